From an optimization exercise on the open Yosys and OpenROAD flow, aimed at small area, a short achievable clock period and few clock cycles per item; shortcuts taken in it are not production practice.
Only simulation tests tie the RTL to the original design; equivalence was not proved.
The runs stand in the order in which they began. Some may have run side by side, so a run need not build on the results above it, and the first need not be the original design.
The series may have gaps, and a smaller design here may also do less where the tests do not look.
No activity file was given, so power comes from the tool's default toggle rates.

## config.mk

```make
export PLATFORM = sky130hd
export DESIGN_NAME = relu_backward_unit
export DESIGN_NICKNAME = relu_backward_unit
export VERILOG_FILES = /design/flow/design.v
export SDC_FILE = /design/flow/constraint.sdc
export NUM_CORES = 4
export LEC_CHECK = 0
export CAP_MARGIN = 20
export CORE_MARGIN = 2
export CORE_UTILIZATION = 55
export SLEW_MARGIN = 20
```

## constraint.sdc

```tcl
create_clock -name core_clock -period 5.0 [get_ports {clk}]
set_input_delay 1.0000 -clock core_clock [delete_from_list [all_inputs] [get_ports {clk}]]
set_output_delay 1.0000 -clock core_clock [all_outputs]
set_load 0.01 [all_outputs]
```

## design.v

```verilog
module relu_backward_unit #(
   parameter int Row_Limit = 10,
   parameter int Lanes     = 10
) (
   input  logic                             clk,
   input  logic                             rst,
   input  logic                             fwd_valid,
   output logic                             fwd_ready,
   input  logic [5*Row_Limit*Row_Limit-1:0] fwd_matrix,
   input  logic                             grad_valid,
   output logic                             grad_ready,
   input  logic [5*Row_Limit*Row_Limit-1:0] grad_matrix,
   output logic                             out_valid,
   input  logic                             out_ready,
   output logic [5*Row_Limit*Row_Limit-1:0] out_matrix,
   output logic                             mask_valid,
   output logic                             busy
);
   localparam int NN = Row_Limit * Row_Limit;
   logic [NN-1:0]   mask_q, mask_d;
   logic            mask_valid_q;
   logic [5*NN-1:0] out_q, out_d;
   logic            out_valid_q;
   logic            hold, grad_hs;
   assign hold    = out_valid_q && !out_ready;
   assign grad_hs = grad_valid && grad_ready;
   always_comb begin
      for (int i = 0; i < NN; i++) begin
         if (fwd_valid)
            mask_d[i] = !fwd_matrix[4*NN+i] &&
                        (fwd_matrix[3*NN+i] || fwd_matrix[2*NN+i] ||
                         fwd_matrix[NN+i]   || fwd_matrix[i]);
         else
            mask_d[i] = mask_q[i];
      end
      for (int i = 0; i < NN; i++) begin
         for (int k = 0; k < 5; k++) begin
            out_d[k*NN+i] = hold ? out_q[k*NN+i] : (mask_d[i] & grad_matrix[k*NN+i]);
         end
      end
   end
   always_ff @(posedge clk) begin
      mask_q <= mask_d;
      out_q  <= out_d;
   end
   always_ff @(posedge clk or posedge rst) begin
      if (rst) begin
         mask_valid_q <= 1'b0;
         out_valid_q  <= 1'b0;
      end else begin
         if (fwd_valid) mask_valid_q <= 1'b1;
         out_valid_q <= hold || grad_hs;
      end
   end
   assign fwd_ready  = 1'b1;
   assign grad_ready = mask_valid_q && !hold;
   assign busy       = out_valid_q;
   assign out_valid  = out_valid_q;
   assign out_matrix = out_q;
   assign mask_valid = mask_valid_q;
endmodule
```

## run.sh

```bash
#!/bin/bash
# synth_recipe.tcl (not shown) runs the flow's synth.tcl, then flattens the netlist and writes it again
# the make line also repeats each setting of config.mk as NAME=value (left out here)
make -C /OpenROAD-flow-scripts/flow DESIGN_CONFIG=/design/flow/config.mk WORK_HOME=/design/flow/orfs CLKGATE_MAP_FILE= SYNTH_SCRIPT=/design/flow/synth_recipe.tcl finish
```

==> impl_metrics.env, run 1 <==
export IMPL_yosys_register_bits=602
export IMPL_synthMuxAreaShare_pct=0
export IMPL_synth_comb_area_leader="simple AND/OR/NAND/NOR gates"
export IMPL_fp_dieH_um=238
export IMPL_stop_error="[ERROR PPL-0024] Number of IO pins (1510) exceeds maximum number of available positions (856). Increase the die perimeter from 952.66um to 2053.60um."
export IMPL_synth_simple_gate_area_share_pct=28.4
export IMPL_syn_inst=2422
export IMPL_ys_seq_area_share_pct=59.9
export IMPL_synth_compound_area_share_pct=8.61
export IMPL_die_x_um=238
export IMPL_ys_types=22
export IMPL_syn_nets=3427
export IMPL_start_util_pct=55.8
export IMPL_fp_row_count=85
export IMPL_syn_cell_area_um2=30200
export IMPL_synth_xor_area_share_pct=0
export IMPL_avgSynthCellArea_um2=12.5
export IMPL_stop_stage="3_2_place_iop"
export IMPL_ys_warn_count=1
export IMPL_status="did not finish"
export IMPL_synth_fa_ha_area_share_pct=0
[logic make-up after synthesis]
kind of cell           count (synthesis)
AOI/OAI and AO/OA                    500
DFF                                  602
other                                  1
and+or+nand+nor                     1205
buffers and inverters                114
[synth_stat cells]
master | n | share of area, %
nand3b_1 | 962 | 24
edfxtp_1 | 600 | 60
o21ai_0 | 372 | 6.2
nor2_1 | 100 | 1.2
o21ai_1 | 90 | 1.5
nor4_1 | 74 | 1.5
buf_2 | 51 | 0.85
nand2_1 | 40 | 0.50
buf_6 | 39 | 1.5
o31ai_1 | 38 | 0.95
nor4_2 | 26 | 1.1
clkbuf_8 | 12 | 0.55
buf_4 | 5 | 0.12
clkbuf_1 | 4 | 0.050
dfrtp_1 | 2 | 0.17
and2_1 | 1 | 0.021
buf_8 | 1 | 0.050
clkbuf_2 | 1 | 0.017
conb_1 | 1 | 0.012
inv_1 | 1 | 0.012
nand2b_1 | 1 | 0.021
or2_2 | 1 | 0.021
Testbench counts, summed over its fixed seeds: cycles 1,095, grads 767.
==> inputs of run 2 (changes only) <==
--- a/config.mk
+++ b/config.mk
@@ -7,5 +7,6 @@
 export LEC_CHECK = 0
 export CAP_MARGIN = 20
 export CORE_MARGIN = 2
-export CORE_UTILIZATION = 55
+export CORE_UTILIZATION = 70
+export PLACE_DENSITY = 0.8
 export SLEW_MARGIN = 20
==> run 2 against run 1 <==
The flow again stops in 3_2_place_iop. Synthesized area stayed put. Synthesized cell count stayed put.
==> impl_metrics.env, run 2 <==
export IMPL_fp_dieH_um=212
export IMPL_syn_nets=3427
export IMPL_async_reset_ff_share_pct=0.332
export IMPL_ys_seq_area_share_pct=59.9
export IMPL_synth_compound_area_share_pct=8.61
export IMPL_post_synth_top_area_fraction_pct=59.7
export IMPL_synth_fa_ha_area_share_pct=0
export IMPL_yosys_register_bits=602
export IMPL_avgSynthCellArea_um2=12.5
export IMPL_synth_most_common_cell="nand3b_1"
export IMPL_die_x_um=212
export IMPL_synth_xor_area_share_pct=0
export IMPL_syn_cell_area_um2=30200
export IMPL_synthMuxAreaShare_pct=0
export IMPL_synthTopCellsByCount="nand3b_1 (962), edfxtp_1 (600), o21ai_0 (372), nor2_1 (100), o21ai_1 (90)"
export IMPL_stop_error="[ERROR PPL-0024] Number of IO pins (1510) exceeds maximum number of available positions (760). Increase the die perimeter from 846.26um to 2053.60um."
export IMPL_syn_inst=2422
export IMPL_yosys_top_cells_area="edfxtp_1 (60%), nand3b_1 (24%), o21ai_0 (6.2%), nor4_1 (1.5%), o21ai_1 (1.5%)"
export IMPL_status="did not finish"
export IMPL_synth_top_area_cell="edfxtp_1"
export IMPL_ys_warn_count=1
export IMPL_start_util_pct=70.5
export IMPL_ys_flop_type="edfxtp_1"
export IMPL_ys_types=22
export IMPL_synth_simple_gate_area_share_pct=28.4
export IMPL_synth_edff_count=600
export IMPL_fp_row_count=76
export IMPL_stop_stage="3_2_place_iop"
export IMPL_synth_comb_area_leader="simple AND/OR/NAND/NOR gates"
==> run 2: cell families after synthesis <==
family | Yosys count
AOI/OAI and AO/OA | 500
buffers and inverters | 114
DFF | 602
and+or+nand+nor | 1205
other | 1
==> inputs of run 3 (changes only) <==
--- a/config.mk
+++ b/config.mk
@@ -6,7 +6,6 @@
 export NUM_CORES = 4
 export LEC_CHECK = 0
 export CAP_MARGIN = 20
-export CORE_MARGIN = 2
-export CORE_UTILIZATION = 70
-export PLACE_DENSITY = 0.8
+export CORE_AREA = 2 2 978 82
+export DIE_AREA = 0 0 980 84
 export SLEW_MARGIN = 20
==> run 3 against run 2 <==
Now clean on timing, DRC and antenna. Synthesized cell count did not move. Synthesized area did not move.
==> impl_metrics.env, run 3 <==
export IMPL_status="no timing/DRC/antenna violations"
export IMPL_fp_dieH_um=84
export IMPL_dpl_hpwl_mm=113
export IMPL_start_kind="primary input"
export IMPL_ant_nets=0
export IMPL_ys_seq_area_share_pct=59.9
export IMPL_finClkSkew_ns=0.0279
export IMPL_ys_flop_type="edfxtp_1"
export IMPL_crit_fanout=23
export IMPL_busiest_layer="met1"
export IMPL_ys_types=22
export IMPL_syn_to_final_growth_pct=58.1
export IMPL_synthTopCellsByCount="nand3b_1 (962), edfxtp_1 (600), o21ai_0 (372), nor2_1 (100), o21ai_1 (90)"
export IMPL_ys_warn_count=1
export IMPL_rsz0062_at_grt="false"
export IMPL_worstPathArrival_ns=2.57
export IMPL_gp_congestion=1.27
export IMPL_gr_total_overflow=0
export IMPL_n_fill_cell=6015
export IMPL_dieArea_um2=82300
export IMPL_synth_top_area_cell="edfxtp_1"
export IMPL_seq_area_um2=18100
export IMPL_postCtsSetupBuffers=0
export IMPL_vias_per_cell=5.66
export IMPL_avgRoutedWirePerCell_um=27.9
export IMPL_postCtsHoldBufs=0
export IMPL_drv_slew=0
export IMPL_fmax_ghz=0.280
export IMPL_syn_cell_area_um2=30200
export IMPL_max_slew_margin_pct=26.3
export IMPL_antenna_found_initial=79
export IMPL_grt_pass1_vias=26200
export IMPL_cts_sinks=602
export IMPL_period_minus_slack_ns=3.57
export IMPL_drt_iter0_drc=3309
export IMPL_synth_most_common_cell="nand3b_1"
export IMPL_cts_tree="built"
export IMPL_yosys_register_bits=602
export IMPL_cellPowerDensity_nw_per_um2=284
export IMPL_cp_required_ns=4.00
export IMPL_period_share_pct=71.5
export IMPL_p_leak_nw=15.7
export IMPL_worstSetupEndpointType="output pin"
export IMPL_numCtsBuffers=39
export IMPL_hold_class="in -> async"
export IMPL_drv_cap=0
export IMPL_async_reset_ff_share_pct=0.332
export IMPL_h_tree_depth=2
export IMPL_clk_latency_ns=0.66
export IMPL_layout_common_cells="clkdlybuf4s50_1 (1,507), nand3b_1 (962), edfxtp_1 (600)"
export IMPL_grt_max_degree=147
export IMPL_syn_inst=2422
export IMPL_tightest_slew_ns=1.10
export IMPL_core_area_um2=77000
export IMPL_peakVddDrop_v=0.000263
export IMPL_critPathKind="in -> out"
export IMPL_use_met2_pct=45.1
export IMPL_cts_buffer_depth=3
export IMPL_final_common_cell="clkdlybuf4s50_1"
export IMPL_use_met1_pct=48.0
export IMPL_start_util_pct=39.2
export IMPL_syn_nets=3427
export IMPL_post_synth_top_area_fraction_pct=59.7
export IMPL_yosys_top_cells_area="edfxtp_1 (60%), nand3b_1 (24%), o21ai_0 (6.2%), nor4_1 (1.5%), o21ai_1 (1.5%)"
export IMPL_synth_edff_count=600
export IMPL_num_vias=28600
export IMPL_layout_drive_gt1_share_pct=3.39
export IMPL_ctsResizeCount=0
export IMPL_fin_nets=4895
export IMPL_met3_usage_pct=17.4
export IMPL_setup_violations=0
export IMPL_root_buffer="clkbuf_16"
export IMPL_fp_row_count=29
export IMPL_multiInputGateArea_um2=11200
export IMPL_io_pins=1510
export IMPL_die_x_um=980
export IMPL_grt_first_pass_wirelength_mm=194
export IMPL_clkTransAtPathRegs_ns=0.10
export IMPL_first_pass_iters=6
export IMPL_power_mw=13.5
export IMPL_track_usage_pct=33.2
export IMPL_avgSynthCellArea_um2=12.5
export IMPL_hold_violations=0
export IMPL_drt_total_wl_mm=141
export IMPL_drc=0
export IMPL_io_buffers=1508
export IMPL_setup_tns_ns=0
-- run 3: cell counts after synthesis --
Identical to the previous run, type by type.
-- run 3: worst paths after layout --
check / cells after the start / slack, ns / to / from
max: 4 / 1.43 / grad_ready / out_ready
min: 2 / 0.49 / out_valid_q / rst
max reg2reg: 3 / 2.43 / out_q[35] / out_valid_q
min reg2reg: 1 / 0.56 / mask_valid_q / mask_valid_q
max in group asynchronous: 2 / 4.40 / mask_valid_q / rst
min in group core_clock: 1 / 0.56 / mask_valid_q / mask_valid_q
-- run 3: area by class of cell --
type / instances / share of cell area [%]
diodes: 51 / 0.268
well taps: 1085 / 2.85
clock buffers: 44 / 2.18
inverters: 1 / 0.00787
multi-input cells: 1706 / 23.6
clock inverters: 26 / 0.795
repair buffers: 1540 / 32.4
flip-flops and latches: 602 / 37.9
-- run 3: logic make-up after synthesis --
logic type | count (synthesis) | synth area share [%]
AO/OA/AOI/OAI | 500 | 8.61
buffers and inverters | 114 | 3.10
flip-flops | 602 | 59.9
other | 1 | 0.0124
AND/OR/NAND/NOR | 1205 | 28.4
-- run 3: report_power, final --
group / switching [mW] / total [mW] / internal, mW / leakage, nW
combinational: 1.30 / 2.96 / 1.66 / 8.70
clock: 2.20 / 4.19 / 1.99 / 0.684
sequential: 0.222 / 6.35 / 6.13 / 6.31
total: 3.72 / 13.5 / 9.79 / 15.7
-- run 3: worst max-delay path, cell delays in order --
cell and delay [ns]:
clkdlybuf4s50_1 0.46, nand2b_4 0.37, and2_1 0.20, clkdlybuf4s50_1 0.54
-- run 3: per-layer routing --
layer  vias up  routed length, um  share of wire [%]
met2      1404              55500                 39
li1      12500                  -                  -
met1     14400              64800                 46
met3       187              19000                 13
met5         -                301               0.21
met4        50               1330               0.94
-- run 3: stage by stage --
stage	instance area, um^2	std cells	setup WS [ns]	utilization, %	hold WS (ns)
detailed placement	46100	4933	1.45	59.9	0.520
global placement	46100	4933	1.45	59.8	0.519
finish	47700	5055	1.43	61.9	0.491
floorplan	30200	2422	-0.902	-	0.529
CTS	47500	5003	1.43	61.7	0.456
global route	47600	5008	1.39	61.8	0.459
==> inputs of run 4 (changes only) <==
--- a/design.v
+++ b/design.v
@@ -24,19 +24,16 @@
    logic            hold, grad_hs;
    assign hold    = out_valid_q && !out_ready;
    assign grad_hs = grad_valid && grad_ready;
+   logic [NN-1:0] pos, sel;
    always_comb begin
       for (int i = 0; i < NN; i++) begin
-         if (fwd_valid)
-            mask_d[i] = !fwd_matrix[4*NN+i] &&
-                        (fwd_matrix[3*NN+i] || fwd_matrix[2*NN+i] ||
-                         fwd_matrix[NN+i]   || fwd_matrix[i]);
-         else
-            mask_d[i] = mask_q[i];
-      end
-      for (int i = 0; i < NN; i++) begin
-         for (int k = 0; k < 5; k++) begin
-            out_d[k*NN+i] = hold ? out_q[k*NN+i] : (mask_d[i] & grad_matrix[k*NN+i]);
-         end
+         pos[i] = !fwd_matrix[4*NN+i] &&
+                  (fwd_matrix[3*NN+i] || fwd_matrix[2*NN+i] ||
+                   fwd_matrix[NN+i]   || fwd_matrix[i]);
+         mask_d[i] = (fwd_valid & pos[i]) | (!fwd_valid & mask_q[i]);
+         sel[i] = !hold & mask_d[i];
+         for (int k = 0; k < 5; k++)
+            out_d[k*NN+i] = (hold & out_q[k*NN+i]) | (sel[i] & grad_matrix[k*NN+i]);
       end
    end
    always_ff @(posedge clk) begin
@@ -48,7 +45,7 @@
          mask_valid_q <= 1'b0;
          out_valid_q  <= 1'b0;
       end else begin
-         if (fwd_valid) mask_valid_q <= 1'b1;
+         mask_valid_q <= mask_valid_q | fwd_valid;
          out_valid_q <= hold || grad_hs;
       end
    end
==> flow/run.sh (new file) <==
#!/bin/bash
# Standard layout, with the port buffers inserted as the smallest plain buffer
# instead of the delay buffer buffer_ports picks by default.
set -euo pipefail
export BUFFER_PORTS_ARGS="-buffer_cell sky130_fd_sc_hd__buf_1"
bash standard.sh > standard_flow.log 2>&1
==> standard.sh (new file) <==
#!/bin/bash
# synth_recipe.tcl (not shown) runs the flow's synth.tcl, then flattens the netlist and writes it again
# the make line also repeats each setting of config.mk as NAME=value (left out here)
make -C /OpenROAD-flow-scripts/flow DESIGN_CONFIG=/design/flow/config.mk WORK_HOME=/design/flow/orfs CLKGATE_MAP_FILE= SYNTH_SCRIPT=/design/flow/synth_recipe.tcl "${@:-finish}"
--- a/config.mk
+++ b/config.mk
@@ -5,7 +5,11 @@
 export SDC_FILE = /design/flow/constraint.sdc
 export NUM_CORES = 4
 export LEC_CHECK = 0
+export ABC_AREA = 1
 export CAP_MARGIN = 20
-export CORE_AREA = 2 2 978 82
-export DIE_AREA = 0 0 980 84
+export CORE_AREA = 2 2 998 58
+export CTS_CLUSTER_DIAMETER = 40
+export CTS_CLUSTER_SIZE = 12
+export DIE_AREA = 0 0 1000 60
+export SETUP_SLACK_MARGIN = 2.3
 export SLEW_MARGIN = 20
removed: run.sh
==> run 4 against run 3 <==
Global-route usage grew 4.8 points. Still clean. Critical endpoint unchanged. Critical path type is now reg -> out. Largest power group unchanged. Total power down 13%. Combinational power is 35% lower.
==> impl_metrics.env, run 4 <==
export IMPL_num_vias=26400
export IMPL_fin_cells=5251
export IMPL_p_leak_nw=13.3
export IMPL_synth_edff_count=0
export IMPL_drc=0
export IMPL_io_pins=1510
export IMPL_rr_startpoint="out_valid_q"
export IMPL_finClkSkew_ns=0.0409
export IMPL_cp_required_ns=4.00
export IMPL_gr_total_overflow=0
export IMPL_synth_fa_ha_area_share_pct=0
export IMPL_largest_register="out_q"
export IMPL_core_area_um2=54200
export IMPL_syn_to_final_growth_pct=36.0
export IMPL_ys_types=14
export IMPL_hold_violations=0
export IMPL_yosys_register_bits=602
export IMPL_clkTransAtPathRegs_ns=0.07
export IMPL_tightest_slew_ns=1.02
export IMPL_max_slew_margin_pct=31.7
export IMPL_synth_top_area_cell="dfxtp_1"
export IMPL_rsz0062_at_grt="false"
export IMPL_ys_seq_area_share_pct=55.5
export IMPL_drv_slew=0
export IMPL_syn_inst=2947
export IMPL_vias_per_cell=5.03
export IMPL_start_util_pct=40.1
export IMPL_reg2reg_depth=8
export IMPL_drt_iter0_drc=3721
export IMPL_syn_nets=3952
export IMPL_critPathKind="reg -> out"
export IMPL_dp_cells=5134
export IMPL_grt_max_degree=182
export IMPL_yosys_top_cells_area="dfxtp_1 (55%), nand2_1 (24%), nand3_1 (12%), nor2_1 (5.2%), buf_2 (2.5%)"
export IMPL_layout_common_cells="buf_1 (1,507), nand2_1 (1,403), dfxtp_1 (600)"
export IMPL_hold_class="in -> async"
export IMPL_dieArea_um2=60000
export IMPL_ys_flop_type="dfxtp_1"
export IMPL_drt_total_wl_mm=117
export IMPL_cellPowerDensity_nw_per_um2=396
export IMPL_period_share_pct=51.5
export IMPL_r2r_end="out_q[47]"
export IMPL_async_reset_ff_share_pct=0.332
export IMPL_synthTopCellsByCount="nand2_1 (1,403), dfxtp_1 (600), nand3_1 (500), nor2_1 (301), buf_2 (109)"
export IMPL_avgRoutedWirePerCell_um=22.2
export IMPL_drv_cap=0
export IMPL_synth_xor_area_share_pct=0
export IMPL_syn_cell_area_um2=21700
export IMPL_peakVddDrop_v=0.000284
export IMPL_die_x_mm=1.00
export IMPL_track_usage_pct=37.9
export IMPL_synth_compound_area_share_pct=0
export IMPL_synth_comb_area_leader="simple AND/OR/NAND/NOR gates"
export IMPL_post_synth_top_area_fraction_pct=55.3
export IMPL_root_buffer="clkbuf_16"
export IMPL_clk_latency_ns=0.71
export IMPL_dpl_hpwl_mm=90.1
export IMPL_largest_reg_flops=500
export IMPL_fp_dieH_um=60
export IMPL_final_common_cell="buf_1"
export IMPL_layout_drive_gt1_share_pct=2.06
export IMPL_cts_buffer_depth=3
export IMPL_fmax_ghz=0.388
export IMPL_h_tree_depth=2
export IMPL_first_pass_iters=8
export IMPL_start_kind="flop"
export IMPL_status="no timing/DRC/antenna violations"
export IMPL_fin_nets=5411
export IMPL_ant_nets=0
export IMPL_avgSynthCellArea_um2=7.37
export IMPL_setup_tns_ns=0
export IMPL_synthMuxAreaShare_pct=0
export IMPL_cts_sinks=602
export IMPL_worstSetupEndpointType="output pin"
export IMPL_grt_pass1_vias=21800
export IMPL_ys_warn_count=1
export IMPL_grt_first_pass_wirelength_mm=158
export IMPL_period_minus_slack_ns=2.58
export IMPL_n_fill_cell=5562
export IMPL_layout_setup_ws_ns=2.42
export IMPL_utilization_pct=54.6
export IMPL_synth_most_common_cell="nand2_1"
export IMPL_io_buffers=1508
export IMPL_antenna_found_initial=62
export IMPL_numCtsBuffers=56
export IMPL_synth_simple_gate_area_share_pct=41.0
export IMPL_crit_fanout=12
export IMPL_postCtsHoldBufs=0
export IMPL_worstPathArrival_ns=1.58
export IMPL_reg2reg_slack_ns=2.49
export IMPL_cts_tree="built"
export IMPL_gp_congestion=1.52
export IMPL_dp_slack_ns=1.97
export IMPL_fp_row_count=20
export IMPL_setup_violations=0
export IMPL_largestRegisters="out_q x500, mask_q x100"
==> run 4: power by group <==
group	total, mW	switching, mW	leakage [nW]	internal, mW
logic	1.93	1.34	7.62	0.588
registers	5.48	0.227	5.00	5.26
clock network	4.28	2.26	0.719	2.01
total	11.7	3.84	13.3	7.86
==> run 4: through the flow <==
stage	hold WS (ns)	cell area, um^2	total power, mW
after floorplan	0.474	21700	6.42
after global placement	0.436	27900	7.39
after detailed placement	0.437	27900	7.40
after CTS	0.118	29400	11.6
after global routing	0.126	29500	12.1
final	0.147	29600	11.7
==> run 4: area by class of cell <==
cell class / instances / area, um^2 / area share (%)
diodes: 50 / 125 / 0.423
clock buffers: 58 / 1430 / 4.84
clock inverters: 3 / 28.8 / 0.0974
inverters: 5 / 33.8 / 0.114
multi-input cells: 2206 / 8910 / 30.2
flip-flops and latches: 602 / 12100 / 40.8
well taps: 792 / 991 / 3.35
repair buffers: 1535 / 5970 / 20.2
==> run 4: how the worst max path moves through the flow <==
stage,startpoint,end,slack [ns],cells past startpoint
2_1_floorplan,out_ready,grad_ready,2.48,3
3_3_place_gp,out_ready,grad_ready,1.99,5
3_5_place_dp,out_ready,grad_ready,1.97,5
4_1_cts,out_valid_q,grad_ready,2.32,5
5_1_grt,out_valid_q,grad_ready,2.34,5
6_report,out_valid_q,grad_ready,2.42,5
==> run 4: repair_timing <==
action	in CTS	in global routing
pin swaps	1	1
cloned	1	1
endpoints found under the hold margin	0	0
setup endpoints to repair	1	1
setup buffers	1	3
resized for setup	3	1
==> run 4: kinds of logic (layout without fill, tap and decap cells) <==
| family | count (synthesis) | after routing |
|---|---|---|
| DFF | 602 | 602 |
| and+or+nand+nor | 2205 | 2205 |
| other | 1 | 51 |
| buffers and inverters | 139 | 1601 |
==> run 4: per-layer routing <==
layer	GRT usage [%]	vias to the layer above	wire [um]
met3	25.6	198	21100
met1	57.5	12300	57100
met4	3.33	46	1000
met2	39.4	1578	36800
li1	-	12300	-
met5	11.3	-	775
==> run 4: critical path, stage by stage (launching register included) <==
cell	delay, ns
dfrtp_1	0.38
inv_1	0.09
nor2_4	0.05
buf_12	0.14
nor2_1	0.09
clkbuf_2	0.14
Testbench counts for the RTL of run 4, summed over its fixed seeds: cycles 1,095, grads 767.
==> inputs of run 5 (changes only) <==
--- a/design.v
+++ b/design.v
@@ -22,6 +22,8 @@
    logic [5*NN-1:0] out_q, out_d;
    logic            out_valid_q;
    logic            hold, grad_hs;
+   logic            mask_valid_d, out_valid_d;
+   logic            accept_free_q, accept_if_q;
    assign hold    = out_valid_q && !out_ready;
    assign grad_hs = grad_valid && grad_ready;
    logic [NN-1:0] pos, sel;
@@ -42,15 +44,21 @@
    end
    always_ff @(posedge clk or posedge rst) begin
       if (rst) begin
-         mask_valid_q <= 1'b0;
-         out_valid_q  <= 1'b0;
+         mask_valid_q  <= 1'b0;
+         out_valid_q   <= 1'b0;
+         accept_free_q <= 1'b0;
+         accept_if_q   <= 1'b0;
       end else begin
-         mask_valid_q <= mask_valid_q | fwd_valid;
-         out_valid_q <= hold || grad_hs;
+         mask_valid_q  <= mask_valid_d;
+         out_valid_q   <= out_valid_d;
+         accept_free_q <= mask_valid_d && !out_valid_d;
+         accept_if_q   <= mask_valid_d && out_valid_d;
       end
    end
    assign fwd_ready  = 1'b1;
-   assign grad_ready = mask_valid_q && !hold;
+   assign mask_valid_d = mask_valid_q || fwd_valid;
+   assign out_valid_d  = hold || grad_hs;
+   assign grad_ready   = accept_free_q || (accept_if_q && out_ready);
    assign busy       = out_valid_q;
    assign out_valid  = out_valid_q;
    assign out_matrix = out_q;
==> flow/run.sh (replaced) <==
#!/bin/bash
# Standard layout, with the port buffers inserted as the smallest plain buffer
# instead of the delay buffer buffer_ports picks by default, and pins allowed
# on every routing track so the die can be smaller.
set -euo pipefail
export BUFFER_PORTS_ARGS="-buffer_cell sky130_fd_sc_hd__buf_1"
export PLACE_PINS_ARGS="-min_distance 1 -min_distance_in_tracks"
bash standard.sh > standard_flow.log 2>&1
--- a/config.mk
+++ b/config.mk
@@ -7,9 +7,7 @@
 export LEC_CHECK = 0
 export ABC_AREA = 1
 export CAP_MARGIN = 20
-export CORE_AREA = 2 2 998 58
-export CTS_CLUSTER_DIAMETER = 40
-export CTS_CLUSTER_SIZE = 12
-export DIE_AREA = 0 0 1000 60
-export SETUP_SLACK_MARGIN = 2.3
+export CORE_AREA = 2 2 398 108
+export DIE_AREA = 0 0 400 110
+export SETUP_SLACK_MARGIN = 2.7
 export SLEW_MARGIN = 20
==> run 5 against run 4 <==
The run now fails in 5_1_grt. Synthesized cell count up 0.14%. Synthesized area rose by 1.5%.
==> impl_metrics.env, run 5 <==
export IMPL_synth_edff_count=0
export IMPL_io_buffers=1508
export IMPL_synth_most_common_cell="nand2_1"
export IMPL_grt_first_pass_wirelength_mm=125
export IMPL_gp_congestion=0.958
export IMPL_synthMuxAreaShare_pct=0
export IMPL_ys_seq_area_share_pct=54.9
export IMPL_io_pins=1510
export IMPL_fp_row_count=38
export IMPL_status="did not finish"
export IMPL_cts_buffer_depth=3
export IMPL_start_util_pct=53.9
export IMPL_async_reset_ff_share_pct=0.662
export IMPL_yosys_top_cells_area="dfxtp_1 (54%), nand2_1 (22%), nand3_1 (11%), nor2_1 (5.1%), nand2_2 (2.8%)"
export IMPL_synth_compound_area_share_pct=0.0567
export IMPL_ys_types=16
export IMPL_synth_xor_area_share_pct=0
export IMPL_synthTopCellsByCount="nand2_1 (1,302), dfxtp_1 (600), nand3_1 (500), nor2_1 (302), buf_2 (119)"
export IMPL_ys_warn_count=1
export IMPL_synth_fa_ha_area_share_pct=0
export IMPL_ys_flop_type="dfxtp_1"
export IMPL_avgSynthCellArea_um2=7.47
export IMPL_syn_cell_area_um2=22000
export IMPL_root_buffer="clkbuf_16"
export IMPL_grt_pass1_vias=24600
export IMPL_grt_max_degree=241
export IMPL_dpl_hpwl_mm=59.0
export IMPL_stop_stage="5_1_grt"
export IMPL_fp_dieH_um=110
export IMPL_syn_inst=2951
export IMPL_yosys_register_bits=604
export IMPL_dp_slack_ns=1.85
export IMPL_syn_nets=3956
export IMPL_synth_top_area_cell="dfxtp_1"
export IMPL_cts_sinks=604
export IMPL_numCtsBuffers=44
export IMPL_h_tree_depth=2
export IMPL_gr_total_overflow=14
export IMPL_post_synth_top_area_fraction_pct=54.5
export IMPL_synth_simple_gate_area_share_pct=41.5
export IMPL_stop_error="[ERROR GRT-0116] Global routing finished with congestion. Check the congestion regions in the DRC Viewer."
export IMPL_dp_cells=4897
export IMPL_postCtsHoldBufs=0
export IMPL_die_x_um=400
export IMPL_synth_comb_area_leader="simple AND/OR/NAND/NOR gates"
export IMPL_track_usage_pct=36.8
run 5: cell count changes after synthesis, moves of 2 or more:
cell      previous run  this run
nand2_1           1403      1302
nand2_2              0       100
buf_2              109       119
clkbuf_1             9         0
buf_4                5         2
dfrtp_1              2         4
run 5: power groups by stage:
stage | clock network [mW] | logic [mW] | registers (mW)
detailed placement | 0 | 1.93 | 5.66
global placement | 0 | 1.89 | 5.65
CTS | 4.08 | 1.97 | 5.56
floorplan | 0 | 0.844 | 5.86
run 5: worst max path at each step:
stage,startpoint,end,cells after the start
3_3_place_gp,out_ready,out_q[236],6
2_1_floorplan,out_ready,grad_ready,1
3_5_place_dp,out_ready,out_q[338],6
4_1_cts,out_ready,grad_ready,3
run 5: metrics by stage:
step                      hold slack [ns]  total power, mW  util (%)  instance area [um^2]
after global placement              0.435             7.54      68.1                 27900
after CTS                           0.261             11.6      72.3                 29600
after detailed placement            0.437             7.59      68.1                 27900
after floorplan                     0.471             6.71         -                 22000
run 5: cell families after synthesis:
kind of cell / Yosys count
other: 1
AOI/OAI and AO/OA: 2
and+or+nand+nor: 2205
DFF: 604
buffers and inverters: 139
run 5: per-layer routing:
layer / overflow / GRT usage, %
met2: 10 / 58.2
met4: 3 / 38.8
met3: 1 / 12.3
met5: 0 / 3.13
met1: 0 / 38.3
run 5: what timing repair did:
| item | 4_1_cts |
|---|---|
| gates cloned | 1 |
| setup buffers | 6 |
| resized for setup | 5 |
| pin swaps | 1 |
| setup endpoints to repair | 42 |
Testbench counts for the RTL of run 5, summed over its fixed seeds: cycles 1,095, grads 767.
==> inputs of run 6 (changes only) <==
==> flow/run.sh (replaced) <==
#!/bin/bash
# Standard layout, with the port buffers inserted as the smallest plain buffer
# instead of the delay buffer buffer_ports picks by default.
set -euo pipefail
export BUFFER_PORTS_ARGS="-buffer_cell sky130_fd_sc_hd__buf_1"
bash standard.sh > standard_flow.log 2>&1
--- a/config.mk
+++ b/config.mk
@@ -7,7 +7,7 @@
 export LEC_CHECK = 0
 export ABC_AREA = 1
 export CAP_MARGIN = 20
-export CORE_AREA = 2 2 398 108
-export DIE_AREA = 0 0 400 110
+export CORE_AREA = 2 2 758 62
+export DIE_AREA = 0 0 760 64
 export SETUP_SLACK_MARGIN = 2.7
 export SLEW_MARGIN = 20
==> run 6 against run 5 <==
Synthesized area unchanged. Synthesized cell count unchanged. The run now finishes clean.
==> impl_metrics.env, run 6 <==
export IMPL_status="no timing/DRC/antenna violations"
export IMPL_gp_congestion=0.930
export IMPL_clk_latency_ns=0.63
export IMPL_hold_class="in -> async"
export IMPL_max_slew_margin_pct=37.0
export IMPL_setup_tns_ns=0
export IMPL_period_share_pct=47.8
export IMPL_stdcell_area_um2=29300
export IMPL_period_minus_slack_ns=2.39
export IMPL_worstSetupEndpointType="output pin"
export IMPL_fp_dieH_um=64
export IMPL_grt_first_pass_wirelength_mm=114
export IMPL_setup_violations=0
export IMPL_finClkSkew_ns=0.0221
export IMPL_fin_hold_ws_ns=0.225
export IMPL_p_leak_nw=13.2
export IMPL_fp_row_count=21
export IMPL_power_frac_comb_pct=17.4
export IMPL_ys_types=16
export IMPL_worstPathArrival_ns=1.39
export IMPL_ys_seq_area_share_pct=54.9
export IMPL_drt_total_wl_mm=73.7
export IMPL_drc=0
export IMPL_track_usage_pct=29.4
export IMPL_vias_per_cell=4.72
export IMPL_post_synth_top_area_fraction_pct=54.5
export IMPL_io_buffers=1508
export IMPL_num_vias=23700
export IMPL_synth_most_common_cell="nand2_1"
export IMPL_syn_to_final_growth_pct=32.8
export IMPL_root_buffer="clkbuf_16"
export IMPL_largest_reg_flops=500
export IMPL_h_tree_depth=2
export IMPL_yosys_top_cells_area="dfxtp_1 (54%), nand2_1 (22%), nand3_1 (11%), nor2_1 (5.1%), nand2_2 (2.8%)"
export IMPL_start_kind="primary input"
export IMPL_synthTopCellsByCount="nand2_1 (1,302), dfxtp_1 (600), nand3_1 (500), nor2_1 (302), buf_2 (119)"
export IMPL_synth_edff_count=0
export IMPL_peakVddDrop_v=0.000228
export IMPL_layout_common_cells="buf_1 (1,505), nand2_1 (1,302), dfxtp_1 (599)"
export IMPL_drv_cap=0
export IMPL_numCtsBuffers=35
export IMPL_largest_register="out_q"
export IMPL_die_x_um=760
export IMPL_dpl_hpwl_mm=54.2
export IMPL_cts_buffer_depth=3
export IMPL_n_fill_cell=4070
export IMPL_cellPowerDensity_nw_per_um2=378
export IMPL_crit_path_start="out_ready"
export IMPL_dieArea_um2=48600
export IMPL_critPathKind="in -> out"
export IMPL_drt_iter0_drc=1535
export IMPL_cts_sinks=604
export IMPL_syn_nets=3956
export IMPL_final_common_cell="buf_1"
export IMPL_tightest_slew_ns=0.945
export IMPL_crit_fanout=2
export IMPL_ys_flop_type="dfxtp_1"
export IMPL_first_pass_iters=5
export IMPL_rr_startpoint="out_valid_q"
export IMPL_seqPwrFrac_pct=50.3
export IMPL_ant_nets=0
export IMPL_fmax_ghz=0.419
export IMPL_hold_violations=0
export IMPL_ys_warn_count=1
export IMPL_start_util_pct=51.1
export IMPL_grt_max_degree=189
export IMPL_avgRoutedWirePerCell_um=14.7
export IMPL_fin_nets=5386
export IMPL_pwr_share_clk_pct=32.3
export IMPL_p_switching_mw=3.35
export IMPL_largestRegisters="out_q x500, mask_q x100"
export IMPL_syn_cell_area_um2=22000
export IMPL_clkTransAtPathRegs_ns=0.09
export IMPL_postCtsSetupBuffers=0
export IMPL_drv_slew=0
export IMPL_async_reset_ff_share_pct=0.662
export IMPL_antenna_found_initial=2
export IMPL_grt_pass1_vias=22200
export IMPL_internal_power_mw=7.70
export IMPL_rsz0062_at_grt="true"
export IMPL_layout_drive_gt1_share_pct=4.18
export IMPL_avgSynthCellArea_um2=7.47
export IMPL_synth_top_area_cell="dfxtp_1"
export IMPL_swShare_pct=30.3
export IMPL_io_pins=1510
export IMPL_power_mw=11.1
export IMPL_gr_total_overflow=0
export IMPL_yosys_register_bits=604
export IMPL_cp_required_ns=4.00
export IMPL_cts_tree="built"
export IMPL_syn_inst=2951
export IMPL_placed_area_um2=28000
export IMPL_core_area_um2=43100
run 6: cell counts after synthesis:
No cell type changed its count.
run 6: worst paths after layout:
kind	slack, ns	cells past startpoint	endpoint
max	2.61	3	grad_ready
min	0.22	2	accept_free_q
max reg2reg	2.89	6	out_q[267]
min reg2reg	0.45	2	out_q[440]
max in group asynchronous	4.61	2	out_valid_q
min in group core_clock	0.45	2	out_q[440]
run 6: per-stage QoR:
step / setup slack (ns) / util (%) / cells
after floorplan: 2.83 / - / 2951
after global placement: 2.26 / 64.9 / 4964
after detailed placement: 2.18 / 64.9 / 4964
after CTS: 2.58 / 67.8 / 5026
after global routing: 2.60 / 67.9 / 5028
final: 2.61 / 67.9 / 5029
run 6: final cells by class:
class / count / area [um^2] / area share [%]
timing repair buffer: 1527 / 5940 / 20.3
clock inverter: 15 / 215 / 0.735
sequential: 604 / 12100 / 41.4
tap: 621 / 777 / 2.65
inverter: 5 / 33.8 / 0.115
multi-input combinational: 2208 / 9180 / 31.3
antenna: 2 / 5.00 / 0.0171
clock buffer: 47 / 1010 / 3.46
run 6: cell families after synthesis:
logic type | Yosys count | share of synthesized area (%)
AND/OR/NAND/NOR | 2205 | 41.5
flip-flops | 604 | 54.9
buffers and inverters | 139 | 3.45
AO/OA/AOI/OAI | 2 | 0.0567
other | 1 | 0.0170
run 6: worst max-delay path: stages:
cell and delay [ns]:
buf_6 0.10, a21o_1 0.15, buf_2 0.14
run 6: what timing repair did:
item | in CTS | in global routing
hold buffers | 0 | 0
cloned | 0 | 1
resized for setup | 6 | 3
endpoints found under the setup margin | 5 | 140
pin swaps | 1 | 1
run 6: power groups by stage:
stage / Combinational [mW] / Clock (mW) / Sequential, mW
after floorplan: 0.844 / 0 / 5.86
after global placement: 1.88 / 0 / 5.66
after detailed placement: 1.91 / 0 / 5.66
after CTS: 1.92 / 3.64 / 5.56
after global routing: 2.14 / 3.89 / 5.62
final: 1.92 / 3.57 / 5.56
run 6: layer usage:
layer  vias to the layer above  wire length, um  track usage (%)
met5                         -                0            0.204
met4                         0             1020             4.90
met3                        96             4870             8.51
met2                       556            35000             50.8
met1                     10900            32700             37.5
li1                      12200                -                -
==> inputs of run 7 (changes only) <==
--- a/design.v
+++ b/design.v
@@ -1,3 +1,34 @@
+module relu_pos (
+   input  logic [4:0] fwd,
+   output logic       pos
+);
+   assign pos = !(fwd[4] || !(fwd[3] || fwd[2] || fwd[1] || fwd[0]));
+endmodule
+module relu_mask_next (
+   input  logic load,
+   input  logic load_n,
+   input  logic pos,
+   input  logic q,
+   output logic d
+);
+   assign d = (load & pos) | (load_n & q);
+endmodule
+module relu_sel (
+   input  logic hold_n,
+   input  logic mask,
+   output logic sel
+);
+   assign sel = hold_n & mask;
+endmodule
+module relu_out_bit (
+   input  logic hold,
+   input  logic q,
+   input  logic sel,
+   input  logic grad,
+   output logic d
+);
+   assign d = (hold & q) | (sel & grad);
+endmodule
 module relu_backward_unit #(
    parameter int Row_Limit = 10,
    parameter int Lanes     = 10
@@ -17,25 +48,44 @@
    output logic                             busy
 );
    localparam int NN = Row_Limit * Row_Limit;
-   logic [NN-1:0]   mask_q, mask_d;
+   logic [NN-1:0]   mask_q, mask_d, sel;
    logic            mask_valid_q;
    logic [5*NN-1:0] out_q, out_d;
    logic            out_valid_q;
-   logic            hold, grad_hs;
+   logic            hold, hold_n, fwd_valid_n, grad_hs;
    logic            mask_valid_d, out_valid_d;
    logic            accept_free_q, accept_if_q;
    assign hold    = out_valid_q && !out_ready;
+   assign hold_n  = !hold;
+   assign fwd_valid_n = !fwd_valid;
    assign grad_hs = grad_valid && grad_ready;
-   logic [NN-1:0] pos, sel;
-   always_comb begin
-      for (int i = 0; i < NN; i++) begin
-         pos[i] = !fwd_matrix[4*NN+i] &&
-                  (fwd_matrix[3*NN+i] || fwd_matrix[2*NN+i] ||
-                   fwd_matrix[NN+i]   || fwd_matrix[i]);
-         mask_d[i] = (fwd_valid & pos[i]) | (!fwd_valid & mask_q[i]);
-         sel[i] = !hold & mask_d[i];
-         for (int k = 0; k < 5; k++)
-            out_d[k*NN+i] = (hold & out_q[k*NN+i]) | (sel[i] & grad_matrix[k*NN+i]);
+   for (genvar i = 0; i < NN; i++) begin : g_elem
+      logic pos;
+      relu_pos u_pos (
+         .fwd ({fwd_matrix[4*NN+i], fwd_matrix[3*NN+i], fwd_matrix[2*NN+i],
+                fwd_matrix[NN+i], fwd_matrix[i]}),
+         .pos (pos)
+      );
+      relu_mask_next u_mask (
+         .load   (fwd_valid),
+         .load_n (fwd_valid_n),
+         .pos    (pos),
+         .q      (mask_q[i]),
+         .d      (mask_d[i])
+      );
+      relu_sel u_sel (
+         .hold_n (hold_n),
+         .mask   (mask_d[i]),
+         .sel    (sel[i])
+      );
+      for (genvar k = 0; k < 5; k++) begin : g_bit
+         relu_out_bit u_bit (
+            .hold (hold),
+            .q    (out_q[k*NN+i]),
+            .sel  (sel[i]),
+            .grad (grad_matrix[k*NN+i]),
+            .d    (out_d[k*NN+i])
+         );
       end
    end
    always_ff @(posedge clk) begin
@@ -55,12 +105,12 @@
          accept_if_q   <= mask_valid_d && out_valid_d;
       end
    end
-   assign fwd_ready  = 1'b1;
    assign mask_valid_d = mask_valid_q || fwd_valid;
    assign out_valid_d  = hold || grad_hs;
    assign grad_ready   = accept_free_q || (accept_if_q && out_ready);
-   assign busy       = out_valid_q;
-   assign out_valid  = out_valid_q;
-   assign out_matrix = out_q;
-   assign mask_valid = mask_valid_q;
+   assign fwd_ready    = 1'b1;
+   assign busy         = out_valid_q;
+   assign out_valid    = out_valid_q;
+   assign out_matrix   = out_q;
+   assign mask_valid   = mask_valid_q;
 endmodule
--- a/config.mk
+++ b/config.mk
@@ -5,9 +5,9 @@
 export SDC_FILE = /design/flow/constraint.sdc
 export NUM_CORES = 4
 export LEC_CHECK = 0
-export ABC_AREA = 1
 export CAP_MARGIN = 20
 export CORE_AREA = 2 2 758 62
 export DIE_AREA = 0 0 760 64
 export SETUP_SLACK_MARGIN = 2.7
 export SLEW_MARGIN = 20
+export SYNTH_HIERARCHICAL = 1
==> run 7 against run 6 <==
Synthesized cell count shrank 49%. Sequential cell count is the same. Sequential power grew 2%. Final cell count shrank 26%. Critical path depth is the same. Utilization shrank 5.0 points. Clock power grew 1%. Die area is the same. Routed wire length grew 34%. Sequential share of layout area grew 3.3 points. Clock skew shrank 0.0032 ns. Design area shrank 7.4%.
==> impl_metrics.env, run 7 <==
export IMPL_status="no timing/DRC/antenna violations"
export IMPL_swShare_pct=31.5
export IMPL_clkTransAtPathRegs_ns=0.10
export IMPL_num_vias=20800
export IMPL_setup_violations=0
export IMPL_period_minus_slack_ns=2.39
export IMPL_first_pass_iters=5
export IMPL_cts_tree="built"
export IMPL_p_switching_mw=3.62
export IMPL_avgSynthCellArea_um2=12.6
export IMPL_grt_pass1_vias=18000
export IMPL_n_fill_cell=3804
export IMPL_peakVddDrop_v=0.000276
export IMPL_gp_congestion=1.08
export IMPL_p_leak_nw=10.5
export IMPL_dp_cells=3665
export IMPL_ys_flop_type="dfxtp_1"
export IMPL_setup_tns_ns=0
export IMPL_ant_nets=0
export IMPL_gr_total_overflow=0
export IMPL_io_buffers=1508
export IMPL_fp_dieH_um=64
export IMPL_start_util_pct=44.2
export IMPL_start_kind="primary input"
export IMPL_cts_sinks=604
export IMPL_ys_types=16
export IMPL_drt_total_wl_mm=98.7
export IMPL_synth_edff_count=0
export IMPL_fin_cells=3746
export IMPL_layout_common_cells="buf_1 (1,469), a22o_1 (600), dfxtp_1 (597)"
export IMPL_grt_max_degree=109
export IMPL_syn_inst=1519
export IMPL_tightest_slew_ns=0.841
export IMPL_cp_required_ns=4.00
export IMPL_drt_iter0_drc=2446
export IMPL_root_buffer="clkbuf_16"
export IMPL_worstPathArrival_ns=1.39
export IMPL_fin_nets=4091
export IMPL_rsz0062_at_grt="true"
export IMPL_use_met1_pct=61.1
export IMPL_antenna_found_initial=24
export IMPL_hold_class="in -> async"
export IMPL_avgRoutedWirePerCell_um=26.3
export IMPL_die_x_um=760
export IMPL_cp_depth=3
export IMPL_largestRegisters="out_q x500, mask_q x100"
export IMPL_yosys_register_bits=604
export IMPL_yosys_top_cells_area="dfxtp_1 (63%), a22o_1 (28%), and2_1 (3.3%), nor4_1 (3.3%), nor2_1 (2.0%)"
export IMPL_utilization_pct=62.9
export IMPL_max_slew_margin_pct=43.9
export IMPL_synthTopCellsByCount="a22o_1 (600), dfxtp_1 (600), nor2_1 (101), and2_1 (100), nor4_1 (100)"
export IMPL_cellPowerDensity_nw_per_um2=423
export IMPL_critPathKind="in -> out"
export IMPL_drv_slew=0
export IMPL_finClkSkew_ns=0.0189
export IMPL_seq_area_um2=12100
export IMPL_critPathBufInv=2
export IMPL_ys_warn_count=7
export IMPL_max_stage_delay_ns=0.17
export IMPL_largest_register="out_q"
export IMPL_track_usage_pct=38.5
export IMPL_fin_hold_ws_ns=0.211
export IMPL_syn_to_final_growth_pct=42.1
export IMPL_largest_reg_flops=500
export IMPL_fp_row_count=21
export IMPL_numCtsBuffers=35
export IMPL_crit_top_cell="buf_6"
export IMPL_power_frac_comb_pct=19.3
export IMPL_hold_violations=0
export IMPL_use_met2_pct=44.8
export IMPL_path_delay_family="buffers and inverters"
export IMPL_cts_buffer_depth=3
export IMPL_seqPwrFrac_pct=49.3
export IMPL_post_synth_top_area_fraction_pct=62.9
export IMPL_drv_cap=0
export IMPL_clk_latency_ns=0.63
export IMPL_final_common_cell="buf_1"
export IMPL_busiest_layer="met1"
export IMPL_drc=0
export IMPL_core_area_um2=43100
export IMPL_period_share_pct=47.9
export IMPL_worstSetupEndpointType="output pin"
export IMPL_vias_per_cell=5.56
export IMPL_h_tree_depth=2
export IMPL_grt_first_pass_wirelength_mm=134
export IMPL_dpl_hpwl_mm=79.0
export IMPL_ys_seq_area_share_pct=63.5
export IMPL_met3_usage_pct=18.8
export IMPL_cp_slowest_cell="a21o_1"
export IMPL_pwr_share_clk_pct=31.4
export IMPL_syn_nets=2524
export IMPL_async_reset_ff_share_pct=0.662
export IMPL_power_mw=11.5
export IMPL_reg2reg_depth=4
export IMPL_fmax_ghz=0.418
export IMPL_layout_drive_gt1_share_pct=4.18
export IMPL_internal_power_mw=7.87
export IMPL_worstPathCellList="buf_6 > a21o_1 > buf_6"
export IMPL_io_pins=1510
export IMPL_synth_top_area_cell="dfxtp_1"
export IMPL_syn_cell_area_um2=19100
export IMPL_postCtsHoldBufs=0
export IMPL_dieArea_um2=48600
export IMPL_multiInputGateArea_um2=6950
export IMPL_crit_fanout=3
## run 7: cell count changes after synthesis, sizes merged, moves of 100 or more
cell,previous run,this run
and2,0,100
nand2,1402,1
nor4,0,100
buf,134,2
a22o,0,600
nor2,303,101
nand3,500,2
## run 7: cell type report
cell class,count,share of cell area (%)
Timing Repair Buffer,1530,22.1
Antenna cell,15,0.138
Tap cell,621,2.86
Clock inverter,14,0.641
Clock buffer,47,3.81
Inverter,4,0.129
Multi-Input combinational cell,909,25.6
Sequential cell,604,44.7
Timing Repair inverter,2,0.0600
## run 7: per-module statistics from Yosys (local to each module, per instance)
module	cell area, um^2	copies in the design	flops+latches
relu_backward_unit	12200	1	604
relu_pos	10.0	100	0
relu_mask_next	8.76	100	0
relu_out_bit	8.76	500	0
relu_sel	6.26	100	0
## run 7: power by group through the flow
stage          clock [mW]  sequential (mW)  combinational, mW
2_1_floorplan           0             5.94              0.772
3_3_place_gp            0             5.74               2.10
3_5_place_dp            0             5.75               2.12
4_1_cts              3.61             5.65               2.14
5_1_grt              3.86             5.71               2.32
6_report             3.61             5.66               2.22
## run 7: timing repair
action,in CTS,in global routing
pin swaps,1,1
endpoints found under the setup margin,329,369
gates cloned,1,1
gates resized for setup,27,31
setup buffers,1,2
## run 7: cells by family after synthesis
logic type,count (synthesis),share of synthesized area (%)
AND/OR/NAND/NOR,305,8.69
flip-flops,604,63.5
buffers and inverters,6,0.157
AO/OA/AOI/OAI,603,27.7
other,1,0.0196
## run 7: per-stage QoR
stage / cell area, um^2 / setup slack (ns)
4_1_cts: 27000 / 2.57
6_report: 27100 / 2.61
3_5_place_dp: 25700 / 1.74
5_1_grt: 27100 / 2.60
2_1_floorplan: 19100 / 2.26
3_3_place_gp: 25700 / 1.78
## run 7: worst paths after layout
path	startpoint	end	slack, ns
hold reg to reg	mask_q[39]	mask_q[39]	0.47
hold / removal	rst	mask_valid_q	0.21
setup / recovery	out_ready	grad_ready	2.61
setup reg to reg	out_valid_q	out_q[143]	2.81
max in group asynchronous	rst	out_valid_q	4.62
min in group core_clock	mask_q[39]	mask_q[39]	0.47
## run 7: metal layers
| layer | vias up | share of wire, % |
|---|---|---|
| li1 | 9196 | - |
| met5 | - | 0.51 |
| met1 | 10500 | 48 |
| met4 | 24 | 0.40 |
| met2 | 998 | 36 |
| met3 | 86 | 15 |
## run 7: worst register-to-register path: stages, from the launching register on
cell and delay [ns]:
dfrtp_2 0.46, nand2b_4 0.46, inv_16 0.20, buf_8 0.64
a22o_1 0.32
Testbench counts for the RTL of run 7, summed over its fixed seeds: cycles 1,095, grads 767.
==> inputs of run 8 (changes only) <==
--- a/config.mk
+++ b/config.mk
@@ -7,6 +7,7 @@
 export LEC_CHECK = 0
 export CAP_MARGIN = 20
 export CORE_AREA = 2 2 758 62
+export CTS_BUF_LIST = sky130_fd_sc_hd__clkbuf_4 sky130_fd_sc_hd__clkbuf_8
 export DIE_AREA = 0 0 760 64
 export SETUP_SLACK_MARGIN = 2.7
 export SLEW_MARGIN = 20
==> run 8 against run 7 <==
Still clean on timing, DRC and antenna. Sequential power grew 0.7%. Largest cell class unchanged. Critical path depth down 1. Final cell count is 1.1% higher. Critical endpoint unchanged. Register-to-register slack got worse by 0.10 ns.
==> impl_metrics.env, run 8 <==
export IMPL_max_slew_margin_pct=32.3
export IMPL_finClkSkew_ns=0.0680
export IMPL_io_pins=1510
export IMPL_setup_tns_ns=0
export IMPL_layout_drive_gt1_share_pct=20.4
export IMPL_syn_cell_area_um2=19100
export IMPL_status="no timing/DRC/antenna violations"
export IMPL_swShare_pct=31.7
export IMPL_reg2reg_slack_ns=2.71
export IMPL_synth_edff_count=0
export IMPL_num_vias=20900
export IMPL_syn_nets=2524
export IMPL_p_leak_nw=11.8
export IMPL_ys_types=16
export IMPL_multiInputGateArea_um2=6950
export IMPL_synth_fa_ha_area_share_pct=0
export IMPL_antenna_found_initial=23
export IMPL_power_frac_comb_pct=20.4
export IMPL_rsz0062_at_grt="true"
export IMPL_cp_required_ns=4.00
export IMPL_hold_violations=0
export IMPL_syn_to_final_growth_pct=47.3
export IMPL_reg2reg_depth=5
export IMPL_cellPowerDensity_nw_per_um2=414
export IMPL_clkTransAtPathRegs_ns=0.12
export IMPL_avgRoutedWirePerCell_um=26.5
export IMPL_seq_area_um2=12300
export IMPL_track_usage_pct=39.2
export IMPL_synth_simple_gate_area_share_pct=8.69
export IMPL_max_stage_delay_ns=0.40
export IMPL_rr_startpoint="out_valid_q"
export IMPL_seqPwrFrac_pct=49.0
export IMPL_h_tree_depth=2
export IMPL_dp_cells=3665
export IMPL_cts_sinks=604
export IMPL_core_area_um2=43100
export IMPL_fp_row_count=21
export IMPL_ys_warn_count=7
export IMPL_synthTopCellsByCount="a22o_1 (600), dfxtp_1 (600), nor2_1 (101), and2_1 (100), nor4_1 (100)"
export IMPL_clk_latency_ns=0.75
export IMPL_largest_register="out_q"
export IMPL_yosys_register_bits=604
export IMPL_grt_first_pass_wirelength_mm=136
export IMPL_final_common_cell="buf_1"
export IMPL_drv_slew=0
export IMPL_largestRegisters="out_q x500, mask_q x100"
export IMPL_fin_cells=3787
export IMPL_fmax_ghz=0.403
export IMPL_hold_class="in -> async"
export IMPL_dieArea_um2=48600
export IMPL_syn_inst=1519
export IMPL_synth_comb_area_leader="compound AO/OA/AOI/OAI gates"
export IMPL_synth_top_area_cell="dfxtp_1"
export IMPL_fp_dieH_um=64
export IMPL_avgSynthCellArea_um2=12.6
export IMPL_r2r_end="out_q[327]"
export IMPL_drc=0
export IMPL_post_synth_top_area_fraction_pct=62.9
export IMPL_die_x_um=760
export IMPL_ys_flop_type="dfxtp_1"
export IMPL_period_share_pct=49.6
export IMPL_internal_power_mw=7.94
export IMPL_cts_tree="built"
export IMPL_cts_buffer_depth=3
export IMPL_cp_slowest_cell="dfrtp_1"
export IMPL_pwr_share_clk_pct=30.7
export IMPL_setup_violations=0
export IMPL_synth_compound_area_share_pct=27.7
export IMPL_ant_nets=0
export IMPL_async_reset_ff_share_pct=0.662
export IMPL_io_buffers=1508
export IMPL_vias_per_cell=5.52
export IMPL_layout_common_cells="buf_1 (1,161), a22o_1 (600), dfxtp_1 (437)"
export IMPL_grt_pass1_vias=18200
export IMPL_start_kind="flop"
export IMPL_crit_fanout=2
export IMPL_root_buffer="clkbuf_8"
export IMPL_synthMuxAreaShare_pct=0
export IMPL_start_util_pct=44.2
export IMPL_gp_congestion=1.08
export IMPL_peakVddDrop_v=0.000282
export IMPL_synth_xor_area_share_pct=0
export IMPL_numCtsBuffers=54
export IMPL_ys_seq_area_share_pct=63.5
export IMPL_n_fill_cell=3694
export IMPL_drt_total_wl_mm=100
export IMPL_drt_iter0_drc=2502
export IMPL_gr_total_overflow=0
export IMPL_p_switching_mw=3.70
export IMPL_critPathKind="reg -> out"
export IMPL_tightest_slew_ns=1.01
export IMPL_worstSetupEndpointType="output pin"
export IMPL_worstPathCellList="a21o_1 > buf_6"
export IMPL_first_pass_iters=5
export IMPL_grt_max_degree=109
export IMPL_drv_cap=0
export IMPL_worstPathArrival_ns=1.48
export IMPL_fin_nets=4118
export IMPL_largest_reg_flops=500
export IMPL_period_minus_slack_ns=2.48
export IMPL_yosys_top_cells_area="dfxtp_1 (63%), a22o_1 (28%), and2_1 (3.3%), nor4_1 (3.3%), nor2_1 (2.0%)"
export IMPL_dpl_hpwl_mm=79.0
-- run 8: stage by stage --
step	power, mW	worst slack [ns]	utilization, %	area, um^2	hold WS (ns)
after floorplan	6.71	2.26	-	19100	0.431
after global placement	7.84	1.78	59.6	25700	0.444
after detailed placement	7.86	1.74	59.6	25700	0.444
after CTS	11.4	2.52	63.4	27400	0.0614
after global routing	12.1	2.48	65.1	28100	0.0462
final	11.6	2.52	65.2	28100	0.0651
-- run 8: repair_timing --
item,CTS,global route
setup buffers,1,8
hold buffers,0,0
endpoints found under the setup margin,311,563
cloned,2,1
pin swaps,1,0
resized for setup,239,402
-- run 8: worst max-delay path by stage --
stage	end	from	slack [ns]
after floorplan	out_q[0]	fwd_valid	2.26
after global placement	out_q[220]	out_ready	1.78
after detailed placement	out_q[325]	out_ready	1.74
after CTS	grad_ready	accept_if_q	2.52
after global routing	grad_ready	accept_if_q	2.48
final	grad_ready	accept_if_q	2.52
-- run 8: final cells by class --
type                       count  share of cell area (%)
timing repair buffer        1537                    24.1
timing repair inverter         2                  0.0489
antenna                       11                  0.0979
sequential                   604                    43.8
multi-input combinational    910                    24.7
tap                          621                    2.76
inverter                       4                   0.125
clock inverter                11                   0.481
clock buffer                  87                    3.88
-- run 8: kinds of logic (layout without fill, tap and decap cells) --
group,after synthesis,after routing
and+or+nand+nor,305,306
AOI/OAI and AO/OA,603,603
buffers and inverters,6,1641
other,1,12
DFF,604,604
-- run 8: per-module statistics from Yosys (local to each module, per instance) --
module	flip-flops and latches	cell area, um^2
relu_backward_unit	604	12200
relu_mask_next	0	8.76
relu_out_bit	0	8.76
relu_pos	0	10.0
relu_sel	0	6.26
-- run 8: critical path, delay by kind of cell (launching register included) --
family	cells	cell delay, ns
buf+inv	1	0.13
flops	1	0.40
compound gates	1	0.18
-- run 8: per-layer routing --
| layer | vias to the layer above | part of all wire (%) | GRT usage [%] |
|---|---|---|---|
| met5 | - | 0.12 | 0 |
| met4 | 20 | 0.43 | 2.51 |
| met3 | 80 | 15 | 20.2 |
| met2 | 1047 | 36 | 45.2 |
| met1 | 10500 | 49 | 62.1 |
| li1 | 9258 | - | - |
-- run 8: power by group through the flow --
stage,logic (mW),registers (mW),clock network [mW]
2_1_floorplan,0.772,5.94,0
3_3_place_gp,2.10,5.74,0
3_5_place_dp,2.12,5.75,0
4_1_cts,2.20,5.65,3.55
5_1_grt,2.48,5.75,3.83
6_report,2.37,5.70,3.57
==> inputs of run 9 (changes only) <==
--- a/design.v
+++ b/design.v
@@ -1,24 +1,20 @@
-module relu_pos (
+module relu_mask_next_n (
+   input  logic       load,
+   input  logic       load_n,
    input  logic [4:0] fwd,
-   output logic       pos
+   input  logic       q_n,
+   output logic       d_n
 );
-   assign pos = !(fwd[4] || !(fwd[3] || fwd[2] || fwd[1] || fwd[0]));
-endmodule
-module relu_mask_next (
-   input  logic load,
-   input  logic load_n,
-   input  logic pos,
-   input  logic q,
-   output logic d
-);
-   assign d = (load & pos) | (load_n & q);
+   logic nomag;
+   assign nomag = !(fwd[3] || fwd[2] || fwd[1] || fwd[0]);
+   assign d_n   = (load_n | fwd[4] | nomag) & (load | q_n);
 endmodule
 module relu_sel (
-   input  logic hold_n,
-   input  logic mask,
+   input  logic hold,
+   input  logic mask_n,
    output logic sel
 );
-   assign sel = hold_n & mask;
+   assign sel = !(hold | mask_n);
 endmodule
 module relu_out_bit (
    input  logic hold,
@@ -48,34 +44,28 @@
    output logic                             busy
 );
    localparam int NN = Row_Limit * Row_Limit;
-   logic [NN-1:0]   mask_q, mask_d, sel;
+   logic [NN-1:0]   mask_n_q, mask_n_d, sel;
    logic            mask_valid_q;
    logic [5*NN-1:0] out_q, out_d;
    logic            out_valid_q;
-   logic            hold, hold_n, fwd_valid_n, grad_hs;
+   logic            hold, fwd_valid_n, grad_hs;
    logic            mask_valid_d, out_valid_d;
    logic            accept_free_q, accept_if_q;
    assign hold    = out_valid_q && !out_ready;
-   assign hold_n  = !hold;
    assign fwd_valid_n = !fwd_valid;
    assign grad_hs = grad_valid && grad_ready;
    for (genvar i = 0; i < NN; i++) begin : g_elem
-      logic pos;
-      relu_pos u_pos (
-         .fwd ({fwd_matrix[4*NN+i], fwd_matrix[3*NN+i], fwd_matrix[2*NN+i],
-                fwd_matrix[NN+i], fwd_matrix[i]}),
-         .pos (pos)
-      );
-      relu_mask_next u_mask (
+      relu_mask_next_n u_mask (
          .load   (fwd_valid),
          .load_n (fwd_valid_n),
-         .pos    (pos),
-         .q      (mask_q[i]),
-         .d      (mask_d[i])
+         .fwd    ({fwd_matrix[4*NN+i], fwd_matrix[3*NN+i], fwd_matrix[2*NN+i],
+                   fwd_matrix[NN+i], fwd_matrix[i]}),
+         .q_n    (mask_n_q[i]),
+         .d_n    (mask_n_d[i])
       );
       relu_sel u_sel (
-         .hold_n (hold_n),
-         .mask   (mask_d[i]),
+         .hold   (hold),
+         .mask_n (mask_n_d[i]),
          .sel    (sel[i])
       );
       for (genvar k = 0; k < 5; k++) begin : g_bit
@@ -89,7 +79,7 @@
       end
    end
    always_ff @(posedge clk) begin
-      mask_q <= mask_d;
+      mask_n_q <= mask_n_d;
       out_q  <= out_d;
    end
    always_ff @(posedge clk or posedge rst) begin
--- a/config.mk
+++ b/config.mk
@@ -7,7 +7,6 @@
 export LEC_CHECK = 0
 export CAP_MARGIN = 20
 export CORE_AREA = 2 2 758 62
-export CTS_BUF_LIST = sky130_fd_sc_hd__clkbuf_4 sky130_fd_sc_hd__clkbuf_8
 export DIE_AREA = 0 0 760 64
 export SETUP_SLACK_MARGIN = 2.7
 export SLEW_MARGIN = 20
==> run 9 against run 8 <==
Total power shrank 1.5%. Combinational power decreased by 5%. Sequential power about the same. Via count is 2.1% lower. Clock power decreased by 1%. Clock skew fell by 0.043 ns. Highest routed layer unchanged. Critical endpoint is now out_q[427]. Synthesized area down 2.0%. Count of clock-buffer cells in the layout fell by 43. Critical path depth up 5. Synthesized cell count fell by 6.6%.
==> impl_metrics.env, run 9 <==
export IMPL_io_pins=1510
export IMPL_root_buffer="clkbuf_16"
export IMPL_synth_comb_area_leader="compound AO/OA/AOI/OAI gates"
export IMPL_seqPwrFrac_pct=49.5
export IMPL_synth_fa_ha_area_share_pct=0
export IMPL_grt_first_pass_wirelength_mm=134
export IMPL_io_buffers=1508
export IMPL_max_slew_margin_pct=27.8
export IMPL_antenna_found_initial=26
export IMPL_avgSynthCellArea_um2=13.2
export IMPL_yosys_top_cells_area="dfxtp_1 (64%), a22o_1 (23%), o32a_2 (6.0%), nor4_1 (3.3%), nor2_1 (2.0%)"
export IMPL_peakVddDrop_v=0.000228
export IMPL_tightest_slew_ns=1.07
export IMPL_start_kind="primary input"
export IMPL_cellPowerDensity_nw_per_um2=420
export IMPL_rr_startpoint="out_valid_q"
export IMPL_pwr_share_clk_pct=30.8
export IMPL_grt_max_degree=96
export IMPL_ant_nets=0
export IMPL_avgRoutedWirePerCell_um=27.1
export IMPL_largest_register="out_q"
export IMPL_power_mw=11.5
export IMPL_gp_congestion=1.07
export IMPL_num_vias=20500
export IMPL_start_util_pct=43.3
export IMPL_gr_total_overflow=0
export IMPL_setup_tns_ns=0
export IMPL_synth_compound_area_share_pct=29.6
export IMPL_synth_top_area_cell="dfxtp_1"
export IMPL_synth_most_common_cell="dfxtp_1"
export IMPL_fp_dieH_um=64
export IMPL_numCtsBuffers=35
export IMPL_critPathKind="in -> reg"
export IMPL_drt_total_wl_mm=98.8
export IMPL_final_common_cell="buf_1"
export IMPL_drv_slew=0
export IMPL_finClkSkew_ns=0.0248
export IMPL_first_pass_iters=6
export IMPL_dp_slack_ns=1.54
export IMPL_internal_power_mw=7.89
export IMPL_die_x_um=760
export IMPL_fmax_ghz=0.406
export IMPL_reg2reg_slack_ns=2.86
export IMPL_crit_fanout=95
export IMPL_worstPathArrival_ns=3.01
export IMPL_rsz0062_at_grt="true"
export IMPL_power_frac_comb_pct=19.7
export IMPL_setup_violations=0
export IMPL_clkTransAtPathRegs_ns=0.09
export IMPL_layout_common_cells="buf_1 (1,480), dfxtp_1 (599), a22o_1 (500)"
export IMPL_syn_to_final_growth_pct=45.9
export IMPL_grt_pass1_vias=17900
export IMPL_fin_nets=4006
export IMPL_p_switching_mw=3.58
export IMPL_largestRegisters="out_q x500, mask_n_q x100"
export IMPL_dpl_hpwl_mm=79.8
export IMPL_ys_warn_count=7
export IMPL_ys_seq_area_share_pct=64.8
export IMPL_syn_nets=2424
export IMPL_r2r_end="out_q[479]"
export IMPL_p_leak_nw=10.3
export IMPL_track_usage_pct=38.9
export IMPL_syn_inst=1419
export IMPL_reg2reg_depth=7
export IMPL_drv_cap=0
export IMPL_drc=0
export IMPL_synth_edff_count=0
export IMPL_period_share_pct=49.2
export IMPL_period_minus_slack_ns=2.46
export IMPL_swShare_pct=31.2
export IMPL_n_fill_cell=3805
export IMPL_h_tree_depth=2
export IMPL_cts_sinks=604
export IMPL_status="no timing/DRC/antenna violations"
export IMPL_dieArea_um2=48600
export IMPL_postCtsHoldBufs=0
export IMPL_yosys_register_bits=604
export IMPL_post_synth_top_area_fraction_pct=64.2
export IMPL_ys_flop_type="dfxtp_1"
export IMPL_cts_buffer_depth=3
export IMPL_largest_reg_flops=500
export IMPL_vias_per_cell=5.60
export IMPL_layout_setup_ws_ns=2.54
export IMPL_drt_iter0_drc=2055
export IMPL_cp_required_ns=5.55
export IMPL_core_area_um2=43100
export IMPL_cts_tree="built"
export IMPL_async_reset_ff_share_pct=0.662
export IMPL_hold_class="in -> async"
export IMPL_synthTopCellsByCount="dfxtp_1 (600), a22o_1 (500), nor2_1 (101), nor4_1 (100), o32a_2 (100)"
export IMPL_clk_latency_ns=0.63
export IMPL_synthMuxAreaShare_pct=0
export IMPL_synth_xor_area_share_pct=0
export IMPL_hold_violations=0
export IMPL_synth_simple_gate_area_share_pct=5.48
export IMPL_layout_drive_gt1_share_pct=9.10
export IMPL_syn_cell_area_um2=18700
export IMPL_worstSetupEndpointType="flop"
export IMPL_fp_row_count=21
export IMPL_ys_types=15
## run 9: final cells by class
type	instances	area, um^2	share of cell area (%)
flip-flops and latches	604	12100	44.4
multi-input cells	809	7080	26.0
repair buffers	1546	6100	22.4
clock buffers	44	972	3.56
well taps	621	777	2.85
clock inverters	13	180	0.660
diodes	11	27.5	0.101
inverters	4	22.5	0.0825
repair inverters	1	7.51	0.0275
## run 9: layer usage
| layer | GRT usage (%) | part of all wire (%) |
|---|---|---|
| met1 | 59.0 | 47 |
| met2 | 48.5 | 38 |
| met3 | 20.4 | 15 |
| met4 | 2.26 | 0.44 |
| met5 | 0 | 0.19 |
## run 9: cell families (layout without fill, tap and decap cells)
family	Yosys count	in the layout
simple gates	205	205
other cells	1	12
flops	604	604
compound gates	603	603
buf+inv	6	1608
## run 9: worst max-delay path, stage by stage
cell,delay [ns]
clkbuf_4,0.14
clkinvlp_4,0.09
buf_12,0.16
buf_12,0.18
o32a_4,0.59
nor2_2,0.31
a22o_1,0.19
## run 9: per-stage QoR
step | cell area (um^2) | instances | hold WS (ns) | utilization [%]
after global routing | 27300 | 3643 | 0.218 | 63.2
after global placement | 25800 | 3575 | 0.441 | 59.7
after floorplan | 19100 | 1419 | 0.437 | -
final | 27300 | 3653 | 0.222 | 63.2
after detailed placement | 25800 | 3575 | 0.446 | 59.7
after CTS | 27100 | 3642 | 0.202 | 62.9
## run 9: worst max path at each step
stage | from | end | slack (ns)
5_1_grt | out_ready | grad_ready | 2.59
2_1_floorplan | out_ready | out_q[0] | -2.96
4_1_cts | out_ready | grad_ready | 2.59
3_5_place_dp | out_ready | out_q[344] | 1.54
6_report | fwd_valid | out_q[427] | 2.54
3_3_place_gp | out_ready | out_q[379] | 1.60
## run 9: per-module statistics from Yosys (local to each module, per instance)
module | area [um^2] | cells
relu_backward_unit | 12200 | 619
relu_mask_next_n | 17.5 | 2
relu_out_bit | 8.76 | 1
relu_sel | 3.75 | 1
## run 9: power groups by stage
stage          Sequential, mW  Combinational [mW]  Clock [mW]
2_1_floorplan            5.96               0.869           0
3_3_place_gp             5.76                2.11           0
3_5_place_dp             5.77                2.13           0
4_1_cts                  5.67                2.19        3.52
5_1_grt                  5.73                2.37        3.80
6_report                 5.68                2.26        3.53
## run 9: timing repair
| item | CTS | global route |
|---|---|---|
| gates resized for setup | 32 | 58 |
| setup buffers | 9 | 0 |
| pin swaps | 1 | 1 |
| cloned | 1 | 0 |
| setup endpoints to repair | 508 | 146 |
| hold endpoints to repair | 0 | 0 |
Testbench counts for the RTL of run 9, summed over its fixed seeds: cycles 1,095, grads 767.
==> inputs of run 10 (changes only) <==
--- a/design.v
+++ b/design.v
@@ -65,7 +65,7 @@
       );
       relu_sel u_sel (
          .hold   (hold),
-         .mask_n (mask_n_d[i]),
+         .mask_n (mask_n_q[i]),
          .sel    (sel[i])
       );
       for (genvar k = 0; k < 5; k++) begin : g_bit
@@ -97,7 +97,7 @@
    end
    assign mask_valid_d = mask_valid_q || fwd_valid;
    assign out_valid_d  = hold || grad_hs;
-   assign grad_ready   = accept_free_q || (accept_if_q && out_ready);
+   assign grad_ready   = !fwd_valid && (accept_free_q || (accept_if_q && out_ready));
    assign fwd_ready    = 1'b1;
    assign busy         = out_valid_q;
    assign out_valid    = out_valid_q;
==> run 10 against run 9 <==
Clock power barely moved. Still clean. Combinational power fell by 16%. Largest cell class unchanged. Routed wire length rose by 4.9%. Non-clock buffer count fell by 13. First-iteration DRC count rose by 28%. Sequential power fell by 2%. Count of clock-buffer cells in the layout rose by 4. Final cell count barely moved. Die area did not move. Design area fell by 1.7%.
==> impl_metrics.env, run 10 <==
export IMPL_pwr_share_clk_pct=32.3
export IMPL_dp_slack_ns=1.99
export IMPL_ant_nets=0
export IMPL_gp_congestion=1.23
export IMPL_io_pins=1510
export IMPL_ys_warn_count=7
export IMPL_grt_first_pass_wirelength_mm=137
export IMPL_synth_edff_count=0
export IMPL_utilization_pct=62.2
export IMPL_post_synth_top_area_fraction_pct=64.2
export IMPL_syn_inst=1420
export IMPL_dieArea_um2=48600
export IMPL_start_kind="primary input"
export IMPL_num_vias=21100
export IMPL_synth_comb_area_leader="compound AO/OA/AOI/OAI gates"
export IMPL_final_common_cell="buf_1"
export IMPL_io_buffers=1508
export IMPL_yosys_register_bits=604
export IMPL_cts_buffer_depth=3
export IMPL_crit_path_start="out_ready"
export IMPL_fmax_ghz=0.383
export IMPL_grt_pass1_vias=17600
export IMPL_synth_xor_area_share_pct=0
export IMPL_root_buffer="clkbuf_16"
export IMPL_drv_cap=0
export IMPL_syn_nets=2425
export IMPL_busiest_layer="met1"
export IMPL_die_x_um=760
export IMPL_met3_usage_pct=22.1
export IMPL_rr_startpoint="out_valid_q"
export IMPL_avgRoutedWirePerCell_um=28.4
export IMPL_worstSetupEndpointType="output pin"
export IMPL_synth_simple_gate_area_share_pct=5.46
export IMPL_layout_drive_gt1_share_pct=7.84
export IMPL_max_slew_margin_pct=19.8
export IMPL_first_pass_iters=6
export IMPL_drv_slew=0
export IMPL_status="no timing/DRC/antenna violations"
export IMPL_synthTopCellsByCount="dfxtp_1 (600), a22o_1 (500), nor2_1 (102), nor4_1 (100), o32a_2 (100)"
export IMPL_fin_nets=3992
export IMPL_synth_most_common_cell="dfxtp_1"
export IMPL_fin_cells=3652
export IMPL_core_area_um2=43100
export IMPL_clkTransAtPathRegs_ns=0.10
export IMPL_h_tree_depth=2
export IMPL_p_switching_mw=3.34
export IMPL_hold_class="in -> async"
export IMPL_syn_cell_area_um2=18700
export IMPL_largest_register="out_q"
export IMPL_dpl_hpwl_mm=84.0
export IMPL_ys_seq_area_share_pct=64.7
export IMPL_postCtsHoldBufs=0
export IMPL_p_leak_nw=10.3
export IMPL_synth_fa_ha_area_share_pct=0
export IMPL_gr_total_overflow=0
export IMPL_track_usage_pct=40.2
export IMPL_cts_tree="built"
export IMPL_ys_flop_type="dfxtp_1"
export IMPL_peakVddDrop_v=0.000292
export IMPL_yosys_top_cells_area="dfxtp_1 (64%), a22o_1 (23%), o32a_2 (6.0%), nor4_1 (3.3%), nor2_1 (2.0%)"
export IMPL_vias_per_cell=5.78
export IMPL_period_share_pct=52.3
export IMPL_seqPwrFrac_pct=50.4
export IMPL_drt_total_wl_mm=104
export IMPL_crit_fanout=2
export IMPL_drc=0
export IMPL_use_met2_pct=45.3
export IMPL_power_frac_comb_pct=17.2
export IMPL_antenna_found_initial=36
export IMPL_syn_to_final_growth_pct=43.3
export IMPL_period_minus_slack_ns=2.61
export IMPL_synthMuxAreaShare_pct=0
export IMPL_fp_dieH_um=64
export IMPL_avgSynthCellArea_um2=13.2
export IMPL_power_mw=11.0
export IMPL_layout_setup_ws_ns=2.39
export IMPL_dp_cells=3567
export IMPL_cts_sinks=604
export IMPL_synth_compound_area_share_pct=29.7
export IMPL_cp_required_ns=4.00
export IMPL_largestRegisters="out_q x500, mask_n_q x100"
export IMPL_drt_iter0_drc=2636
export IMPL_hold_violations=0
export IMPL_fp_row_count=21
export IMPL_finClkSkew_ns=0.0181
export IMPL_layout_common_cells="buf_1 (1,464), dfxtp_1 (596), a22o_1 (500)"
export IMPL_ys_types=16
export IMPL_clk_latency_ns=0.63
export IMPL_swShare_pct=30.4
export IMPL_numCtsBuffers=34
export IMPL_internal_power_mw=7.67
export IMPL_synth_top_area_cell="dfxtp_1"
export IMPL_cellPowerDensity_nw_per_um2=411
export IMPL_grt_max_degree=125
export IMPL_largest_reg_flops=500
export IMPL_tightest_slew_ns=1.20
export IMPL_critPathKind="in -> out"
export IMPL_rsz0062_at_grt="true"
export IMPL_setup_violations=0
export IMPL_use_met1_pct=63.7
export IMPL_worstPathArrival_ns=1.61
export IMPL_start_util_pct=43.4
export IMPL_async_reset_ff_share_pct=0.662
run 10: metrics by stage:
stage,area [um^2],hold WS [ns],TNS [ns]
floorplan,18700,0.446,-1768.38
global placement,25400,0.451,0
detailed placement,25400,0.457,0
CTS,26600,0.199,0
global route,26800,0.197,0
finish,26800,0.222,0
run 10: cells by family after synthesis:
| group | Yosys count |
|---|---|
| other | 1 |
| DFF | 604 |
| buffers and inverters | 6 |
| AOI/OAI and AO/OA | 605 |
| and+or+nand+nor | 204 |
run 10: final timing paths:
path / to / slack [ns] / depth (start not counted)
hold / removal: accept_if_q / 0.22 / 2
min in group core_clock: mask_n_q[8] / 0.48 / 1
setup reg to reg: out_q[64] / 2.82 / 5
hold reg to reg: mask_n_q[8] / 0.48 / 1
max in group asynchronous: out_valid_q / 4.61 / 2
setup / recovery: grad_ready / 2.39 / 6
run 10: power groups by stage:
stage               logic (mW)  clock network [mW]  registers (mW)
CTS                       1.81                3.53            5.54
floorplan                0.647                   0            5.79
global route              1.97                3.79            5.61
global placement          1.77                   0            5.64
detailed placement        1.79                   0            5.64
finish                    1.90                3.56            5.56
run 10: timing repair:
| action | 4_1_cts | 5_1_grt |
|---|---|---|
| resized for setup | 33 | 30 |
| setup endpoints to repair | 67 | 137 |
| pin swaps | 2 | 0 |
| gates cloned | 0 | 2 |
| setup buffers | 1 | 2 |
run 10: final cells by class:
type	count	area, um^2
Clock buffer	48	1050
Inverter	4	18.8
Multi-Input combinational cell	810	6600
Sequential cell	604	12100
Tap cell	621	777
Antenna cell	21	52.6
Timing Repair Buffer	1533	6070
Fill cell	3847	16300
Clock inverter	11	139
run 10: metal layers:
| layer | vias up | wire length [um] |
|---|---|---|
| met5 | - | 223 |
| met4 | 30 | 405 |
| met3 | 103 | 16900 |
| met2 | 1262 | 36300 |
| met1 | 10700 | 49900 |
| li1 | 9007 | - |
run 10: worst max-delay path: stages:
cell and delay [ns]:
buf_8 0.10, a21oi_4 0.13, buf_6 0.11, nor2_2 0.03
buf_4 0.13, buf_6 0.11
run 10: per-module statistics from Yosys, one instance, submodules excluded:
module | flip-flops and latches | copies in the design | cells | cell area [um^2]
relu_backward_unit | 604 | 1 | 620 | 12200
relu_mask_next_n | 0 | 100 | 2 | 17.5
relu_out_bit | 0 | 500 | 1 | 8.76
relu_sel | 0 | 100 | 1 | 3.75
Testbench counts for the RTL of run 10, summed over its fixed seeds: cycles 1,095, grads 767.
==> inputs of run 11 (changes only) <==
==> flow/run.sh (replaced) <==
#!/bin/bash
# Standard layout, with the port buffers inserted as the smallest plain buffer
# instead of the delay buffer buffer_ports picks by default, and the ports of
# the one input-to-output path (the valid/ready inputs to grad_ready) placed
# side by side.
set -euo pipefail
export BUFFER_PORTS_ARGS="-buffer_cell sky130_fd_sc_hd__buf_1"
export PLACE_PINS_ARGS="-group_pins {fwd_valid out_ready grad_ready}"
bash standard.sh > standard_flow.log 2>&1
==> run 11 against run 10 <==
Largest power group unchanged. Routed wire length increased by 0.81%. Total power rose by 0.16%. Critical path depth decreased by 2. Via count is 0.65% lower. Maximum frequency up 1.3%. Utilization hardly changed. Die area did not move. Critical endpoint unchanged. Largest cell class unchanged. Non-clock buffer count is 6 higher. Global-route usage grew 1.1 points. Combinational power is essentially flat. Highest routed layer unchanged. Synthesized area stayed put. Critical path type unchanged. First-iteration DRC count grew 10%.
==> impl_metrics.env, run 11 <==
export IMPL_status="no timing/DRC/antenna violations"
export IMPL_fp_row_count=21
export IMPL_antenna_found_initial=27
export IMPL_drc=0
export IMPL_critPathKind="in -> out"
export IMPL_layout_common_cells="buf_1 (1,469), dfxtp_1 (597), a22o_1 (500)"
export IMPL_hold_class="in -> async"
export IMPL_hold_violations=0
export IMPL_cp_slowest_cell="a21oi_4"
export IMPL_avgRoutedWirePerCell_um=28.6
export IMPL_synth_top_area_cell="dfxtp_1"
export IMPL_layout_drive_gt1_share_pct=7.81
export IMPL_root_buffer="clkbuf_16"
export IMPL_cellPowerDensity_nw_per_um2=412
export IMPL_internal_power_mw=7.64
export IMPL_async_reset_ff_share_pct=0.662
export IMPL_p_leak_nw=10.2
export IMPL_path_delay_family="buffers and inverters"
export IMPL_grt_pass1_vias=17800
export IMPL_syn_to_final_growth_pct=43.2
export IMPL_cts_tree="built"
export IMPL_period_share_pct=51.6
export IMPL_worstSetupEndpointType="output pin"
export IMPL_die_x_um=760
export IMPL_dpl_hpwl_mm=85.4
export IMPL_dieArea_um2=48600
export IMPL_n_fill_cell=3864
export IMPL_core_area_um2=43100
export IMPL_final_common_cell="buf_1"
export IMPL_io_pins=1510
export IMPL_yosys_register_bits=604
export IMPL_finClkSkew_ns=0.0336
export IMPL_seq_area_um2=12100
export IMPL_post_synth_top_area_fraction_pct=64.2
export IMPL_pwr_share_clk_pct=32.3
export IMPL_fin_nets=3999
export IMPL_gr_total_overflow=0
export IMPL_ys_flop_type="dfxtp_1"
export IMPL_largestRegisters="out_q x500, mask_n_q x100"
export IMPL_drv_slew=0
export IMPL_clkTransAtPathRegs_ns=0.09
export IMPL_gp_congestion=1.20
export IMPL_start_kind="primary input"
export IMPL_num_vias=21000
export IMPL_syn_nets=2425
export IMPL_ant_nets=0
export IMPL_period_minus_slack_ns=2.58
export IMPL_reg2reg_depth=6
export IMPL_peakVddDrop_v=0.000212
export IMPL_largest_register="out_q"
export IMPL_crit_fanout=4
export IMPL_clk_latency_ns=0.63
export IMPL_avgSynthCellArea_um2=13.2
export IMPL_max_slew_margin_pct=25.2
export IMPL_layout_setup_ws_ns=2.42
export IMPL_cp_required_ns=4.00
export IMPL_grt_max_degree=96
export IMPL_h_tree_depth=2
export IMPL_synthTopCellsByCount="dfxtp_1 (600), a22o_1 (500), nor2_1 (102), nor4_1 (100), o32a_2 (100)"
export IMPL_cts_sinks=604
export IMPL_critPathBufInv=2
export IMPL_synth_edff_count=0
export IMPL_dp_slack_ns=1.91
export IMPL_max_stage_delay_ns=0.23
export IMPL_seqPwrFrac_pct=50.4
export IMPL_cts_buffer_depth=3
export IMPL_first_pass_iters=6
export IMPL_drt_iter0_drc=2911
export IMPL_start_util_pct=43.4
export IMPL_multiInputGateArea_um2=6610
export IMPL_swShare_pct=30.8
export IMPL_vias_per_cell=5.73
export IMPL_track_usage_pct=41.3
export IMPL_numCtsBuffers=35
export IMPL_setup_tns_ns=0
export IMPL_tightest_slew_ns=1.12
export IMPL_worstPathCellList="buf_6 > a21oi_4 > nor2_1 > buf_2"
export IMPL_worstPathArrival_ns=1.58
export IMPL_ys_warn_count=7
export IMPL_fmax_ghz=0.388
export IMPL_rsz0062_at_grt="true"
export IMPL_synth_most_common_cell="dfxtp_1"
export IMPL_grt_first_pass_wirelength_mm=140
export IMPL_drt_total_wl_mm=105
export IMPL_p_switching_mw=3.40
export IMPL_ys_types=16
export IMPL_ys_seq_area_share_pct=64.7
export IMPL_drv_cap=0
export IMPL_setup_violations=0
export IMPL_syn_inst=1420
export IMPL_power_frac_comb_pct=17.3
export IMPL_syn_cell_area_um2=18700
export IMPL_fp_dieH_um=64
export IMPL_yosys_top_cells_area="dfxtp_1 (64%), a22o_1 (23%), o32a_2 (6.0%), nor4_1 (3.3%), nor2_1 (2.0%)"
export IMPL_io_buffers=1508
export IMPL_cp_depth=4
export IMPL_largest_reg_flops=500
-- run 11: worst reg2reg max path, delay by kind of cell, from the launching register on --
kind                   cells  cell delay, ns
AO/OA/AOI/OAI              1            0.26
buffers and inverters      3            0.54
flip-flops                 1            0.53
AND/OR/NAND/NOR            2            0.96
-- run 11: layout make-up --
class / count / area share (%)
Antenna cell: 17 / 0.159
Sequential cell: 604 / 45.2
Inverter: 4 / 0.0700
Tap cell: 621 / 2.90
Clock inverter: 9 / 0.453
Clock buffer: 54 / 3.95
Timing Repair Buffer: 1539 / 22.6
Multi-Input combinational cell: 810 / 24.6
-- run 11: what timing repair did --
item                       CTS  global route
pin swaps                    1             1
hold buffers                 0             0
gates resized for setup     36            22
setup buffers                4             0
setup endpoints to repair  351            26
cloned                       0             0
-- run 11: per-module statistics from Yosys (local to each module, per instance) --
module	times used	flops+latches	area, um^2	cells inside
relu_out_bit	500	0	8.76	1
relu_backward_unit	1	604	12200	620
relu_sel	100	0	3.75	1
relu_mask_next_n	100	0	17.5	2
-- run 11: metrics by stage --
| stage | hold WS [ns] | instances | power [mW] | instance area (um^2) | utilization (%) |
|---|---|---|---|---|---|
| 5_1_grt | 0.243 | 3641 | 11.4 | 26800 | 62.0 |
| 6_report | 0.271 | 3658 | 11.0 | 26800 | 62.1 |
| 3_3_place_gp | 0.450 | 3574 | 7.44 | 25400 | 58.9 |
| 4_1_cts | 0.242 | 3641 | 10.9 | 26700 | 62.0 |
| 3_5_place_dp | 0.456 | 3574 | 7.46 | 25400 | 58.9 |
| 2_1_floorplan | 0.446 | 1420 | 6.44 | 18700 | - |
-- run 11: layer usage --
layer,up-vias,share of wire (%),global-route usage (%)
li1,9026,-,-
met1,10600,48,64.3
met2,1229,35,45.8
met3,89,17,25.3
met4,24,0.35,2.21
met5,-,0.42,0
-- run 11: power groups by stage --
stage          sequential (mW)  combinational (mW)  clock [mW]
4_1_cts                   5.54                1.84        3.54
3_3_place_gp              5.64                1.80           0
5_1_grt                   5.61                1.98        3.80
6_report                  5.56                1.91        3.56
3_5_place_dp              5.65                1.81           0
2_1_floorplan             5.79               0.647           0
-- run 11: cells by family after synthesis --
kind of cell,synth area share (%)
other,0.0200
AOI/OAI and AO/OA,29.7
DFF,64.7
and+or+nand+nor,5.46
buffers and inverters,0.160
-- run 11: worst paths after layout --
kind | startpoint | end | slack (ns)
max in group asynchronous | rst | out_valid_q | 4.47
min in group core_clock | mask_n_q[36] | mask_n_q[36] | 0.48
worst max-delay path | out_ready | grad_ready | 2.42
worst max register to register | out_valid_q | out_q[382] | 2.67
worst min register to register | mask_n_q[36] | mask_n_q[36] | 0.48
worst min-delay path | rst | accept_if_q | 0.27
==> inputs of run 12 (changes only) <==
==> design.v: back to that of run 7 <==
==> flow/run.sh (replaced) <==
#!/bin/bash
# Standard layout, with the port buffers inserted as the smallest plain buffer
# instead of the delay buffer buffer_ports picks by default, and the ports of
# the one input-to-output path (out_ready to grad_ready) placed
# side by side.
set -euo pipefail
export BUFFER_PORTS_ARGS="-buffer_cell sky130_fd_sc_hd__buf_1"
export PLACE_PINS_ARGS="-group_pins {out_ready grad_ready}"
bash standard.sh > standard_flow.log 2>&1
==> run 12 against run 11 <==
Clock skew shrank 0.016 ns. Design area grew 1.1%. Combinational power rose by 17%. Die area stayed put. Count of clock-buffer cells in the layout down 10. Clock power about the same. Synthesized cell count rose by 7.0%.
==> impl_metrics.env, run 12 <==
export IMPL_status="no timing/DRC/antenna violations"
export IMPL_cts_buffer_depth=3
export IMPL_clkTransAtPathRegs_ns=0.10
export IMPL_tightest_slew_ns=0.909
export IMPL_layout_common_cells="buf_1 (1,475), a22o_1 (600), dfxtp_1 (599)"
export IMPL_crit_path_start="out_ready"
export IMPL_largestRegisters="out_q x500, mask_q x100"
export IMPL_start_util_pct=44.2
export IMPL_avgSynthCellArea_um2=12.6
export IMPL_vias_per_cell=5.54
export IMPL_drv_slew=0
export IMPL_die_x_um=760
export IMPL_drt_total_wl_mm=98.4
export IMPL_io_buffers=1508
export IMPL_cp_required_ns=4.00
export IMPL_h_tree_depth=2
export IMPL_fp_row_count=21
export IMPL_grt_first_pass_wirelength_mm=133
export IMPL_fin_nets=4092
export IMPL_root_buffer="clkbuf_16"
export IMPL_fp_dieH_um=64
export IMPL_worstSetupEndpointType="output pin"
export IMPL_postCtsHoldBufs=0
export IMPL_rsz0062_at_grt="true"
export IMPL_finClkSkew_ns=0.0180
export IMPL_syn_to_final_growth_pct=42.1
export IMPL_dieArea_um2=48600
export IMPL_crit_fanout=2
export IMPL_largest_reg_flops=500
export IMPL_gr_total_overflow=0
export IMPL_worstPathArrival_ns=1.46
export IMPL_dpl_hpwl_mm=78.2
export IMPL_syn_nets=2524
export IMPL_ant_nets=0
export IMPL_hold_violations=0
export IMPL_start_kind="primary input"
export IMPL_synthTopCellsByCount="a22o_1 (600), dfxtp_1 (600), nor2_1 (101), and2_1 (100), nor4_1 (100)"
export IMPL_core_area_um2=43100
export IMPL_drt_iter0_drc=2362
export IMPL_hold_class="in -> async"
export IMPL_syn_cell_area_um2=19100
export IMPL_seq_area_um2=12100
export IMPL_dp_cells=3663
export IMPL_fin_cells=3746
export IMPL_first_pass_iters=5
export IMPL_synth_edff_count=0
export IMPL_dp_slack_ns=1.98
export IMPL_critPathKind="in -> out"
export IMPL_max_slew_margin_pct=38.8
export IMPL_final_common_cell="buf_1"
export IMPL_grt_pass1_vias=17900
export IMPL_peakVddDrop_v=0.000275
export IMPL_drc=0
export IMPL_syn_inst=1519
export IMPL_setup_violations=0
export IMPL_clk_latency_ns=0.63
export IMPL_layout_setup_ws_ns=2.54
export IMPL_power_mw=11.5
export IMPL_period_share_pct=49.3
export IMPL_ys_types=16
export IMPL_ys_seq_area_share_pct=63.5
export IMPL_fmax_ghz=0.406
export IMPL_yosys_register_bits=604
export IMPL_numCtsBuffers=35
export IMPL_rr_startpoint="out_valid_q"
export IMPL_num_vias=20800
export IMPL_cts_tree="built"
export IMPL_layout_drive_gt1_share_pct=3.98
export IMPL_drv_cap=0
export IMPL_track_usage_pct=38.4
export IMPL_yosys_top_cells_area="dfxtp_1 (63%), a22o_1 (28%), and2_1 (3.3%), nor4_1 (3.3%), nor2_1 (2.0%)"
export IMPL_ys_warn_count=7
export IMPL_largest_register="out_q"
export IMPL_ys_flop_type="dfxtp_1"
export IMPL_io_pins=1510
export IMPL_cellPowerDensity_nw_per_um2=423
export IMPL_cts_sinks=604
export IMPL_grt_max_degree=88
export IMPL_async_reset_ff_share_pct=0.662
export IMPL_post_synth_top_area_fraction_pct=62.9
export IMPL_setup_tns_ns=0
export IMPL_utilization_pct=62.8
export IMPL_n_fill_cell=3917
export IMPL_gp_congestion=1.10
export IMPL_period_minus_slack_ns=2.46
export IMPL_antenna_found_initial=27
export IMPL_avgRoutedWirePerCell_um=26.3
export IMPL_p_leak_nw=10.5
export IMPL_multiInputGateArea_um2=6970
export IMPL_synth_top_area_cell="dfxtp_1"
-- run 12: kinds of logic after synthesis --
kind of cell | synth area share (%)
flip-flops | 63.5
other | 0.0196
AO/OA/AOI/OAI | 27.7
buffers and inverters | 0.157
AND/OR/NAND/NOR | 8.69
-- run 12: report_power, final --
part	switching [mW]	internal, mW	leakage, nW
registers	0.292	5.37	5.02
clock network	1.93	1.64	0.589
logic	1.37	0.868	4.90
total	3.59	7.88	10.5
-- run 12: timing repair --
| action | in CTS | in global routing |
|---|---|---|
| gates cloned | 1 | 2 |
| setup buffers | 3 | 2 |
| endpoints found under the setup margin | 304 | 181 |
| gates resized for setup | 24 | 19 |
| pin swaps | 1 | 1 |
-- run 12: metrics by stage --
| stage | hold slack, ns | cell area (um^2) |
|---|---|---|
| finish | 0.236 | 27100 |
| detailed placement | 0.444 | 25700 |
| global placement | 0.444 | 25700 |
| CTS | 0.224 | 27000 |
| global route | 0.214 | 27100 |
| floorplan | 0.431 | 19100 |
-- run 12: worst max-delay path, stage by stage --
cell and delay, ns:
buf_8 0.10, a21o_4 0.23, buf_6 0.13
-- run 12: layer usage --
| metal | wire length (um) | track usage (%) | vias to the layer above |
|---|---|---|---|
| li1 | - | - | 9191 |
| met5 | 171 | 0 | - |
| met2 | 35200 | 45.0 | 1007 |
| met4 | 444 | 1.89 | 26 |
| met3 | 14800 | 20.1 | 86 |
| met1 | 47800 | 60.2 | 10400 |
-- run 12: area by class of cell --
type,instances,share of cell area [%]
flip-flops and latches,604,44.7
multi-input cells,911,25.7
repair buffers,1530,22.0
clock buffers,44,3.66
well taps,621,2.87
clock inverters,18,0.743
inverters,4,0.166
diodes,13,0.120
repair inverters,1,0.0323
-- run 12: final timing paths --
check | to | slack [ns] | cells after the start
min reg2reg | mask_q[10] | 0.47 | 1
min in group core_clock | mask_q[10] | 0.47 | 1
min | mask_valid_q | 0.24 | 2
max reg2reg | out_q[268] | 2.61 | 6
max in group asynchronous | out_valid_q | 4.58 | 2
max | grad_ready | 2.54 | 3
-- run 12: Yosys stat by module, one instance, submodules excluded --
module              cells  flip-flops and latches  copies in the design  cell area (um^2)
relu_sel                1                       0                   100              6.26
relu_mask_next          1                       0                   100              8.76
relu_out_bit            1                       0                   500              8.76
relu_pos                2                       0                   100              10.0
relu_backward_unit    619                     604                     1             12200
Testbench counts for the RTL of run 12, summed over its fixed seeds: cycles 1,095, grads 767.
==> inputs of run 13 (changes only) <==
--- a/design.v
+++ b/design.v
@@ -29,6 +29,14 @@
 );
    assign d = (hold & q) | (sel & grad);
 endmodule
+module relu_ready (
+   input  logic free,
+   input  logic cond,
+   input  logic out_ready,
+   output logic ready
+);
+   assign ready = free | (cond & out_ready);
+endmodule
 module relu_backward_unit #(
    parameter int Row_Limit = 10,
    parameter int Lanes     = 10
@@ -58,7 +66,7 @@
    assign hold    = out_valid_q && !out_ready;
    assign hold_n  = !hold;
    assign fwd_valid_n = !fwd_valid;
-   assign grad_hs = grad_valid && grad_ready;
+   assign grad_hs = grad_valid && (accept_free_q || (accept_if_q && out_ready));
    for (genvar i = 0; i < NN; i++) begin : g_elem
       logic pos;
       relu_pos u_pos (
@@ -107,7 +115,12 @@
    end
    assign mask_valid_d = mask_valid_q || fwd_valid;
    assign out_valid_d  = hold || grad_hs;
-   assign grad_ready   = accept_free_q || (accept_if_q && out_ready);
+   relu_ready u_ready (
+      .free      (accept_free_q),
+      .cond      (accept_if_q),
+      .out_ready (out_ready),
+      .ready     (grad_ready)
+   );
    assign fwd_ready    = 1'b1;
    assign busy         = out_valid_q;
    assign out_valid    = out_valid_q;
==> flow/run.sh (replaced) <==
#!/bin/bash
# Standard layout, with the port buffers inserted as the smallest plain buffer
# instead of the delay buffer buffer_ports picks by default.
set -euo pipefail
export BUFFER_PORTS_ARGS="-buffer_cell sky130_fd_sc_hd__buf_1"
bash standard.sh > standard_flow.log 2>&1
==> run 13 against run 12 <==
Critical endpoint unchanged. Critical path depth unchanged. Sequential share of layout area is 0.22 points higher. Via count increased by 1.2%. Clock power decreased by 5%. Worst hold slack worse by 0.040 ns. Largest cell class unchanged. Die area did not move.
==> impl_metrics.env, run 13 <==
export IMPL_hold_class="in -> async"
export IMPL_synth_edff_count=0
export IMPL_largest_register="out_q"
export IMPL_worstPathCellList="buf_8 > a21o_1 > buf_6"
export IMPL_synthTopCellsByCount="a22o_1 (600), dfxtp_1 (600), nor2_1 (101), and2_1 (100), nor4_1 (100)"
export IMPL_largestRegisters="out_q x500, mask_q x100"
export IMPL_tightest_slew_ns=0.915
export IMPL_drt_iter0_drc=2748
export IMPL_first_pass_iters=6
export IMPL_worstSetupEndpointType="output pin"
export IMPL_setup_violations=0
export IMPL_grt_max_degree=81
export IMPL_gp_congestion=1.07
export IMPL_cts_tree="built"
export IMPL_io_pins=1510
export IMPL_drc=0
export IMPL_layout_common_cells="buf_1 (1,480), a22o_1 (600), dfxtp_1 (599)"
export IMPL_fin_nets=4096
export IMPL_syn_inst=1521
export IMPL_period_minus_slack_ns=2.42
export IMPL_layout_drive_gt1_share_pct=3.63
export IMPL_rsz0062_at_grt="true"
export IMPL_gr_total_overflow=0
export IMPL_path_delay_family="buffers and inverters"
export IMPL_ys_types=17
export IMPL_ys_seq_area_share_pct=63.4
export IMPL_largest_reg_flops=500
export IMPL_fmax_ghz=0.413
export IMPL_numCtsBuffers=35
export IMPL_post_synth_top_area_fraction_pct=62.9
export IMPL_r2r_end="out_q[380]"
export IMPL_num_vias=21000
export IMPL_cts_sinks=604
export IMPL_dpl_hpwl_mm=81.5
export IMPL_cp_slowest_cell="a21o_1"
export IMPL_synth_top_area_cell="dfxtp_1"
export IMPL_dieArea_um2=48600
export IMPL_cts_buffer_depth=3
export IMPL_async_reset_ff_share_pct=0.662
export IMPL_setup_tns_ns=0
export IMPL_grt_pass1_vias=18000
export IMPL_clkTransAtPathRegs_ns=0.10
export IMPL_drv_cap=0
export IMPL_core_area_um2=43100
export IMPL_cp_required_ns=4.00
export IMPL_vias_per_cell=5.60
export IMPL_critPathKind="in -> out"
export IMPL_worstPathArrival_ns=1.42
export IMPL_grt_first_pass_wirelength_mm=137
export IMPL_root_buffer="clkbuf_16"
export IMPL_yosys_top_cells_area="dfxtp_1 (63%), a22o_1 (28%), and2_1 (3.3%), nor4_1 (3.3%), nor2_1 (2.0%)"
export IMPL_drv_slew=0
export IMPL_power_mw=11.1
export IMPL_ys_flop_type="dfxtp_1"
export IMPL_syn_to_final_growth_pct=41.3
export IMPL_start_util_pct=44.3
export IMPL_fp_row_count=21
export IMPL_syn_nets=2526
export IMPL_crit_fanout=4
export IMPL_ys_warn_count=7
export IMPL_antenna_found_initial=27
export IMPL_rr_startpoint="out_valid_q"
export IMPL_reg2reg_slack_ns=2.84
export IMPL_track_usage_pct=39.6
export IMPL_max_slew_margin_pct=39.0
export IMPL_n_fill_cell=3929
export IMPL_syn_cell_area_um2=19100
export IMPL_dp_cells=3672
export IMPL_yosys_register_bits=604
export IMPL_clk_latency_ns=0.64
export IMPL_finClkSkew_ns=0.0316
export IMPL_io_buffers=1508
export IMPL_fin_cells=3747
export IMPL_h_tree_depth=2
export IMPL_cellPowerDensity_nw_per_um2=412
export IMPL_avgRoutedWirePerCell_um=26.9
export IMPL_avgSynthCellArea_um2=12.6
export IMPL_hold_violations=0
export IMPL_drt_total_wl_mm=101
export IMPL_fp_dieH_um=64
export IMPL_status="no timing/DRC/antenna violations"
export IMPL_peakVddDrop_v=0.000276
export IMPL_reg2reg_depth=5
export IMPL_critPathBufInv=2
export IMPL_ant_nets=0
export IMPL_p_leak_nw=10.4
export IMPL_period_share_pct=48.4
export IMPL_start_kind="primary input"
export IMPL_max_stage_delay_ns=0.18
export IMPL_final_common_cell="buf_1"
export IMPL_die_x_um=760
## run 13: cell types whose count changed after synthesis, sizes merged
cell    previous run  this run
a211oi             1         0
nand3              2         1
inv                4         5
o21ai              0         1
o221a              0         1
a21oi              0         1
## run 13: timing repair
action	4_1_cts	5_1_grt
setup buffers	2	0
hold buffers	0	0
cloned	1	0
hold endpoints to repair	0	0
pin swaps	0	1
gates resized for setup	21	25
setup endpoints to repair	331	238
## run 13: worst max path at each step
| stage | depth (start not counted) | slack (ns) | endpoint | startpoint |
|---|---|---|---|---|
| detailed placement | 6 | 1.79 | out_q[394] | out_ready |
| global route | 3 | 2.57 | grad_ready | out_ready |
| finish | 3 | 2.58 | grad_ready | out_ready |
| CTS | 3 | 2.57 | grad_ready | out_ready |
| global placement | 6 | 1.85 | out_q[494] | out_ready |
| floorplan | 3 | -2.16 | out_q[0] | out_ready |
## run 13: kinds of logic after synthesis
family | Yosys count | synth area share [%]
compound gates | 605 | 27.7
simple gates | 304 | 8.66
other cells | 1 | 0.0196
flops | 604 | 63.4
buf+inv | 7 | 0.177
## run 13: worst register-to-register path, delay by kind of cell, from the launching register on
family                 cells  cell delay [ns]
AND/OR/NAND/NOR            2             0.70
AO/OA/AOI/OAI              1             0.19
flip-flops                 1             0.51
buffers and inverters      2             0.71
## run 13: routing by layer
layer | vias up | part of all wire, % | routed length, um | global-route usage [%]
li1 | 9196 | - | - | -
met1 | 10500 | 49 | 48900 | 63.4
met2 | 1236 | 35 | 35200 | 45.6
met3 | 83 | 16 | 16100 | 19.9
met4 | 24 | 0.40 | 403 | 1.82
met5 | - | 0.14 | 138 | 0
## run 13: report_power, final
part | internal (mW) | switching, mW | leakage [nW]
clock | 1.43 | 1.96 | 0.530
sequential | 5.33 | 0.286 | 5.02
combinational | 0.820 | 1.27 | 4.89
## run 13: final cells by class
| class | instances | area (um^2) | share of cell area, % |
|---|---|---|---|
| antenna | 12 | 30.0 | 0.111 |
| clock buffer | 48 | 997 | 3.70 |
| timing repair buffer | 1534 | 6000 | 22.2 |
| tap | 621 | 777 | 2.88 |
| timing repair inverter | 1 | 7.51 | 0.0278 |
| sequential | 604 | 12100 | 44.9 |
| clock inverter | 12 | 80.1 | 0.297 |
| multi-input combinational | 910 | 6950 | 25.8 |
| inverter | 5 | 26.3 | 0.0974 |
## run 13: per-module statistics from Yosys (local to each module, per instance)
module | cells inside | flops+latches | cell area (um^2) | copies in the design
relu_sel | 1 | 0 | 6.26 | 100
relu_mask_next | 1 | 0 | 8.76 | 100
relu_backward_unit | 620 | 604 | 12200 | 1
relu_pos | 2 | 0 | 10.0 | 100
relu_out_bit | 1 | 0 | 8.76 | 500
relu_ready | 1 | 0 | 7.51 | 1
## run 13: metrics by stage
| stage | utilization, % | hold WS (ns) | setup slack, ns | area, um^2 |
|---|---|---|---|---|
| after floorplan | - | 0.431 | -2.16 | 19100 |
| after global placement | 59.7 | 0.447 | 1.85 | 25700 |
| after detailed placement | 59.7 | 0.448 | 1.79 | 25700 |
| after CTS | 62.3 | 0.196 | 2.57 | 26900 |
| after global routing | 62.5 | 0.207 | 2.57 | 26900 |
| final | 62.5 | 0.197 | 2.58 | 27000 |
Testbench counts for the RTL of run 13, summed over its fixed seeds: cycles 1,095, grads 767.
==> inputs of run 14 (changes only) <==
--- a/config.mk
+++ b/config.mk
@@ -6,8 +6,8 @@
 export NUM_CORES = 4
 export LEC_CHECK = 0
 export CAP_MARGIN = 20
-export CORE_AREA = 2 2 758 62
-export DIE_AREA = 0 0 760 64
+export CORE_AREA = 2 2 718 58
+export DIE_AREA = 0 0 720 60
 export SETUP_SLACK_MARGIN = 2.7
 export SLEW_MARGIN = 20
 export SYNTH_HIERARCHICAL = 1
==> run 14 against run 13 <==
Still clean. First-iteration DRC count down 34%. Via count down 6.7%. Synthesized area unchanged. Largest power group unchanged.
==> impl_metrics.env, run 14 <==
export IMPL_status="no timing/DRC/antenna violations"
export IMPL_vias_per_cell=5.33
export IMPL_largestRegisters="out_q x500, mask_q x100"
export IMPL_tightest_slew_ns=1.02
export IMPL_internal_power_mw=7.71
export IMPL_cts_tree="built"
export IMPL_gp_congestion=1.03
export IMPL_final_common_cell="buf_1"
export IMPL_num_vias=19600
export IMPL_die_x_um=720
export IMPL_avgRoutedWirePerCell_um=21.2
export IMPL_dp_slack_ns=1.59
export IMPL_numCtsBuffers=34
export IMPL_hold_violations=0
export IMPL_fin_hold_ws_ns=0.237
export IMPL_grt_first_pass_wirelength_mm=106
export IMPL_fin_nets=4089
export IMPL_ys_types=17
export IMPL_ant_nets=0
export IMPL_power_frac_comb_pct=17.7
export IMPL_period_share_pct=47.6
export IMPL_synth_edff_count=0
export IMPL_post_synth_top_area_fraction_pct=62.9
export IMPL_avgSynthCellArea_um2=12.6
export IMPL_async_reset_ff_share_pct=0.662
export IMPL_syn_nets=2526
export IMPL_ys_flop_type="dfxtp_1"
export IMPL_cp_required_ns=4.00
export IMPL_antenna_found_initial=4
export IMPL_worstPathCellList="buf_8 > a21o_1 > buf_2"
export IMPL_ys_warn_count=7
export IMPL_drt_iter0_drc=1824
export IMPL_layout_setup_ws_ns=2.62
export IMPL_finClkSkew_ns=0.0262
export IMPL_grt_pass1_vias=16900
export IMPL_fp_dieH_um=60
export IMPL_core_area_um2=38900
export IMPL_peakVddDrop_v=0.000263
export IMPL_worstPathArrival_ns=1.38
export IMPL_largest_register="out_q"
export IMPL_ys_seq_area_share_pct=63.4
export IMPL_yosys_register_bits=604
export IMPL_root_buffer="clkbuf_16"
export IMPL_start_util_pct=49.1
export IMPL_syn_inst=1521
export IMPL_drc=0
export IMPL_p_leak_nw=10.4
export IMPL_cts_sinks=604
export IMPL_layout_drive_gt1_share_pct=3.02
export IMPL_pwr_share_clk_pct=31.0
export IMPL_cp_slowest_cell="a21o_1"
export IMPL_setup_violations=0
export IMPL_drt_total_wl_mm=77.7
export IMPL_dieArea_um2=43200
export IMPL_gr_total_overflow=0
export IMPL_drv_slew=0
export IMPL_postCtsHoldBufs=0
export IMPL_path_delay_family="buffers and inverters"
export IMPL_track_usage_pct=33.6
export IMPL_grt_max_degree=149
export IMPL_clk_latency_ns=0.62
export IMPL_cts_buffer_depth=3
export IMPL_seqPwrFrac_pct=51.3
export IMPL_max_stage_delay_ns=0.15
export IMPL_fmax_ghz=0.420
export IMPL_period_minus_slack_ns=2.38
export IMPL_fp_row_count=20
export IMPL_critPathBufInv=2
export IMPL_yosys_top_cells_area="dfxtp_1 (63%), a22o_1 (28%), and2_1 (3.3%), nor4_1 (3.3%), nor2_1 (2.0%)"
export IMPL_worstSetupEndpointType="output pin"
export IMPL_first_pass_iters=6
export IMPL_critPathKind="in -> out"
export IMPL_start_kind="primary input"
export IMPL_layout_common_cells="buf_1 (1,498), a22o_1 (600), dfxtp_1 (598)"
export IMPL_max_slew_margin_pct=31.6
export IMPL_crit_fanout=3
export IMPL_io_pins=1510
export IMPL_hold_class="in -> async"
export IMPL_syn_to_final_growth_pct=40.8
export IMPL_h_tree_depth=2
export IMPL_io_buffers=1508
export IMPL_swShare_pct=29.5
export IMPL_synthTopCellsByCount="a22o_1 (600), dfxtp_1 (600), nor2_1 (101), and2_1 (100), nor4_1 (100)"
export IMPL_drv_cap=0
export IMPL_dpl_hpwl_mm=59.7
export IMPL_syn_cell_area_um2=19100
export IMPL_rsz0062_at_grt="true"
export IMPL_largest_reg_flops=500
export IMPL_p_switching_mw=3.22
export IMPL_clkTransAtPathRegs_ns=0.10
export IMPL_synth_top_area_cell="dfxtp_1"
export IMPL_cellPowerDensity_nw_per_um2=407
-- run 14: cell count changes in the layout (fill, tap and decap cells not counted), moves of 2 or more --
cell / delta
buf_1: +18
clkbuf_2: -10
diode_2: -9
buf_2: -6
buf_4: -4
clkbuf_8: +4
buf_6: -3
clkinvlp_4: -3
bufinv_16: +2
clkbuf_1: -2
clkbuf_4: -2
-- run 14: layer usage --
metal  up-vias  global-route usage [%]  part of all wire, %
met1      9641                    50.0                   48
met3        44                    14.9                   11
met2       700                    44.7                   40
li1       9190                       -                    -
met4         4                    2.56                 0.36
met5         -                    2.37                 0.21
-- run 14: metrics by stage --
step	cell area [um^2]	setup TNS [ns]	util, %	power (mW)	std cells
floorplan	19100	-1079.58	-	6.62	1521
global placement	25600	0	65.8	7.55	3604
detailed placement	25600	0	65.8	7.57	3604
CTS	26800	0	68.9	10.9	3668
global route	26900	0	69.1	11.4	3670
finish	26900	0	69.1	10.9	3673
-- run 14: path summary, 6_finish.rpt --
check	from	to	slack [ns]	cells after the start
max	out_ready	grad_ready	2.62	3
min	rst	accept_free_q	0.24	2
max reg2reg	out_valid_q	out_q[133]	2.82	6
min reg2reg	mask_q[67]	mask_q[67]	0.47	1
max in group asynchronous	rst	out_valid_q	4.60	2
min in group core_clock	mask_q[67]	mask_q[67]	0.47	1
-- run 14: worst reg2reg max path, cell delays in order, from the launching register on --
cell	delay (ns)
dfrtp_2	0.52
buf_4	0.18
nand2b_4	0.08
buf_6	0.34
buf_8	0.35
and2_1	0.48
a22o_1	0.19
-- run 14: final cells by class --
type	instances	area, um^2
Timing Repair Buffer	1529	5930
Sequential cell	604	12100
Multi-Input combinational cell	910	6950
Clock inverter	12	118
Inverter	5	26.3
Clock buffer	49	1030
Tap cell	561	702
Fill cell	3241	12000
Antenna cell	3	7.51
-- run 14: cells by family after synthesis --
kind of cell | Yosys count | synth area share [%]
AND/OR/NAND/NOR | 304 | 8.66
buffers and inverters | 7 | 0.177
AO/OA/AOI/OAI | 605 | 27.7
flip-flops | 604 | 63.4
other | 1 | 0.0196
-- run 14: timing repair --
item                                    CTS  global route
setup buffers                             3             2
resized for setup                        13            17
endpoints found under the setup margin  463           257
hold endpoints to repair                  0             0
pin swaps                                 0             0
-- run 14: power groups by stage --
| stage | clock (mW) | combinational [mW] | sequential, mW |
|---|---|---|---|
| after detailed placement | 0 | 1.88 | 5.69 |
| after CTS | 3.43 | 1.90 | 5.60 |
| after global routing | 3.66 | 2.06 | 5.66 |
| after global placement | 0 | 1.85 | 5.71 |
| final | 3.39 | 1.93 | 5.61 |
| after floorplan | 0 | 0.748 | 5.87 |
-- run 14: per-module statistics from Yosys, one instance, submodules excluded --
module,cell area (um^2),copies in the design
relu_backward_unit,12200,1
relu_mask_next,8.76,100
relu_out_bit,8.76,500
relu_pos,10.0,100
relu_ready,7.51,1
relu_sel,6.26,100
==> inputs of run 15 (changes only) <==
--- a/design.v
+++ b/design.v
@@ -1,24 +1,20 @@
-module relu_pos (
+module relu_mask_next_n (
+   input  logic       load,
+   input  logic       load_n,
    input  logic [4:0] fwd,
-   output logic       pos
+   input  logic       q_n,
+   output logic       d_n
 );
-   assign pos = !(fwd[4] || !(fwd[3] || fwd[2] || fwd[1] || fwd[0]));
-endmodule
-module relu_mask_next (
-   input  logic load,
-   input  logic load_n,
-   input  logic pos,
-   input  logic q,
-   output logic d
-);
-   assign d = (load & pos) | (load_n & q);
+   logic nomag;
+   assign nomag = !(fwd[3] || fwd[2] || fwd[1] || fwd[0]);
+   assign d_n   = (load_n | fwd[4] | nomag) & (load | q_n);
 endmodule
 module relu_sel (
-   input  logic hold_n,
-   input  logic mask,
+   input  logic hold,
+   input  logic mask_n,
    output logic sel
 );
-   assign sel = hold_n & mask;
+   assign sel = !(hold | mask_n);
 endmodule
 module relu_out_bit (
    input  logic hold,
@@ -30,12 +26,13 @@
    assign d = (hold & q) | (sel & grad);
 endmodule
 module relu_ready (
+   input  logic fwd_valid,
    input  logic free,
    input  logic cond,
    input  logic out_ready,
    output logic ready
 );
-   assign ready = free | (cond & out_ready);
+   assign ready = !fwd_valid && (free || (cond && out_ready));
 endmodule
 module relu_backward_unit #(
    parameter int Row_Limit = 10,
@@ -56,34 +53,29 @@
    output logic                             busy
 );
    localparam int NN = Row_Limit * Row_Limit;
-   logic [NN-1:0]   mask_q, mask_d, sel;
+   logic [NN-1:0]   mask_n_q, mask_n_d, sel;
    logic            mask_valid_q;
    logic [5*NN-1:0] out_q, out_d;
    logic            out_valid_q;
-   logic            hold, hold_n, fwd_valid_n, grad_hs;
+   logic            hold, fwd_valid_n, grad_hs;
    logic            mask_valid_d, out_valid_d;
    logic            accept_free_q, accept_if_q;
    assign hold    = out_valid_q && !out_ready;
-   assign hold_n  = !hold;
    assign fwd_valid_n = !fwd_valid;
-   assign grad_hs = grad_valid && (accept_free_q || (accept_if_q && out_ready));
+   assign grad_hs = grad_valid && !fwd_valid &&
+                    (accept_free_q || (accept_if_q && out_ready));
    for (genvar i = 0; i < NN; i++) begin : g_elem
-      logic pos;
-      relu_pos u_pos (
-         .fwd ({fwd_matrix[4*NN+i], fwd_matrix[3*NN+i], fwd_matrix[2*NN+i],
-                fwd_matrix[NN+i], fwd_matrix[i]}),
-         .pos (pos)
-      );
-      relu_mask_next u_mask (
+      relu_mask_next_n u_mask (
          .load   (fwd_valid),
          .load_n (fwd_valid_n),
-         .pos    (pos),
-         .q      (mask_q[i]),
-         .d      (mask_d[i])
+         .fwd    ({fwd_matrix[4*NN+i], fwd_matrix[3*NN+i], fwd_matrix[2*NN+i],
+                   fwd_matrix[NN+i], fwd_matrix[i]}),
+         .q_n    (mask_n_q[i]),
+         .d_n    (mask_n_d[i])
       );
       relu_sel u_sel (
-         .hold_n (hold_n),
-         .mask   (mask_d[i]),
+         .hold   (hold),
+         .mask_n (mask_n_q[i]),
          .sel    (sel[i])
       );
       for (genvar k = 0; k < 5; k++) begin : g_bit
@@ -97,7 +89,7 @@
       end
    end
    always_ff @(posedge clk) begin
-      mask_q <= mask_d;
+      mask_n_q <= mask_n_d;
       out_q  <= out_d;
    end
    always_ff @(posedge clk or posedge rst) begin
@@ -116,6 +108,7 @@
    assign mask_valid_d = mask_valid_q || fwd_valid;
    assign out_valid_d  = hold || grad_hs;
    relu_ready u_ready (
+      .fwd_valid (fwd_valid),
       .free      (accept_free_q),
       .cond      (accept_if_q),
       .out_ready (out_ready),
--- a/config.mk
+++ b/config.mk
@@ -6,8 +6,8 @@
 export NUM_CORES = 4
 export LEC_CHECK = 0
 export CAP_MARGIN = 20
-export CORE_AREA = 2 2 718 58
-export DIE_AREA = 0 0 720 60
+export CORE_AREA = 2 2 758 62
+export DIE_AREA = 0 0 760 64
 export SETUP_SLACK_MARGIN = 2.7
 export SLEW_MARGIN = 20
 export SYNTH_HIERARCHICAL = 1
==> run 15 against run 14 <==
Register-to-register slack lost 0.15 ns. Clock power grew 6.8%. Worst hold slack lost 0.0082 ns. Utilization shrank 7.0 points. Routed wire length grew 30%. Clock skew shrank 0.0040 ns. Synthesized area shrank 1.9%. Sequential cell count is the same. Die area grew 13%. Final cell count shrank 1.0%. First-iteration DRC count grew 38%. Critical path type unchanged. Largest cell class unchanged.
==> impl_metrics.env, run 15 <==
export IMPL_status="no timing/DRC/antenna violations"
export IMPL_drv_slew=0
export IMPL_largest_reg_flops=500
export IMPL_n_fill_cell=3879
export IMPL_fmax_ghz=0.416
export IMPL_ys_warn_count=7
export IMPL_fp_row_count=21
export IMPL_critPathKind="in -> out"
export IMPL_syn_nets=2426
export IMPL_period_minus_slack_ns=2.40
export IMPL_syn_to_final_growth_pct=43.0
export IMPL_synthTopCellsByCount="dfxtp_1 (600), a22o_1 (500), nor2_1 (102), nor4_1 (100), o32a_2 (100)"
export IMPL_cts_sinks=604
export IMPL_fin_cells=3636
export IMPL_cp_required_ns=4.00
export IMPL_finClkSkew_ns=0.0223
export IMPL_largest_register="out_q"
export IMPL_cts_tree="built"
export IMPL_layout_drive_gt1_share_pct=7.60
export IMPL_dp_cells=3559
export IMPL_use_met1_pct=61.6
export IMPL_ys_flop_type="dfxtp_1"
export IMPL_cp_slowest_cell="clkbuf_16"
export IMPL_seq_area_um2=12100
export IMPL_hold_class="in -> async"
export IMPL_yosys_top_cells_area="dfxtp_1 (64%), a22o_1 (23%), o32a_2 (6.0%), nor4_1 (3.3%), nor2_1 (2.0%)"
export IMPL_reg2reg_depth=6
export IMPL_critPathBufInv=2
export IMPL_period_share_pct=48.1
export IMPL_grt_max_degree=124
export IMPL_core_area_um2=43100
export IMPL_use_met2_pct=45.8
export IMPL_clk_latency_ns=0.63
export IMPL_cts_buffer_depth=3
export IMPL_avgSynthCellArea_um2=13.2
export IMPL_io_pins=1510
export IMPL_ys_seq_area_share_pct=64.7
export IMPL_first_pass_iters=6
export IMPL_synth_top_area_cell="dfxtp_1"
export IMPL_gp_congestion=1.07
export IMPL_avgRoutedWirePerCell_um=27.9
export IMPL_cellPowerDensity_nw_per_um2=412
export IMPL_setup_tns_ns=0
export IMPL_p_leak_nw=10.2
export IMPL_die_x_um=760
export IMPL_multiInputGateArea_um2=6640
export IMPL_worstPathArrival_ns=1.40
export IMPL_layout_common_cells="buf_1 (1,483), dfxtp_1 (592), a22o_1 (500)"
export IMPL_synth_edff_count=0
export IMPL_peakVddDrop_v=0.000301
export IMPL_setup_violations=0
export IMPL_vias_per_cell=5.66
export IMPL_tightest_slew_ns=1.15
export IMPL_syn_inst=1421
export IMPL_post_synth_top_area_fraction_pct=64.1
export IMPL_start_kind="primary input"
export IMPL_reg2reg_slack_ns=2.67
export IMPL_fp_dieH_um=64
export IMPL_num_vias=20600
export IMPL_postCtsHoldBufs=0
export IMPL_ant_nets=0
export IMPL_numCtsBuffers=35
export IMPL_io_buffers=1508
export IMPL_crit_fanout=17
export IMPL_hold_violations=0
export IMPL_rsz0062_at_grt="true"
export IMPL_max_slew_margin_pct=23.0
export IMPL_busiest_layer="met1"
export IMPL_max_stage_delay_ns=0.16
export IMPL_start_util_pct=43.4
export IMPL_met3_usage_pct=22.3
export IMPL_largestRegisters="out_q x500, mask_n_q x100"
export IMPL_rr_startpoint="out_valid_q"
export IMPL_drv_cap=0
export IMPL_grt_first_pass_wirelength_mm=136
export IMPL_gr_total_overflow=0
export IMPL_drc=0
export IMPL_r2r_end="out_q[212]"
export IMPL_final_common_cell="buf_1"
export IMPL_track_usage_pct=39.6
export IMPL_synth_most_common_cell="dfxtp_1"
export IMPL_fin_nets=3982
export IMPL_drt_iter0_drc=2519
export IMPL_path_delay_family="buffers and inverters"
export IMPL_drt_total_wl_mm=101
export IMPL_dpl_hpwl_mm=81.4
export IMPL_clkTransAtPathRegs_ns=0.09
export IMPL_worstPathCellList="clkbuf_16 > nor2_2 > buf_2"
export IMPL_dieArea_um2=48600
export IMPL_h_tree_depth=2
export IMPL_async_reset_ff_share_pct=0.662
export IMPL_ys_types=16
export IMPL_root_buffer="clkbuf_16"
export IMPL_yosys_register_bits=604
export IMPL_syn_cell_area_um2=18700
export IMPL_worstSetupEndpointType="output pin"
export IMPL_antenna_found_initial=25
export IMPL_grt_pass1_vias=17900
run 15: cell families (layout without fill, tap and decap cells):
| group | Yosys count | count (layout) | synth area share (%) |
|---|---|---|---|
| AO/OA/AOI/OAI | 605 | 605 | 29.6 |
| buffers and inverters | 6 | 1586 | 0.160 |
| flip-flops | 604 | 604 | 64.7 |
| other | 1 | 15 | 0.0200 |
| AND/OR/NAND/NOR | 205 | 205 | 5.57 |
run 15: final cells by class:
cell class | count | area share [%]
timing repair buffer | 1521 | 22.3
sequential | 604 | 45.3
tap | 621 | 2.90
multi-input combinational | 811 | 24.8
clock buffer | 47 | 3.86
inverter | 4 | 0.0841
clock inverter | 14 | 0.668
antenna | 14 | 0.131
run 15: how the worst max path moves through the flow:
stage | cells past startpoint | endpoint | start | slack [ns]
after floorplan | 4 | out_q[0] | out_ready | -2.94
after global placement | 7 | out_q[38] | out_ready | 1.59
after detailed placement | 7 | out_q[21] | out_ready | 1.52
after CTS | 4 | grad_ready | out_ready | 2.59
after global routing | 3 | grad_ready | accept_if_q | 2.58
final | 3 | grad_ready | fwd_valid | 2.60
run 15: what timing repair did:
| action | in CTS | in global routing |
|---|---|---|
| setup buffers | 0 | 0 |
| cloned | 1 | 1 |
| endpoints found under the setup margin | 291 | 251 |
| pin swaps | 2 | 2 |
| gates resized for setup | 35 | 37 |
run 15: routing by layer:
metal / share of wire [%] / vias up
met5: 0.20 / -
met4: 0.57 / 26
met3: 15 / 100
met2: 36 / 1082
met1: 48 / 10400
li1: - / 8995
run 15: power by group:
part           switching (mW)  internal, mW  total, mW  leakage, nW
logic                    1.11         0.737       1.85         4.52
clock network            1.93          1.69       3.62        0.599
registers               0.286          5.29       5.57         5.03
run 15: modules after synthesis (local to each module, per instance):
module | cells | copies in the design | flops+latches
relu_backward_unit | 619 | 1 | 604
relu_mask_next_n | 2 | 100 | 0
relu_out_bit | 1 | 500 | 0
relu_ready | 2 | 1 | 0
relu_sel | 1 | 100 | 0
run 15: metrics by stage:
step	area [um^2]	worst slack (ns)	hold slack [ns]	power, mW	utilization (%)
6_report	26800	2.60	0.229	11.0	62.1
3_5_place_dp	25300	1.52	0.456	7.40	58.6
3_3_place_gp	25300	1.59	0.452	7.38	58.6
4_1_cts	26600	2.59	0.211	10.9	61.7
2_1_floorplan	18700	-2.94	0.446	6.46	-
5_1_grt	26800	2.58	0.219	11.4	62.0
Testbench counts for the RTL of run 15, summed over its fixed seeds: cycles 1,095, grads 767.
==> inputs of run 16 (changes only) <==
==> design.v: back to that of run 13 <==
--- a/config.mk
+++ b/config.mk
@@ -8,6 +8,6 @@
 export CAP_MARGIN = 20
 export CORE_AREA = 2 2 758 62
 export DIE_AREA = 0 0 760 64
-export SETUP_SLACK_MARGIN = 2.7
+export SETUP_SLACK_MARGIN = 3.0
 export SLEW_MARGIN = 20
 export SYNTH_HIERARCHICAL = 1
==> run 16 against run 15 <==
Via count increased by 7.0%. Maximum frequency hardly changed. Global-route usage grew 1.9 points. Worst setup slack worse by 0.00075 ns. Routed wire length grew 6.3%. Utilization rose by 14 points. Sequential power increased by 4.1%. Synthesized cell count rose by 7.0%. Design area grew 22%. Sequential share of layout area is 6.2 points lower. Critical endpoint unchanged.
==> impl_metrics.env, run 16 <==
export IMPL_cp_slowest_cell="a21o_1"
export IMPL_max_slew_margin_pct=58.0
export IMPL_cts_sinks=604
export IMPL_dieArea_um2=48600
export IMPL_layout_drive_gt1_share_pct=39.0
export IMPL_worstPathCellList="buf_8 > a21o_1 > buf_6"
export IMPL_p_leak_nw=13.8
export IMPL_post_synth_top_area_fraction_pct=62.9
export IMPL_ant_nets=0
export IMPL_finClkSkew_ns=0.0268
export IMPL_n_fill_cell=3096
export IMPL_ys_warn_count=7
export IMPL_utilization_pct=75.7
export IMPL_start_kind="primary input"
export IMPL_synth_edff_count=0
export IMPL_setup_violations=0
export IMPL_cts_tree="built"
export IMPL_largest_reg_flops=500
export IMPL_fp_dieH_um=64
export IMPL_cts_buffer_depth=3
export IMPL_final_common_cell="buf_1"
export IMPL_die_x_um=760
export IMPL_dpl_hpwl_mm=81.5
export IMPL_numCtsBuffers=35
export IMPL_fp_row_count=21
export IMPL_fmax_ghz=0.416
export IMPL_drt_total_wl_mm=108
export IMPL_cellPowerDensity_nw_per_um2=373
export IMPL_first_pass_iters=6
export IMPL_worstPathArrival_ns=1.40
export IMPL_root_buffer="clkbuf_16"
export IMPL_layout_common_cells="buf_1 (1,002), a22o_1 (600), buf_6 (509)"
export IMPL_largest_register="out_q"
export IMPL_antenna_found_initial=31
export IMPL_drv_cap=0
export IMPL_syn_to_final_growth_pct=71.2
export IMPL_yosys_top_cells_area="dfxtp_1 (63%), a22o_1 (28%), and2_1 (3.3%), nor4_1 (3.3%), nor2_1 (2.0%)"
export IMPL_clk_latency_ns=0.63
export IMPL_drc=0
export IMPL_syn_cell_area_um2=19100
export IMPL_clkTransAtPathRegs_ns=0.10
export IMPL_io_pins=1510
export IMPL_avgSynthCellArea_um2=12.6
export IMPL_status="no timing/DRC/antenna violations"
export IMPL_max_stage_delay_ns=0.16
export IMPL_rsz0062_at_grt="true"
export IMPL_synth_top_area_cell="dfxtp_1"
export IMPL_largestRegisters="out_q x500, mask_q x100"
export IMPL_vias_per_cell=5.67
export IMPL_ys_flop_type="dfxtp_1"
export IMPL_critPathKind="in -> out"
export IMPL_period_minus_slack_ns=2.40
export IMPL_synthTopCellsByCount="a22o_1 (600), dfxtp_1 (600), nor2_1 (101), and2_1 (100), nor4_1 (100)"
export IMPL_worstSetupEndpointType="output pin"
export IMPL_crit_fanout=2
export IMPL_core_area_um2=43100
export IMPL_grt_first_pass_wirelength_mm=144
export IMPL_gp_congestion=1.07
export IMPL_drv_slew=0
export IMPL_async_reset_ff_share_pct=0.662
export IMPL_grt_pass1_vias=19400
export IMPL_syn_inst=1521
export IMPL_hold_class="in -> async"
export IMPL_yosys_register_bits=604
export IMPL_ys_types=17
export IMPL_hold_violations=0
export IMPL_start_util_pct=44.3
export IMPL_gr_total_overflow=0
export IMPL_tightest_slew_ns=0.628
export IMPL_drt_iter0_drc=2834
export IMPL_power_mw=12.2
export IMPL_ys_seq_area_share_pct=63.4
export IMPL_h_tree_depth=2
export IMPL_io_buffers=1508
export IMPL_grt_max_degree=81
export IMPL_track_usage_pct=41.5
export IMPL_num_vias=22000
export IMPL_cp_required_ns=4.00
export IMPL_syn_nets=2526
export IMPL_avgRoutedWirePerCell_um=27.8
export IMPL_period_share_pct=48.1
export IMPL_postCtsHoldBufs=0
export IMPL_fin_nets=4227
export IMPL_peakVddDrop_v=0.000281
-- run 16: worst max-delay path, delay by kind of cell --
kind            cells  cell delay, ns
compound gates      1            0.16
buf+inv             2            0.24
-- run 16: cell type report --
type	instances	area, um^2	share of cell area [%]
antenna	13	32.5	0.0995
timing repair inverter	1	7.51	0.0230
multi-input combinational	910	7050	21.6
timing repair buffer	1665	10900	33.5
sequential	604	12800	39.1
clock inverter	12	80.1	0.245
clock buffer	48	997	3.05
inverter	5	26.3	0.0804
tap	621	777	2.38
-- run 16: worst paths after layout --
check | cells after the start | endpoint | slack [ns] | startpoint
min reg2reg | 1 | mask_q[28] | 0.47 | mask_q[28]
min | 2 | mask_valid_q | 0.21 | rst
max in group asynchronous | 2 | out_valid_q | 4.61 | rst
max | 3 | grad_ready | 2.60 | out_ready
max reg2reg | 7 | out_q[447] | 2.98 | out_valid_q
min in group core_clock | 1 | mask_q[28] | 0.47 | mask_q[28]
-- run 16: Yosys stat by module (local to each module, per instance) --
| module | copies in the design | flip-flops and latches |
|---|---|---|
| relu_ready | 1 | 0 |
| relu_sel | 100 | 0 |
| relu_backward_unit | 1 | 604 |
| relu_out_bit | 500 | 0 |
| relu_pos | 100 | 0 |
| relu_mask_next | 100 | 0 |
-- run 16: report_power, final --
group / total (mW) / internal, mW / switching (mW)
clock network: 3.41 / 1.43 / 1.97
registers: 5.80 / 5.42 / 0.377
logic: 2.98 / 1.60 / 1.38
-- run 16: kinds of logic after synthesis --
group / after synthesis / share of synthesized area (%)
other: 1 / 0.0196
DFF: 604 / 63.4
AOI/OAI and AO/OA: 605 / 27.7
and+or+nand+nor: 304 / 8.66
buffers and inverters: 7 / 0.177
-- run 16: what timing repair did --
item,CTS,global route
gates cloned,1,6
pin swaps,1,6
setup buffers,97,30
resized for setup,1663,100
endpoints found under the setup margin,1004,878
-- run 16: metal layers --
metal,GRT usage (%),routed length (um),vias to the layer above
li1,-,-,9475
met1,63.5,50300,11100
met2,50.9,39700,1261
met3,21.6,17000,131
met4,2.07,666,34
met5,0,203,-
-- run 16: stage by stage --
stage | hold WS (ns) | area (um^2) | setup slack (ns) | instances | TNS [ns]
floorplan | 0.431 | 19100 | -2.16 | 1521 | -1079.58
global placement | 0.447 | 25700 | 1.85 | 3672 | 0
detailed placement | 0.448 | 25700 | 1.79 | 3672 | 0
CTS | 0.196 | 32100 | 2.59 | 3830 | 0
global route | 0.206 | 32700 | 2.59 | 3867 | 0
finish | 0.211 | 32700 | 2.60 | 3879 | 0
Testbench counts for the RTL of run 16, summed over its fixed seeds: cycles 1,095, grads 767.

==> port drivers added, routing unchanged <==
The results above use ideal ports. As a check the final layouts listed here were re-extracted and re-timed, cells and wires unchanged.
Step 1 sets driving cells, clkbuf_16 on the clock port and buf_2 on the other inputs (assumed; they add their load-dependent delay and slew).
Step 2 times the ports against the registers' clock, not the clock port: input delays grow and output delays shrink by t, the midpoint of the rising clock arrivals with the driver on.
Slacks: no drivers / after step 1 / after step 2; pairs: no drivers / after step 1.
run | t, ns | slack for setup (ns) | worst setup path after step 2 | worst register clock-pin slew, ns
run 3 | 0.700 | 1.425 / 1.394 / 1.394 | input to output | 0.11 / 0.11
run 4 | 0.783 | 2.425 / 2.336 / 1.737 | input to register | 0.09 / 0.09
run 6 | 0.708 | 2.611 / 2.574 / 2.194 | input to register | 0.11 / 0.11
run 7 | 0.697 | 2.606 / 2.556 / 2.081 | input to register | 0.11 / 0.11
run 8 | 0.797 | 2.520 / 2.448 / 1.895 | input to register | 0.12 / 0.12
run 9 | 0.700 | 2.538 / 2.574 / 1.903 | input to register | 0.11 / 0.11
run 10 | 0.712 | 2.387 / 2.331 / 2.129 | input to register | 0.11 / 0.11
run 11 | 0.702 | 2.421 / 2.334 / 2.003 | input to register | 0.12 / 0.12
run 12 | 0.688 | 2.537 / 2.421 / 1.867 | input to register | 0.11 / 0.11
run 13 | 0.718 | 2.578 / 2.488 / 2.050 | input to register | 0.11 / 0.11
run 14 | 0.684 | 2.618 / 2.569 / 1.997 | input to register | 0.11 / 0.11
run 15 | 0.709 | 2.597 / 2.549 / 1.960 | input to register | 0.12 / 0.12
run 16 | 0.707 | 2.596 / 2.495 / 2.150 | input to register | 0.11 / 0.11
After both steps every run listed still meets setup and hold. The setup slack of run 4, which loses most, moves by -0.089 ns with the drivers and by -0.688 ns with both steps.
